Context: an optimization exercise on an open-source flow, tuned for a short achievable clock period and few clock cycles per item. The choices shown serve that exercise and are no tape-out recipe.
RTL that was checked went through simulation tests only; none was proved equivalent to the original.
Runs are listed by start time; runs that overlapped did not see each other's results, and the first one shown may already differ from the original design.
The series may have gaps, and a smaller design here may also do less where the tests do not look.
Only the layout flow was run in runs 2 and 3; the RTL was not checked for function there.
Power is estimated from default activity; no workload was simulated.

File: design.v
`default_nettype none
package cpu_pkg;
    localparam int xlen       = 32;
    localparam int reg_addr_w = 5;
    localparam logic [6:0] op_reg    = 7'b0110011;
    localparam logic [6:0] op_imm    = 7'b0010011;
    localparam logic [6:0] op_lui    = 7'b0110111;
    localparam logic [6:0] op_branch = 7'b1100011;
    localparam logic [2:0] f3_add_sub = 3'b000;
    localparam logic [2:0] f3_xor     = 3'b100;
    localparam logic [2:0] f3_or      = 3'b110;
    localparam logic [2:0] f3_and     = 3'b111;
    localparam logic [2:0] f3_beq     = 3'b000;
    localparam logic [2:0] f3_bne     = 3'b001;
    localparam logic [6:0] f7_sub = 7'b0100000;  
    typedef enum logic [2:0] {
        alu_add,
        alu_sub,
        alu_and,
        alu_or,
        alu_xor,
        alu_pass_b
    } alu_op_t;
    typedef enum logic [1:0] {
        fetch_s,
        load_s,
        exec_s,
        wb_s
    } state_t;
endpackage
`default_nettype wire
`default_nettype none
import cpu_pkg::*;
module inst_decoder (
    input  logic [xlen-1:0]       i_inst,
    output logic [reg_addr_w-1:0] o_rd,
    output logic [reg_addr_w-1:0] o_rs1,
    output logic [reg_addr_w-1:0] o_rs2,
    output logic [xlen-1:0]       o_imm,
    output logic [2:0]            o_alu_op,
    output logic                  o_type_imm,
    output logic                  o_type_int_imm,
    output logic                  o_type_int_reg,
    output logic                  o_type_branch,
    output logic                  o_rd_is_zero
);
    logic [6:0]      opcode;
    logic            type_lui;
    logic [xlen-1:0] imm_i;
    logic [xlen-1:0] imm_b;
    logic [xlen-1:0] imm_u;
    assign opcode = i_inst[6:0];
    assign o_rd   = i_inst[11:7];
    assign o_rs1  = i_inst[19:15];
    assign o_rs2  = i_inst[24:20];
    assign o_type_int_imm = (opcode == op_imm);
    assign o_type_int_reg = (opcode == op_reg);
    assign o_type_branch  = (opcode == op_branch);
    assign type_lui       = (opcode == op_lui);
    assign o_type_imm     = o_type_int_imm | type_lui;  
    assign o_rd_is_zero   = (i_inst[11:7] == '0);
    assign imm_i = {{(xlen-12){i_inst[31]}}, i_inst[31:20]};
    assign imm_b = {{(xlen-12){i_inst[31]}}, i_inst[7], i_inst[30:25], i_inst[11:8], 1'b0};
    assign imm_u = {i_inst[31:12], 12'b0};
    assign o_imm = o_type_branch ? imm_b : (type_lui ? imm_u : imm_i);
    always_comb begin
        o_alu_op = alu_add;
        if (o_type_int_reg || o_type_int_imm) begin
            case (i_inst[14:12])
                f3_add_sub: begin
                    if (o_type_int_reg && i_inst[31:25] == f7_sub) begin
                        o_alu_op = alu_sub;
                    end
                end
                f3_xor:  o_alu_op = alu_xor;
                f3_or:   o_alu_op = alu_or;
                f3_and:  o_alu_op = alu_and;
                default: o_alu_op = alu_add;
            endcase
        end else if (o_type_branch) begin
            o_alu_op = alu_sub;  
        end else if (type_lui) begin
            o_alu_op = alu_pass_b;
        end
    end
endmodule
`default_nettype wire
`default_nettype none
import cpu_pkg::*;
module reg_file (
    input  logic                  clk,
    input  logic                  i_rs1_en,
    input  logic [reg_addr_w-1:0] i_rs1,
    output logic [xlen-1:0]       o_rs1_dout,
    input  logic                  i_rs2_en,
    input  logic [reg_addr_w-1:0] i_rs2,
    output logic [xlen-1:0]       o_rs2_dout,
    input  logic                  i_rd_en,
    input  logic [reg_addr_w-1:0] i_rd,
    input  logic [xlen-1:0]       i_rd_din
);
    logic [xlen-1:0] regs [0:(1<<reg_addr_w)-1];
    always_ff @(posedge clk) begin
        if (i_rd_en && i_rd != '0) begin
            regs[i_rd] <= i_rd_din;
        end
    end
    always_ff @(posedge clk) begin
        if (i_rs1_en) begin
            o_rs1_dout <= (i_rs1 == '0) ? '0 : regs[i_rs1];
        end
        if (i_rs2_en) begin
            o_rs2_dout <= (i_rs2 == '0) ? '0 : regs[i_rs2];
        end
    end
endmodule
`default_nettype wire
`default_nettype none
import cpu_pkg::*;
module cpu_alu (
    input  logic [2:0]        i_op,
    input  logic [xlen-1:0] i_a,
    input  logic [xlen-1:0] i_b,
    input  logic            i_is_bne,
    output logic [xlen-1:0] o_result,
    output logic            o_branch_taken
);
    logic operands_equal;
    always_comb begin
        case (i_op)
            alu_add:    o_result = i_a + i_b;
            alu_sub:    o_result = i_a - i_b;
            alu_and:    o_result = i_a & i_b;
            alu_or:     o_result = i_a | i_b;
            alu_xor:    o_result = i_a ^ i_b;
            alu_pass_b: o_result = i_b;
            default:    o_result = '0;
        endcase
    end
    assign operands_equal = (o_result == '0);
    assign o_branch_taken = operands_equal ^ i_is_bne;
endmodule
`default_nettype wire
`default_nettype none
import cpu_pkg::*;
module cpu_control (
    input  logic clk,
    input  logic rst,
    input  logic i_raddr_ready,
    input  logic i_rdata_valid,
    input  logic i_type_int_reg,
    input  logic i_type_branch,
    input  logic i_rd_is_zero,
    output logic o_raddr_valid,
    output logic o_rdata_ready,
    output logic o_inst_load,
    output logic o_rs1_en,
    output logic o_rs2_en,
    output logic o_rd_en,
    output logic o_pc_update
);
    logic [1:0] state;
    logic [1:0] state_next;
    logic   addr_hs;
    logic   data_hs;
    assign addr_hs = o_raddr_valid & i_raddr_ready;
    assign data_hs = o_rdata_ready & i_rdata_valid;
    always_comb begin
        state_next = state;
        case (state)
            fetch_s: if (addr_hs) state_next = load_s;
            load_s:  if (data_hs) state_next = exec_s;
            exec_s:  state_next = wb_s;
            wb_s:    state_next = fetch_s;
            default: state_next = fetch_s;
        endcase
    end
    always_ff @(posedge clk) begin
        if (rst) begin
            state         <= fetch_s;
            o_raddr_valid <= 1'b0;
            o_rdata_ready <= 1'b0;
        end else begin
            state         <= state_next;
            o_raddr_valid <= (state_next == fetch_s);
            o_rdata_ready <= (state_next == load_s);
        end
    end
    assign o_inst_load = data_hs;
    assign o_rs1_en    = (state == exec_s);
    assign o_rs2_en    = (state == exec_s) & (i_type_int_reg | i_type_branch);
    assign o_rd_en     = (state == wb_s) & ~i_type_branch & ~i_rd_is_zero;
    assign o_pc_update = (state == wb_s);
endmodule
`default_nettype wire
`default_nettype none
import cpu_pkg::*;
module cpu_core (
    input  logic                  clk,
    input  logic                  rst,
    output logic                  o_raddr_valid,
    output logic [xlen-1:0]       o_raddr,
    input  logic                  i_raddr_ready,
    input  logic                  i_rdata_valid,
    input  logic [xlen-1:0]       i_rdata,
    output logic                  o_rdata_ready,
    output logic                  o_wb_en,
    output logic [reg_addr_w-1:0] o_wb_addr,
    output logic [xlen-1:0]       o_wb_data,
    output logic [xlen-1:0]       o_pc
);
    logic [xlen-1:0]       pc;
    logic [xlen-1:0]       inst;
    logic                  inst_load;
    logic                  pc_update;
    logic                  rs1_en;
    logic                  rs2_en;
    logic                  rd_en;
    logic [reg_addr_w-1:0] rd;
    logic [reg_addr_w-1:0] rs1;
    logic [reg_addr_w-1:0] rs2;
    logic [xlen-1:0]       imm;
    logic [2:0]            alu_op;
    logic                  type_imm;
    logic                  type_int_reg;
    logic                  type_branch;
    logic                  rd_is_zero;
    logic [xlen-1:0]       rs1_dout;
    logic [xlen-1:0]       rs2_dout;
    logic [xlen-1:0]       alu_b;
    logic [xlen-1:0]       alu_result;
    logic                  branch_taken;
    logic                  is_bne;
    always_ff @(posedge clk) begin
        if (rst) begin
            pc <= '0;
        end else if (pc_update) begin
            if (type_branch && branch_taken) begin
                pc <= pc + imm;  
            end else begin
                pc <= pc + xlen'(4);
            end
        end
    end
    always_ff @(posedge clk) begin
        if (inst_load) begin
            inst <= i_rdata;
        end
    end
    assign o_raddr = pc;
    assign o_pc    = pc;
    assign alu_b  = type_imm ? imm : rs2_dout;
    assign is_bne = (inst[14:12] == f3_bne);
    assign o_wb_en   = rd_en;
    assign o_wb_addr = rd;
    assign o_wb_data = alu_result;
    cpu_control control (
        .clk            (clk),
        .rst            (rst),
        .i_raddr_ready  (i_raddr_ready),
        .i_rdata_valid  (i_rdata_valid),
        .i_type_int_reg (type_int_reg),
        .i_type_branch  (type_branch),
        .i_rd_is_zero   (rd_is_zero),
        .o_raddr_valid  (o_raddr_valid),
        .o_rdata_ready  (o_rdata_ready),
        .o_inst_load    (inst_load),
        .o_rs1_en       (rs1_en),
        .o_rs2_en       (rs2_en),
        .o_rd_en        (rd_en),
        .o_pc_update    (pc_update)
    );
    inst_decoder idec (
        .i_inst         (inst),
        .o_rd           (rd),
        .o_rs1          (rs1),
        .o_rs2          (rs2),
        .o_imm          (imm),
        .o_alu_op       (alu_op),
        .o_type_imm     (type_imm),
        .o_type_int_imm (),
        .o_type_int_reg (type_int_reg),
        .o_type_branch  (type_branch),
        .o_rd_is_zero   (rd_is_zero)
    );
    reg_file rf (
        .clk        (clk),
        .i_rs1_en   (rs1_en),
        .i_rs1      (rs1),
        .o_rs1_dout (rs1_dout),
        .i_rs2_en   (rs2_en),
        .i_rs2      (rs2),
        .o_rs2_dout (rs2_dout),
        .i_rd_en    (rd_en),
        .i_rd       (rd),
        .i_rd_din   (alu_result)
    );
    cpu_alu alu (
        .i_op           (alu_op),
        .i_a            (rs1_dout),
        .i_b            (alu_b),
        .i_is_bne       (is_bne),
        .o_result       (alu_result),
        .o_branch_taken (branch_taken)
    );
endmodule
`default_nettype wire
File: config.mk
export PLATFORM = sky130hd
export DESIGN_NAME = cpu_core
export DESIGN_NICKNAME = cpu_core
export VERILOG_FILES = /design/flow/design.v
export SDC_FILE = /design/flow/constraint.sdc
export NUM_CORES = 4
export LEC_CHECK = 0
export CAP_MARGIN = 20
export CORE_MARGIN = 2
export CORE_UTILIZATION = 40
export SLEW_MARGIN = 20
File: run.sh
#!/bin/bash
# synth_recipe.tcl (not shown) runs the flow's synth.tcl, then flattens the netlist and writes it again
# the make line also repeats each setting of config.mk as NAME=value (left out here)
make -C /OpenROAD-flow-scripts/flow DESIGN_CONFIG=/design/flow/config.mk WORK_HOME=/design/flow/orfs CLKGATE_MAP_FILE= SYNTH_SCRIPT=/design/flow/synth_recipe.tcl finish
File: constraint.sdc
create_clock -name core_clock -period 11.0 [get_ports {clk}]
set_input_delay 2.2000 -clock core_clock [delete_from_list [all_inputs] [get_ports {clk}]]
set_output_delay 2.2000 -clock core_clock [all_outputs]
set_load 0.01 [all_outputs]
==> results of run 1 <==
## cell usage in the layout (no fill, tap or decap), types with 15 or more instances in the layout
cell | Yosys | final
a211oi_1 | 24 | 24
a21o_1 | 31 | 31
a21oi_1 | 121 | 120
a22oi_1 | 21 | 21
a31oi_1 | 37 | 37
and2_1 | 18 | 18
and3_1 | 18 | 18
buf_4 | 39 | 104
clkbuf_1 | 143 | 26
clkbuf_16 | 0 | 122
clkdlybuf4s50_1 | 0 | 139
clkinv_1 | 0 | 30
clkinv_2 | 0 | 17
conb_1 | 1 | 32
dfxtp_1 | 36 | 36
edfxtp_1 | 1120 | 1120
ha_1 | 127 | 127
inv_1 | 136 | 133
mux2i_1 | 57 | 57
mux4_2 | 640 | 640
nand2_1 | 171 | 171
nand2b_1 | 21 | 21
nand3_1 | 61 | 61
nor2_1 | 197 | 165
nor2_4 | 0 | 31
nor2b_1 | 17 | 17
nor3_1 | 40 | 39
nor4_1 | 15 | 15
o21ai_0 | 101 | 97
or3_1 | 15 | 15
xnor2_1 | 62 | 62
xor2_1 | 16 | 16
## worst max-delay path by stage
stage                                  from            end  slack, ps  depth (start not counted)
after global routing      inst[3]$_DFFE_PP_  o_wb_data[31]         30                         23
after floorplan           inst[2]$_DFFE_PP_  o_wb_data[31]       3480                         25
after CTS                 inst[5]$_DFFE_PP_  o_wb_data[31]        390                         24
after detailed placement  inst[5]$_DFFE_PP_  o_wb_data[31]       1260                         24
final                     inst[3]$_DFFE_PP_  o_wb_data[31]        490                         24
after global placement    inst[5]$_DFFE_PP_  o_wb_data[31]       1270                         23
## power breakdown
group          leakage (nW)  switching (W)  total [W]  internal [W]
clock network          1.89        0.00175    0.00406       0.00231
logic                  9.85       0.000299   0.000536      0.000237
registers              10.4      0.0000240    0.00485       0.00483
## worst max-delay path: stages (launching register included)
cell,delay [ps]
edfxtp_1,430
and3b_1,510
nand2_1,490
and2_1,370
o31ai_2,330
nand3_1,200
nor2_1,170
nand2_1,160
nor4_1,640
and2_1,330
o211ai_1,140
nand2_1,110
xnor2_1,90
ha_1,430
and3_4,260
nand2_2,70
or4b_1,510
a22o_1,210
a21oi_1,230
a21oi_1,120
o21ai_0,210
xnor2_1,100
a221oi_2,470
inv_1,330
clkdlybuf4s50_1,560
## Yosys cell counts (all sizes together), types with 16 or more instances
cell type / n / share of area
and2: 19 / 0.0020
nor4: 17 / 0.0023
nor2b: 17 / 0.0018
nand3: 61 / 0.0051
xnor2: 62 / 0.0091
a21oi: 121 / 0.010
a31oi: 37 / 0.0039
nor2: 197 / 0.012
dfxtp: 36 / 0.012
nand2b: 21 / 0.0022
buf: 136 / 0.012
mux4: 640 / 0.24
nand2: 173 / 0.011
o21ai: 108 / 0.0094
a211oi: 25 / 0.0032
nor3: 41 / 0.0035
edfxtp: 1120 / 0.56
clkbuf: 143 / 0.0090
ha: 127 / 0.027
xor2: 16 / 0.0023
a21o: 31 / 0.0039
a22oi: 21 / 0.0026
mux2i: 57 / 0.0096
and3: 19 / 0.0021
nand4: 16 / 0.0020
inv: 136 / 0.0086
## registers in the layout (all words and copies together), names as in the netlist
signal	cells
inst	32
rf.o_rs2_dout	32
pc	32
control.o_rdata_ready	1
rf.o_rs1_dout	32
control.o_raddr_valid	1
control.state	2
rf.regs	1024
## through the flow
step	hold slack [ps]	total power (W)	cell area, um2	std cells
after floorplan	481	0.00528	59800	3624
after global placement	517	0.00548	63700	5526
after detailed placement	525	0.00548	63800	5529
after CTS	537	0.00952	67600	5751
after global routing	564	0.00972	67700	5753
final	537	0.00945	67700	5754
## layout make-up
cell class,instances,area share
antenna,1,0.0000370
clock buffer,148,0.0465
clock inverter,74,0.0108
inverter,136,0.00760
multi-input combinational,2053,0.356
sequential,1156,0.508
tap,1930,0.0357
timing repair buffer,256,0.0362
## layer usage
layer	routed length, um	vias up	share of wire
met3	16200	285	0.086
met1	78700	19486	0.42
met5	11	-	0.000059
met2	86900	1818	0.46
li1	-	14994	-
met4	5800	2	0.031
## kinds of logic (layout without fill, tap and decap cells)
kind of cell | Yosys count | count (layout) | synth area share
xor gates and xnor gates | 78 | 78 | 0.0114
DFF | 1156 | 1156 | 0.575
muxes | 711 | 711 | 0.254
other | 1 | 33 | 0.0000628
adders and majority gates | 129 | 129 | 0.0273
and+or+nand+nor | 627 | 627 | 0.0506
AOI/OAI and AO/OA | 476 | 476 | 0.0523
buffers and inverters | 415 | 614 | 0.0293
## repair_timing
item                                    in CTS  in global routing
setup buffers                                0                  1
endpoints found under the setup margin       0                  2
resized for setup                            0                  1
==> results by group, run 1 <==
Global routing
  • M1 GR Usage: 0.353
  • Total global-route track usage: 0.245
  • Antenna violations before repair: 4
  • Most Used Layer, Global Route: met2
  • Number of global-route vias before repair: 35,843
  • Met2 Use GR: 0.380
  • Met3 usage: 0.0433
  • Remaining global-route overflow: 0
  • First-pass GRT wire length: 266,000 um
  • Largest net degree at the start of global routing: 137

Floorplanning
  • Core area: 148,000 um2
  • FP Rows: 141
  • I/O pin count: 140
  • Initial Utilization: 0.403
  • Die Y: 390 um
  • Die ar.: 152,000 um2
  • Die Width: 390 um

Clock tree
  • Clk root buf: clkbuf_16
  • Total CTS buffers: 120
  • Worst skew pair latency: 780 ps
  • TritonCTS clock tree: done
  • CTS Buffer Depth: 3
  • Clock Pin Slew Worst Setup and Hold Paths: 60 ps
  • CTS HTree Levels: 3
  • CTS Hold Bufs: 0
  • Num Clock Sinks: 1,156

Route
  • Detailed-route wire length per cell: 32.6 um
  • WL final: 187,000 um
  • ANT nets after route: 0
  • Detailed Route Iter0 Violations: 4,883
  • Pre-antenna DRT Iters: 6
  • Via-per-instance ratio: 6.36
  • Post-route DRC violation count: 0
  • Vias post-DR: 36,585

Cells and area
  • Layout Utilization: 0.457
  • Fraction of layout cells with a size suffix above 1: 0.268
  • Multi-input logic area: 24,100 um2
  • Fillers: 12,558
  • Synthesis-to-layout area growth: 13.4%
  • Final-stage net count: 3,888
  • Reg area: 34,400 um2

Critical path
  • FF-to-FF Start: inst[3]$_DFFE_PP_
  • Critical Path Sink Type: primary output
  • CP Launch Type: flip-flop
  • WS Path Type: reg2out
  • CP max FO: 14
  • Worst EP required: 8800 ps
  • Worst r2r path cells: 27
  • R2R Path End: pc[29]$_SDFFE_PP0N_
  • FF-to-FF setup slack: 1810 ps
  • Worst path arrival time: 8310 ps

Placed design
  • Pre-CTS setup slack: 1260 ps
  • IO buf count: 139
  • GPL Wtd Cong: 0.984
  • Post-DP HPWL: 114,000 um

Power
  • Pleak: 22.1 nW
  • PD cells: 140 nW/um2
  • Worst VDD drop: 0.000127 V

Synth
  • EDFF count, synth: 1,120
  • Post-synth ARST share: 0
  • Yosys warns: 5
  • Synth Instances: 3,593
  • Syn avg cell area: 16.6 um2
  • Flops & latches, synth: 1,156
  • Mapped Area: 59,700 um2
  • Synth unique cells: 96
  • Dominant synthesized flop cell: edfxtp_1
  • Sequential cell area fraction in the yosys report: 0.575

STA
  • Post-route setup TNS: 0 ps
  • Max Freq: 95.2 MHz
  • Post-route clock period utilization: 0.955
  • Worst Max-Slew Pin Slew: 1260 ps
  • Clk_skew: 43.1 ps
  • Final WS setup: 491 ps
  • Slew Limit Fails: 0
  • RSZ-0062 raised after global routing: false
  • Slew margin rel.: 0.163
  • Tmin final: 10,510 ps
  • Hold Violations, Final: 0
  • Final Setup Violations: 0

Worst hold path
  • HP Class: reg2reg
  • Worst hold stages: 1
  • Worst hold path startpoint: control.state[1]$_SDFF_PP0_
  • Hold endpoint: control.o_rdata_ready$_SDFF_PP0_

Run status
  • Status: no timing/DRC/antenna violations

Run
  • Max cap viols: 0
Testbench counts, summed over its fixed seeds: cycles 32,028, instrs 7,995.
==> inputs of run 2 (changes only) <==
==> design.v (replaced) <==
`default_nettype none
package cpu_pkg;
    localparam int xlen       = 32;
    localparam int reg_addr_w = 5;
    localparam logic [6:0] op_reg    = 7'b0110011;
    localparam logic [6:0] op_imm    = 7'b0010011;
    localparam logic [6:0] op_lui    = 7'b0110111;
    localparam logic [6:0] op_branch = 7'b1100011;
    localparam logic [2:0] f3_add_sub = 3'b000;
    localparam logic [2:0] f3_xor     = 3'b100;
    localparam logic [2:0] f3_or      = 3'b110;
    localparam logic [2:0] f3_and     = 3'b111;
    localparam logic [2:0] f3_beq     = 3'b000;
    localparam logic [2:0] f3_bne     = 3'b001;
    localparam logic [6:0] f7_sub = 7'b0100000;  
    localparam int aop_add = 0;
    localparam int aop_sub = 1;
    localparam int aop_and = 2;
    localparam int aop_or  = 3;
    localparam int aop_xor = 4;
    localparam int aop_w   = 5;
endpackage
`default_nettype wire
`default_nettype none
import cpu_pkg::*;
module inst_decoder (
    input  logic [xlen-1:0]       i_inst,
    output logic [reg_addr_w-1:0] o_rs1,
    output logic [reg_addr_w-1:0] o_rs2,
    output logic                  o_use_rs1,    
    output logic                  o_use_rs2,    
    output logic [xlen-1:0]       o_imm,        
    output logic [12:1]           o_imm_br,     
    output logic [aop_w-1:0]      o_alu_op,
    output logic                  o_branch,
    output logic                  o_bne,
    output logic                  o_predict,    
    output logic                  o_wr,         
    output logic [reg_addr_w-1:0] o_rd
);
    logic [6:0] opcode;
    logic [2:0] f3;
    logic       type_reg;
    logic       type_imm;
    logic       type_lui;
    assign opcode = i_inst[6:0];
    assign f3     = i_inst[14:12];
    assign o_rs1  = i_inst[19:15];
    assign o_rs2  = i_inst[24:20];
    assign o_rd   = i_inst[11:7];
    assign type_reg = (opcode == op_reg);
    assign type_imm = (opcode == op_imm);
    assign type_lui = (opcode == op_lui);
    assign o_branch = (opcode == op_branch);
    assign o_bne    = (f3 == f3_bne);
    assign o_use_rs1 = type_reg | type_imm | o_branch;  
    assign o_use_rs2 = type_reg | o_branch;
    assign o_predict = o_branch & (o_bne ^ (o_rs1 == o_rs2));
    assign o_wr = (type_reg | type_imm | type_lui) & (o_rd != '0);
    assign o_imm    = type_lui ? {i_inst[31:12], 12'b0} : {{(xlen-12){i_inst[31]}}, i_inst[31:20]};
    assign o_imm_br = {i_inst[31], i_inst[7], i_inst[30:25], i_inst[11:8]};
    always_comb begin
        o_alu_op = '0;
        case (f3)
            f3_xor:  o_alu_op[aop_xor] = 1'b1;
            f3_or:   o_alu_op[aop_or]  = 1'b1;
            f3_and:  o_alu_op[aop_and] = 1'b1;
            default: begin
                if (type_reg && i_inst[30]) o_alu_op[aop_sub] = 1'b1;
                else                        o_alu_op[aop_add] = 1'b1;
            end
        endcase
        if (type_lui) o_alu_op = aop_w'(1 << aop_add);
    end
endmodule
`default_nettype wire
`default_nettype none
import cpu_pkg::*;
module reg_file (
    input  logic                  clk,
    input  logic                  i_rs1_en,
    input  logic [reg_addr_w-1:0] i_rs1,
    output logic [xlen-1:0]       o_rs1_dout,
    input  logic                  i_rs2_en,
    input  logic [reg_addr_w-1:0] i_rs2,
    output logic [xlen-1:0]       o_rs2_dout,
    input  logic                  i_rd_en,
    input  logic [reg_addr_w-1:0] i_rd,
    input  logic [xlen-1:0]       i_rd_din
);
    logic [xlen-1:0] regs [1:31];
    always_ff @(posedge clk) begin
        for (int i = 1; i < 32; i++) begin
            if (i_rd_en && i_rd == 5'(i)) regs[i] <= i_rd_din;
        end
    end
    always_comb begin
        o_rs1_dout = '0;
        o_rs2_dout = '0;
        for (int i = 1; i < 32; i++) begin
            o_rs1_dout = o_rs1_dout | ({xlen{i_rs1_en && i_rs1 == 5'(i)}} & regs[i]);
            o_rs2_dout = o_rs2_dout | ({xlen{i_rs2_en && i_rs2 == 5'(i)}} & regs[i]);
        end
    end
endmodule
`default_nettype wire
`default_nettype none
import cpu_pkg::*;
module cpu_alu (
    input  logic [aop_w-1:0] i_op,
    input  logic [xlen-1:0]  i_a,
    input  logic [xlen-1:0]  i_b,
    input  logic             i_is_bne,
    output logic [xlen-1:0]  o_result,
    output logic             o_branch_taken
);
    logic [xlen-1:0] sum;
    logic [xlen-1:0] diff;
    assign sum  = i_a + i_b;
    assign diff = i_a - i_b;
    assign o_result = ({xlen{i_op[aop_add]}} & sum)
                    | ({xlen{i_op[aop_sub]}} & diff)
                    | ({xlen{i_op[aop_and]}} & (i_a & i_b))
                    | ({xlen{i_op[aop_or]}}  & (i_a | i_b))
                    | ({xlen{i_op[aop_xor]}} & (i_a ^ i_b));
    assign o_branch_taken = (i_a == i_b) ^ i_is_bne;
endmodule
`default_nettype wire
`default_nettype none
import cpu_pkg::*;
module cpu_control (
    input  logic            clk,
    input  logic            rst,
    input  logic            i_raddr_ready,
    input  logic            i_rdata_valid,
    input  logic            i_redirect,       
    input  logic [xlen-1:0] i_redirect_addr,
    input  logic            i_predict,        
    input  logic [xlen-1:0] i_predict_addr,
    output logic            o_raddr_valid,
    output logic [xlen-1:0] o_raddr,
    output logic            o_rdata_ready,
    output logic [xlen-1:0] o_word_pc,        
    output logic [xlen-1:0] o_resume          
);
    logic [xlen-1:0] fa;
    logic            jump_pending;
    logic [xlen-1:0] jump_addr;
    logic [xlen-1:0] seq_next;
    logic [xlen-1:0] q_addr [0:1];
    logic            wptr;
    logic            rptr;
    logic            accept;
    assign accept        = o_raddr_valid & i_raddr_ready;
    assign o_raddr       = fa;
    assign o_rdata_ready = 1'b1;
    assign o_word_pc     = q_addr[rptr];
    assign seq_next      = jump_pending ? jump_addr : fa + xlen'(4);
    always_ff @(posedge clk) begin
        if (rst) begin
            o_raddr_valid <= 1'b1;
            fa            <= '0;
            jump_pending  <= 1'b0;
            wptr          <= 1'b0;
            rptr          <= 1'b0;
        end else begin
            o_raddr_valid <= 1'b1;
            if (accept) wptr <= ~wptr;
            if (i_rdata_valid) rptr <= ~rptr;
            if (i_redirect || i_predict) begin
                jump_pending <= ~accept;
                if (accept) fa <= i_redirect ? i_redirect_addr : i_predict_addr;
            end else if (accept) begin
                jump_pending <= 1'b0;
                fa           <= seq_next;
            end
        end
    end
    always_ff @(posedge clk) begin
        if (i_redirect)     jump_addr <= i_redirect_addr;
        else if (i_predict) jump_addr <= i_predict_addr;
        if (i_predict) o_resume <= seq_next;
        if (accept) q_addr[wptr] <= fa;
    end
endmodule
`default_nettype wire
`default_nettype none
import cpu_pkg::*;
module cpu_core (
    input  logic                  clk,
    input  logic                  rst,
    output logic                  o_raddr_valid,
    output logic [xlen-1:0]       o_raddr,
    input  logic                  i_raddr_ready,
    input  logic                  i_rdata_valid,
    input  logic [xlen-1:0]       i_rdata,
    output logic                  o_rdata_ready,
    output logic                  o_wb_en,
    output logic [reg_addr_w-1:0] o_wb_addr,
    output logic [xlen-1:0]       o_wb_data,
    output logic [xlen-1:0]       o_pc
);
    logic [xlen-1:0]       d_pc;
    logic [xlen-1:0]       d_resume;
    logic [reg_addr_w-1:0] d_rs1;
    logic [reg_addr_w-1:0] d_rs2;
    logic                  d_use_rs1;
    logic                  d_use_rs2;
    logic [xlen-1:0]       d_imm;
    logic [12:1]           d_imm_br;
    logic [aop_w-1:0]      d_alu_op;
    logic                  d_branch;
    logic                  d_bne;
    logic                  d_predict;
    logic                  d_wr;
    logic [reg_addr_w-1:0] d_rd;
    logic [xlen-1:0]       d_rs1_dout;
    logic [xlen-1:0]       d_rs2_dout;
    logic                  d_fwd1;
    logic                  d_fwd2;
    logic [xlen-1:0]       d_target;
    logic                  d_ok;        
    logic                  d_take;      
    logic                  x_valid;
    logic [xlen-1:0]       x_pc;
    logic [xlen-1:0]       x_pc4;
    logic [xlen-1:0]       x_target;
    logic                  x_pred;
    logic [xlen-1:0]       x_a;
    logic [xlen-1:0]       x_b;
    logic [aop_w-1:0]      x_alu_op;
    logic                  x_branch;
    logic                  x_bne;
    logic                  x_wr;
    logic [reg_addr_w-1:0] x_rd;
    logic [xlen-1:0]       x_result;
    logic                  x_eq_taken;
    logic                  x_taken;
    logic                  x_wrong;
    logic [xlen-1:0]       x_redirect_addr;
    logic [xlen-1:0]       expect_pc;   
    logic                  x_rf_we;
    logic                  w_en;
    logic [reg_addr_w-1:0] w_rd;
    logic [xlen-1:0]       w_data;
    logic [xlen-1:0]       w_pc;
    cpu_control fetch (
        .clk             (clk),
        .rst             (rst),
        .i_raddr_ready   (i_raddr_ready),
        .i_rdata_valid   (i_rdata_valid),
        .i_redirect      (x_wrong),
        .i_redirect_addr (x_redirect_addr),
        .i_predict       (d_take),
        .i_predict_addr  (d_target),
        .o_raddr_valid   (o_raddr_valid),
        .o_raddr         (o_raddr),
        .o_rdata_ready   (o_rdata_ready),
        .o_word_pc       (d_pc),
        .o_resume        (d_resume)
    );
    inst_decoder idec (
        .i_inst    (i_rdata),
        .o_rs1     (d_rs1),
        .o_rs2     (d_rs2),
        .o_use_rs1 (d_use_rs1),
        .o_use_rs2 (d_use_rs2),
        .o_imm     (d_imm),
        .o_imm_br  (d_imm_br),
        .o_alu_op  (d_alu_op),
        .o_branch  (d_branch),
        .o_bne     (d_bne),
        .o_predict (d_predict),
        .o_wr      (d_wr),
        .o_rd      (d_rd)
    );
    assign x_rf_we = x_valid & x_wr;
    reg_file rf (
        .clk        (clk),
        .i_rs1_en   (d_use_rs1),
        .i_rs1      (d_rs1),
        .o_rs1_dout (d_rs1_dout),
        .i_rs2_en   (d_use_rs2),
        .i_rs2      (d_rs2),
        .o_rs2_dout (d_rs2_dout),
        .i_rd_en    (x_rf_we),
        .i_rd       (x_rd),
        .i_rd_din   (x_result)
    );
    assign d_fwd1   = x_rf_we & d_use_rs1 & (x_rd == d_rs1);
    assign d_fwd2   = x_rf_we & d_use_rs2 & (x_rd == d_rs2);
    assign d_target = d_pc + {{(xlen-13){d_imm_br[12]}}, d_imm_br, 1'b0};
    always_comb begin
        if (!x_valid)     d_ok = (d_pc == expect_pc);
        else if (x_taken) d_ok = (d_pc == x_target);
        else              d_ok = (d_pc == x_pc4);
        d_ok = d_ok & i_rdata_valid;
    end
    assign d_take = d_ok & d_predict & ~x_wrong;
    always_ff @(posedge clk) begin
        if (rst) begin
            x_valid   <= 1'b0;
            expect_pc <= '0;
        end else begin
            x_valid <= d_ok;
            if (x_valid) expect_pc <= x_taken ? x_target : x_pc4;
        end
    end
    always_ff @(posedge clk) begin
        x_pc     <= d_pc;
        x_pc4    <= d_pc + xlen'(4);
        x_target <= d_target;
        x_pred   <= d_take;
        x_a      <= d_fwd1 ? x_result : d_rs1_dout;
        x_b      <= d_use_rs2 ? (d_fwd2 ? x_result : d_rs2_dout) : d_imm;
        x_alu_op <= d_alu_op;
        x_branch <= d_branch;
        x_bne    <= d_bne;
        x_wr     <= d_wr;
        x_rd     <= d_rd;
    end
    cpu_alu alu (
        .i_op           (x_alu_op),
        .i_a            (x_a),
        .i_b            (x_b),
        .i_is_bne       (x_bne),
        .o_result       (x_result),
        .o_branch_taken (x_eq_taken)
    );
    assign x_taken         = x_branch & x_eq_taken;
    assign x_wrong         = x_valid & x_branch & (x_eq_taken ^ x_pred);
    assign x_redirect_addr = x_taken ? x_target : d_resume;
    always_ff @(posedge clk) begin
        if (rst) begin
            w_en <= 1'b0;
        end else begin
            w_en <= x_rf_we;
        end
    end
    always_ff @(posedge clk) begin
        w_rd   <= x_rd;
        w_data <= x_result;
        w_pc   <= x_pc;
    end
    assign o_wb_en   = w_en;
    assign o_wb_addr = w_rd;
    assign o_wb_data = w_data;
    assign o_pc      = w_pc;
endmodule
`default_nettype wire
--- a/config.mk
+++ b/config.mk
@@ -8,4 +8,6 @@
 export CAP_MARGIN = 20
 export CORE_MARGIN = 2
 export CORE_UTILIZATION = 40
+export SETUP_SLACK_MARGIN = 5
 export SLEW_MARGIN = 20
+export TNS_END_PERCENT = 100
==> run 2 against run 1 <==
  * Still clean on timing, DRC and antenna
  * Non-clock buffer count up 88
  * Sequential power up 26%
  * Critical path depth fell by 11
  * Maximum frequency is 68% higher
  * Clock skew rose by 16 ps
  * Wire length grew 59%
  * Final cell count up 29%
  * Core utilization rose by 1.1 points
  * Highest routed layer unchanged
==> results by group, run 2 <==
Clock tree
  • Worst skew pair latency: 840 ps (+60 ps)
  • Clock Pin Slew Worst Setup and Hold Paths: 60 ps (about the same)
  • Num Clock Sinks: 1,430 (+24%)
  • Clk root buf: clkbuf_16
  • Total CTS buffers: 150 (+25%)
  • TritonCTS clock tree: done
  • CTS Buffer Depth: 3 (unchanged)
  • CTS HTree Levels: 4 (+1)
  • CTS Hold Bufs: 0 (unchanged)

Synth
  • Mapped Area: 63,700 um2 (+6.6%)
  • Synth Instances: 5,065 (+41%)
  • Top-count cell post-synth: edfxtp_1
  • Post-synth ARST share: 0 (unchanged)
  • Yosys warns: 5 (unchanged)
  • EDFF count, synth: 1,120 (unchanged)
  • Synth cell count leaders: edfxtp_1 (1,120), a221oi_1 (342), a22o_1 (335), nor2_1 (316), dfxtp_1 (310)
  • Syn avg cell area: 12.6 um2 (-24%)
  • Dominant synthesized flop cell: edfxtp_1
  • Largest area contributor in the netlist: edfxtp_1
  • Flops & latches, synth: 1,430 (+24%)
  • Synth top area cells: edfxtp_1 (53%), dfxtp_1 (9.7%), a221oi_1 (4.7%)
  • Synth top area share: 0.528 (-0.0349)
  • Synth unique cells: 91 (-5.2%)
  • Sequential cell area fraction in the yosys report: 0.626 (+0.0505)

Route
  • Pre-antenna DRT Iters: 14 (+8)
  • WL final: 299,000 um (+59%)
  • Via-per-instance ratio: 7.39 (+16%)
  • Post-route DRC violation count: 0 (unchanged)
  • ANT nets after route: 0 (unchanged)
  • Vias post-DR: 54,939 (+50%)
  • Detailed Route Iter0 Violations: 12,718 (+160%)
  • Detailed-route wire length per cell: 40.2 um (+23%)

STA
  • Hold Violations, Final: 0 (unchanged)
  • Post-route clock period utilization: 0.568 (-0.388)
  • RSZ-0062 raised after global routing: true
  • Slew margin rel.: 0.0360 (-0.127)
  • Post-route setup TNS: 0 ps (unchanged)
  • Max Freq: 160 MHz (+68%)
  • Clk_skew: 58.7 ps (+15.7 ps)
  • Final Setup Violations: 0 (unchanged)
  • Tmin final: 6250 ps (-4260 ps)
  • Worst Max-Slew Pin Slew: 1430 ps (+180 ps)
  • Slew Limit Fails: 0 (unchanged)

Placed design
  • Post-DP HPWL: 171,000 um (+50%)
  • Placed cells: 7,105 (+29%)
  • GPL Wtd Cong: 0.997 (+1.3%)
  • IO buf count: 137 (-1.4%)

Critical path
  • Worst path arrival time: 6970 ps (-1340 ps)
  • WS Path Type: in2reg
  • Worst EP required: 11,720 ps (+2920 ps)
  • Critical Path Sink Type: flip-flop
  • CP Launch Type: input pin
  • FF-to-FF setup slack: 5060 ps (+3250 ps)
  • CP max FO: 18 (+4)

Worst hold path
  • HP Class: reg2reg

Global routing
  • Number of global-route vias before repair: 49,968 (+39%)
  • Antenna violations before repair: 16 (+12)
  • Total global-route track usage: 0.354 (+0.108)
  • First-pass GRT wire length: 402,000 um (+51%)
  • Remaining global-route overflow: 0 (unchanged)
  • Largest net degree at the start of global routing: 71 (-48%)

Floorplanning
  • Die Y: 403 um (+3.2%)
  • I/O pin count: 140 (unchanged)
  • Initial Utilization: 0.402 (-0.000998)
  • Die Width: 403 um (+3.2%)
  • Die ar.: 162,000 um2 (+6.5%)
  • FP Rows: 146 (+3.5%)
  • Core area: 158,000 um2 (+6.9%)

Cells and area
  • Most frequent cells in the layout: edfxtp_1 (1,120), a221oi_1 (341), a22o_1 (335)
  • Max reg flops: 992 (-3.1%)
  • Final non-filler cell total: 7,432 (+29%)
  • Synthesis-to-layout area growth: 16.3%
  • Most flops, register: rf.regs
  • Fillers: 14,006 (+12%)
  • Most common cell after layout, fill and taps aside: edfxtp_1
  • Final-stage net count: 5,386 (+39%)
  • Fraction of layout cells with a size suffix above 1: 0.119 (-0.149)
  • Top flop regs: rf.regs: 992 flops, fetch.q_addr: 64 flops

Run
  • Max cap viols: 0 (unchanged)

Run status
  • Status: no timing/DRC/antenna violations

Power
  • PD cells: 168 nW/um2 (+20%)
  • Worst VDD drop: 0.000172 V (+35%)
  • Pleak: 24.8 nW (+12%)
-- run 2: cell types whose count changed in the layout (fill, tap and decap cells not counted), sizes merged, moves of 125 or more --
cell / before / now
a22oi: 21 / 281
nand3: 61 / 199
nand4: 16 / 141
mux4: 640 / 0
a221oi: 4 / 342
a22o: 6 / 335
dfxtp: 36 / 310
-- run 2: report_power, final --
part	total, W	internal [W]	switching, W	leakage (nW)
combinational	0.000928	0.000298	0.000630	9.56
clock	0.00539	0.00311	0.00229	2.53
sequential	0.00611	0.00604	0.0000690	12.7
-- run 2: cells by family after synthesis --
logic type	share of synthesized area
compound gates	0.201
xor+xnor	0.0184
fa+ha+maj	0.0259
buf+inv	0.0310
flops	0.626
mux	0.00755
other cells	0.0000589
simple gates	0.0901
-- run 2: what timing repair did --
action / in CTS / in global routing
gates cloned: 0 / 1
resized for setup: 5 / 8
setup endpoints to repair: 44 / 83
pin swaps: 5 / 11
setup buffers: 7 / 24
-- run 2: worst paths after layout --
kind | depth (start not counted) | to | from
worst max-delay path | 13 | x_b[7]$_DFF_P_ | i_rdata[0]
worst min-delay path | 0 | w_pc[12]$_DFF_P_ | x_pc[12]$_DFF_P_
worst max register to register | 15 | fetch.jump_addr[5]$_DFFE_PN_ | x_b[30]$_DFF_P_
worst min register to register | 0 | w_pc[12]$_DFF_P_ | x_pc[12]$_DFF_P_
-- run 2: worst max-delay path: stages --
cell             delay (ps)
clkdlybuf4s50_1         480
nor4bb_1                340
buf_4                   190
nand3_1                 160
buf_4                   310
or3_1                   630
nor2_4                  860
buf_4                   580
a222oi_1                180
nand3_1                 130
or4_1                   290
mux2i_1                 260
o21ai_0                 270
-- run 2: final cells by class --
class,count,area [um2],area share
sequential,1430,39800,0.538
multi-input combinational,3134,22700,0.307
clock buffer,202,4230,0.0571
timing repair buffer,344,3040,0.0410
tap,2072,2590,0.0350
clock inverter,80,980,0.0132
inverter,160,601,0.00811
antenna,10,25.0,0.000338
-- run 2: per-stage QoR --
step / setup WS, ps / power [W] / instance area [um2] / hold slack (ps) / util
6_report: 4750 / 0.0124 / 74000 / 325 / 0.468
3_5_place_dp: 4110 / 0.00712 / 68400 / 312 / 0.433
4_1_cts: 5010 / 0.0124 / 73700 / 325 / 0.466
3_3_place_gp: 4190 / 0.00711 / 68400 / 310 / 0.432
2_1_floorplan: 5410 / 0.00670 / 63700 / 310 / -
5_1_grt: 4940 / 0.0127 / 74000 / 327 / 0.468
-- run 2: routing by layer --
| metal | global-route usage | wire (um) | up-vias |
|---|---|---|---|
| met4 | 0.190 | 22200 | 25 |
| li1 | - | - | 20714 |
| met2 | 0.488 | 118000 | 5844 |
| met1 | 0.444 | 104000 | 26640 |
| met5 | 0.0277 | 811 | - |
| met3 | 0.183 | 53600 | 1716 |
==> inputs of run 3 (changes only) <==
--- a/design.v
+++ b/design.v
@@ -78,10 +78,8 @@
 import cpu_pkg::*;
 module reg_file (
     input  logic                  clk,
-    input  logic                  i_rs1_en,
     input  logic [reg_addr_w-1:0] i_rs1,
     output logic [xlen-1:0]       o_rs1_dout,
-    input  logic                  i_rs2_en,
     input  logic [reg_addr_w-1:0] i_rs2,
     output logic [xlen-1:0]       o_rs2_dout,
     input  logic                  i_rd_en,
@@ -98,8 +96,8 @@
         o_rs1_dout = '0;
         o_rs2_dout = '0;
         for (int i = 1; i < 32; i++) begin
-            o_rs1_dout = o_rs1_dout | ({xlen{i_rs1_en && i_rs1 == 5'(i)}} & regs[i]);
-            o_rs2_dout = o_rs2_dout | ({xlen{i_rs2_en && i_rs2 == 5'(i)}} & regs[i]);
+            o_rs1_dout = o_rs1_dout | ({xlen{i_rs1 == 5'(i)}} & regs[i]);
+            o_rs2_dout = o_rs2_dout | ({xlen{i_rs2 == 5'(i)}} & regs[i]);
         end
     end
 endmodule
@@ -127,6 +125,37 @@
 endmodule
 `default_nettype wire
 `default_nettype none
+module target_adder (
+    input  logic [11:0] i_pc,
+    input  logic [11:1] i_off,
+    output logic [11:0] o_sum,
+    output logic        o_carry
+);
+    logic [11:1] g;
+    logic [11:1] p;
+    logic [11:1] gg;
+    logic [11:1] pp;
+    always_comb begin
+        g  = i_pc[11:1] & i_off;
+        p  = i_pc[11:1] ^ i_off;
+        gg = g;
+        pp = p;
+        for (int l = 0; l < 4; l++) begin
+            for (int i = 1; i <= 11; i++) begin
+                if ((((i - 1) >> l) & 1) == 1) begin
+                    gg[i] = gg[i] | (pp[i] & gg[(((i - 1) >> l) << l)]);
+                    pp[i] = pp[i] & pp[(((i - 1) >> l) << l)];
+                end
+            end
+        end
+        o_sum[0] = i_pc[0];
+        o_sum[1] = p[1];
+        for (int i = 2; i <= 11; i++) o_sum[i] = p[i] ^ gg[i - 1];
+        o_carry = gg[11];
+    end
+endmodule
+`default_nettype wire
+`default_nettype none
 import cpu_pkg::*;
 module cpu_control (
     input  logic            clk,
@@ -137,36 +166,77 @@
     input  logic [xlen-1:0] i_redirect_addr,
     input  logic            i_predict,        
     input  logic [xlen-1:0] i_predict_addr,
+    input  logic            i_bt_we,          
+    input  logic            i_bt_taken,
+    input  logic [xlen-1:0] i_bt_pc,
+    input  logic [xlen-1:0] i_bt_target,
     output logic            o_raddr_valid,
     output logic [xlen-1:0] o_raddr,
     output logic            o_rdata_ready,
     output logic [xlen-1:0] o_word_pc,        
+    output logic [xlen-1:0] o_word_pc4,       
+    output logic [xlen-1:12] o_word_hi_up,    
+    output logic [xlen-1:12] o_word_hi_dn,    
+    output logic            o_word_bt,        
     output logic [xlen-1:0] o_resume          
 );
+    localparam int bt_n = 8;
+    localparam int bt_w = $clog2(bt_n);
     logic [xlen-1:0] fa;
     logic            jump_pending;
     logic [xlen-1:0] jump_addr;
     logic [xlen-1:0] seq_next;
-    logic [xlen-1:0] q_addr [0:1];
-    logic            wptr;
-    logic            rptr;
     logic            accept;
+    logic            push_bt;
+    logic [1:0]      q_cnt;
+    logic [xlen-1:0] q_head;
+    logic [xlen-1:0] q_head_pc4;
+    logic [xlen-1:12] q_head_up;
+    logic [xlen-1:12] q_head_dn;
+    logic            q_head_bt;
+    logic [xlen-1:0] q_tail;
+    logic [xlen-1:0] q_tail_pc4;
+    logic [xlen-1:12] q_tail_up;
+    logic [xlen-1:12] q_tail_dn;
+    logic            q_tail_bt;
+    logic [xlen-1:0] fa4;
+    logic [xlen-1:12] fa_up;
+    logic [xlen-1:12] fa_dn;
+    logic [bt_n-1:0] bt_valid;
+    logic [xlen-1:2] bt_tag [0:bt_n-1];
+    logic [xlen-1:0] bt_target [0:bt_n-1];
+    logic [bt_w-1:0] bt_idx;
+    logic            bt_hit;
+    logic [bt_w-1:0] bt_widx;
     assign accept        = o_raddr_valid & i_raddr_ready;
     assign o_raddr       = fa;
     assign o_rdata_ready = 1'b1;
-    assign o_word_pc     = q_addr[rptr];
-    assign seq_next      = jump_pending ? jump_addr : fa + xlen'(4);
+    assign o_word_pc     = q_head;
+    assign o_word_bt     = q_head_bt;
+    assign o_word_pc4    = q_head_pc4;
+    assign o_word_hi_up  = q_head_up;
+    assign o_word_hi_dn  = q_head_dn;
+    assign fa4           = fa + xlen'(4);
+    assign fa_up         = fa[xlen-1:12] + 1'b1;
+    assign fa_dn         = fa[xlen-1:12] - 1'b1;
+    assign bt_idx   = fa[bt_w+1:2];
+    assign bt_hit   = bt_valid[bt_idx] & (bt_tag[bt_idx] == fa[xlen-1:2]);
+    assign bt_widx  = i_bt_pc[bt_w+1:2];
+    assign push_bt  = bt_hit & ~jump_pending;
+    assign seq_next = jump_pending ? jump_addr : bt_hit ? bt_target[bt_idx] : fa4;
     always_ff @(posedge clk) begin
         if (rst) begin
             o_raddr_valid <= 1'b1;
             fa            <= '0;
             jump_pending  <= 1'b0;
-            wptr          <= 1'b0;
-            rptr          <= 1'b0;
+            jump_addr     <= '0;
+            q_cnt         <= '0;
+            bt_valid      <= '0;
         end else begin
             o_raddr_valid <= 1'b1;
-            if (accept) wptr <= ~wptr;
-            if (i_rdata_valid) rptr <= ~rptr;
+            q_cnt <= q_cnt + 2'(accept) - 2'(i_rdata_valid);
+            if (i_redirect)     jump_addr <= i_redirect_addr;
+            else if (i_predict) jump_addr <= i_predict_addr;
             if (i_redirect || i_predict) begin
                 jump_pending <= ~accept;
                 if (accept) fa <= i_redirect ? i_redirect_addr : i_predict_addr;
@@ -174,13 +244,51 @@
                 jump_pending <= 1'b0;
                 fa           <= seq_next;
             end
+            if (i_bt_we) bt_valid[bt_widx] <= i_bt_taken;
+        end
+    end
+    always_ff @(posedge clk) begin
+        o_resume <= accept ? seq_next : jump_pending ? jump_addr : fa4;
+        if (i_bt_we) begin
+            bt_tag[bt_widx]    <= i_bt_pc[xlen-1:2];
+            bt_target[bt_widx] <= i_bt_target;
         end
     end
     always_ff @(posedge clk) begin
-        if (i_redirect)     jump_addr <= i_redirect_addr;
-        else if (i_predict) jump_addr <= i_predict_addr;
-        if (i_predict) o_resume <= seq_next;
-        if (accept) q_addr[wptr] <= fa;
+        if (rst) begin
+            q_tail     <= '0;
+            q_tail_pc4 <= '0;
+            q_tail_up  <= '0;
+            q_tail_dn  <= '0;
+            q_tail_bt  <= 1'b0;
+        end else if (accept) begin
+            q_tail     <= fa;
+            q_tail_pc4 <= fa4;
+            q_tail_up  <= fa_up;
+            q_tail_dn  <= fa_dn;
+            q_tail_bt  <= push_bt;
+        end
+    end
+    always_ff @(posedge clk) begin
+        if (rst) begin
+            q_head     <= '0;
+            q_head_pc4 <= '0;
+            q_head_up  <= '0;
+            q_head_dn  <= '0;
+            q_head_bt  <= 1'b0;
+        end else if (i_rdata_valid && q_cnt == 2'd2) begin
+            q_head     <= q_tail;
+            q_head_pc4 <= q_tail_pc4;
+            q_head_up  <= q_tail_up;
+            q_head_dn  <= q_tail_dn;
+            q_head_bt  <= q_tail_bt;
+        end else if (i_rdata_valid || q_cnt == 2'd0) begin
+            q_head     <= fa;
+            q_head_pc4 <= fa4;
+            q_head_up  <= fa_up;
+            q_head_dn  <= fa_dn;
+            q_head_bt  <= push_bt;
+        end
     end
 endmodule
 `default_nettype wire
@@ -219,8 +327,22 @@
     logic                  d_fwd1;
     logic                  d_fwd2;
     logic [xlen-1:0]       d_target;
+    logic [11:0]           d_lo;
+    logic                  d_lo_carry;
+    logic [xlen-1:0]       d_pc4;
+    logic [xlen-1:12]      d_hi_up;
+    logic [xlen-1:12]      d_hi_down;
     logic                  d_ok;        
     logic                  d_take;      
+    logic                  d_bt;        
+    logic                  x_bt;
+    logic                  x_guess;     
+    logic                  x_lost;      
+    logic                  x_pred_br;
+    logic                  d_eq_expect;
+    logic                  d_eq_target;
+    logic                  d_eq_pc4;
+    logic                  d_ok_guess;
     logic                  x_valid;
     logic [xlen-1:0]       x_pc;
     logic [xlen-1:0]       x_pc4;
@@ -253,10 +375,18 @@
         .i_redirect_addr (x_redirect_addr),
         .i_predict       (d_take),
         .i_predict_addr  (d_target),
+        .i_bt_we         (x_valid & x_branch),
+        .i_bt_taken      (x_eq_taken),
+        .i_bt_pc         (x_pc),
+        .i_bt_target     (x_target),
         .o_raddr_valid   (o_raddr_valid),
         .o_raddr         (o_raddr),
         .o_rdata_ready   (o_rdata_ready),
         .o_word_pc       (d_pc),
+        .o_word_pc4      (d_pc4),
+        .o_word_hi_up    (d_hi_up),
+        .o_word_hi_dn    (d_hi_down),
+        .o_word_bt       (d_bt),
         .o_resume        (d_resume)
     );
     inst_decoder idec (
@@ -277,10 +407,8 @@
     assign x_rf_we = x_valid & x_wr;
     reg_file rf (
         .clk        (clk),
-        .i_rs1_en   (d_use_rs1),
         .i_rs1      (d_rs1),
         .o_rs1_dout (d_rs1_dout),
-        .i_rs2_en   (d_use_rs2),
         .i_rs2      (d_rs2),
         .o_rs2_dout (d_rs2_dout),
         .i_rd_en    (x_rf_we),
@@ -289,14 +417,34 @@
     );
     assign d_fwd1   = x_rf_we & d_use_rs1 & (x_rd == d_rs1);
     assign d_fwd2   = x_rf_we & d_use_rs2 & (x_rd == d_rs2);
-    assign d_target = d_pc + {{(xlen-13){d_imm_br[12]}}, d_imm_br, 1'b0};
+    target_adder tadd (
+        .i_pc    (d_pc[11:0]),
+        .i_off   (d_imm_br[11:1]),
+        .o_sum   (d_lo),
+        .o_carry (d_lo_carry)
+    );
+    always_comb begin
+        case ({d_imm_br[12], d_lo_carry})
+            2'b01:   d_target = {d_hi_up,         d_lo};
+            2'b10:   d_target = {d_hi_down,       d_lo};
+            default: d_target = {d_pc[xlen-1:12], d_lo};
+        endcase
+    end
+    assign d_eq_expect = (d_pc == expect_pc);
+    assign d_eq_target = (d_pc == x_target);
+    assign d_eq_pc4    = (d_pc == x_pc4);
     always_comb begin
-        if (!x_valid)     d_ok = (d_pc == expect_pc);
-        else if (x_taken) d_ok = (d_pc == x_target);
-        else              d_ok = (d_pc == x_pc4);
+        if (!x_valid)     d_ok = d_eq_expect;
+        else if (x_taken) d_ok = d_eq_target;
+        else              d_ok = d_eq_pc4;
         d_ok = d_ok & i_rdata_valid;
     end
-    assign d_take = d_ok & d_predict & ~x_wrong;
+    always_comb begin
+        if (!x_valid)       d_ok_guess = d_eq_expect;
+        else if (x_pred_br) d_ok_guess = d_eq_target;
+        else                d_ok_guess = d_eq_pc4;
+    end
+    assign d_take = i_rdata_valid & d_ok_guess & d_predict & ~d_bt;
     always_ff @(posedge clk) begin
         if (rst) begin
             x_valid   <= 1'b0;
@@ -308,10 +456,12 @@
     end
     always_ff @(posedge clk) begin
         x_pc     <= d_pc;
-        x_pc4    <= d_pc + xlen'(4);
+        x_pc4    <= d_pc4;
         x_target <= d_target;
-        x_pred   <= d_take;
-        x_a      <= d_fwd1 ? x_result : d_rs1_dout;
+        x_guess  <= d_predict & ~d_bt;
+        x_lost   <= x_wrong;
+        x_bt     <= d_bt;
+        x_a      <= d_fwd1 ? x_result : d_use_rs1 ? d_rs1_dout : '0;
         x_b      <= d_use_rs2 ? (d_fwd2 ? x_result : d_rs2_dout) : d_imm;
         x_alu_op <= d_alu_op;
         x_branch <= d_branch;
@@ -327,9 +477,11 @@
         .o_result       (x_result),
         .o_branch_taken (x_eq_taken)
     );
+    assign x_pred          = (x_guess & ~x_lost) | x_bt;
+    assign x_pred_br       = x_branch & x_pred;
     assign x_taken         = x_branch & x_eq_taken;
-    assign x_wrong         = x_valid & x_branch & (x_eq_taken ^ x_pred);
-    assign x_redirect_addr = x_taken ? x_target : d_resume;
+    assign x_wrong         = x_valid & (x_branch ? (x_eq_taken ^ x_pred) : x_bt);
+    assign x_redirect_addr = x_pred ? (x_bt ? x_pc4 : d_resume) : x_target;
     always_ff @(posedge clk) begin
         if (rst) begin
             w_en <= 1'b0;
==> flow/run.sh (new file) <==
#!/bin/bash
# The standard layout, with timing repair asked for more setup margin
# than the design's period needs, so the resizer keeps working on the
# critical paths (the worst 30% of endpoints), free to pick any cell size,
# with the port buffers made of plain buffers, and signal routing kept
# off met1, which the cells' pins crowd.
set -euo pipefail
bash standard.sh SETUP_SLACK_MARGIN=8 TNS_END_PERCENT=30 MATCH_CELL_FOOTPRINT=0 MIN_ROUTING_LAYER=met2 \
    BUFFER_PORTS_ARGS="-buffer_cell sky130_fd_sc_hd__buf_4" finish > standard_finish.log 2>&1
==> standard.sh (new file) <==
#!/bin/bash
# synth_recipe.tcl (not shown) runs the flow's synth.tcl, then flattens the netlist and writes it again
# the make line also repeats each setting of config.mk as NAME=value (left out here)
make -C /OpenROAD-flow-scripts/flow DESIGN_CONFIG=/design/flow/config.mk WORK_HOME=/design/flow/orfs CLKGATE_MAP_FILE= SYNTH_SCRIPT=/design/flow/synth_recipe.tcl "${@:-finish}"
--- a/config.mk
+++ b/config.mk
@@ -8,6 +8,4 @@
 export CAP_MARGIN = 20
 export CORE_MARGIN = 2
 export CORE_UTILIZATION = 40
-export SETUP_SLACK_MARGIN = 5
 export SLEW_MARGIN = 20
-export TNS_END_PERCENT = 100
removed: run.sh
==> run 3 against run 2 <==
  * Synthesized area rose by 41%
  * Synthesized cell count rose by 42%
  * The flow now stops in global routing
==> results by group, run 3 <==
Floorplanning
  • Initial Utilization: 0.403 (+0.000562)
  • I/O pin count: 140 (unchanged)
  • Die Width: 477 um (+18%)
  • Die Y: 477 um (+18%)
  • FP Rows: 173 (+18%)

Synth
  • Dominant synthesized flop cell: edfxtp_1
  • Syn avg cell area: 12.5 um2 (-0.80%)
  • Largest area contributor in the netlist: edfxtp_1
  • Sequential cell area fraction in the yosys report: 0.630 (+0.00424)
  • Synth cell count leaders: edfxtp_1 (1,488), a22oi_1 (634), dfxtp_1 (590), nor2_1 (571), nand2_1 (554)
  • Synth unique cells: 82 (-9.9%)
  • Flops & latches, synth: 2,078 (+45%)
  • Synth top area share: 0.498 (-0.0300)
  • EDFF count, synth: 1,488 (+33%)
  • Post-synth ARST share: 0 (unchanged)
  • Yosys warns: 6 (+1)
  • Top-count cell post-synth: edfxtp_1
  • Synth Instances: 7,192 (+42%)
  • Synth top area cells: edfxtp_1 (50%), dfxtp_1 (13%), a22oi_1 (5.3%)
  • Mapped Area: 89,700 um2 (+41%)

Global routing
  • Number of global-route vias before repair: 115,414
  • Remaining global-route overflow: 679
  • First-pass GRT wire length: 780,000 um
  • Largest net degree at the start of global routing: 110
  • Total global-route track usage: 0.723

Placed design
  • Placed cells: 9,992 (+41%)
  • Post-DP HPWL: 225,000 um (+31%)
  • IO buf count: 137 (unchanged)
  • GPL Wtd Cong: 1.07 (+7.4%)

Run status
  • Status: aborted with a tool error
  • Run Error: [ERROR GRT-0116] Global routing finished with congestion. Check the congestion regions in the DRC Viewer.
  • Stopped at: global routing

Clock tree
  • CTS Hold Bufs: 0 (unchanged)
  • CTS Buffer Depth: 3 (unchanged)
  • Num Clock Sinks: 2,078 (+45%)
  • CTS HTree Levels: 4 (unchanged)
  • Clk root buf: clkbuf_16
  • Total CTS buffers: 208 (+39%)
run 3: changes by cell type after synthesis, moves of 122 or more:
cell and delta:
edfxtp_1 +368, a22oi_1 +353, nand2_1 +339, dfxtp_1 +280
nor2_1 +255, clkbuf_1 +181, a221oi_1 -171, a22o_1 -169
mux2i_1 +142, a211oi_1 +122
run 3: cells by family after synthesis:
logic type	synth area share
flip-flops	0.630
AO/OA/AOI/OAI	0.168
AND/OR/NAND/NOR	0.0873
buffers and inverters	0.0294
multiplexers	0.0444
XOR/XNOR	0.0232
adder cells (fa/ha/maj)	0.0174
other	0.0000418
run 3: routing by layer:
| metal | overflow | track usage |
|---|---|---|
| met5 | 77 | 0.529 |
| met4 | 116 | 0.598 |
| met3 | 367 | 0.794 |
| met2 | 119 | 0.746 |
| met1 | - | - |
run 3: metrics by stage:
step	setup slack (ps)	cell area (um2)
after CTS	6920	117000
after detailed placement	4620	96200
after global placement	4720	96200
after floorplan	6290	92200
run 3: worst max path at each step:
| stage | to | slack [ps] | cells past startpoint |
|---|---|---|---|
| CTS | fetch.fa[28]$_SDFFE_PP0P_ | 6920 | 18 |
| detailed placement | flip-flop | 4620 | 13 |
| global placement | flip-flop | 4720 | 13 |
| floorplan | fetch.fa[29]$_SDFFE_PP0P_ | 6290 | 18 |
run 3: power groups by stage:
stage | combinational (W) | clock [W] | sequential (W)
CTS | 0.00212 | 0.00758 | 0.00906
detailed placement | 0.00166 | 0 | 0.00924
global placement | 0.00165 | 0 | 0.00923
floorplan | 0.00103 | 0 | 0.00903
run 3: timing repair:
item / 4_1_cts
gates cloned: 110
endpoints found under the setup margin: 1698
pin swaps: 407
setup buffers: 554
resized for setup: 1263
==> inputs of run 4 (changes only) <==
--- a/design.v
+++ b/design.v
@@ -84,20 +84,25 @@
     output logic [xlen-1:0]       o_rs2_dout,
     input  logic                  i_rd_en,
     input  logic [reg_addr_w-1:0] i_rd,
+    input  logic [31:1]           i_rd_sel,     
     input  logic [xlen-1:0]       i_rd_din
 );
     logic [xlen-1:0] regs [1:31];
     always_ff @(posedge clk) begin
         for (int i = 1; i < 32; i++) begin
-            if (i_rd_en && i_rd == 5'(i)) regs[i] <= i_rd_din;
+            if (i_rd_sel[i]) regs[i] <= i_rd_din;
         end
     end
+    logic        rs1_new;
+    logic        rs2_new;
+    assign rs1_new = i_rd_en && i_rd == i_rs1;
+    assign rs2_new = i_rd_en && i_rd == i_rs2;
     always_comb begin
-        o_rs1_dout = '0;
-        o_rs2_dout = '0;
+        o_rs1_dout = {xlen{rs1_new}} & i_rd_din;
+        o_rs2_dout = {xlen{rs2_new}} & i_rd_din;
         for (int i = 1; i < 32; i++) begin
-            o_rs1_dout = o_rs1_dout | ({xlen{i_rs1 == 5'(i)}} & regs[i]);
-            o_rs2_dout = o_rs2_dout | ({xlen{i_rs2 == 5'(i)}} & regs[i]);
+            o_rs1_dout = o_rs1_dout | ({xlen{i_rs1 == 5'(i) && !i_rd_sel[i]}} & regs[i]);
+            o_rs2_dout = o_rs2_dout | ({xlen{i_rs2 == 5'(i) && !i_rd_sel[i]}} & regs[i]);
         end
     end
 endmodule
@@ -181,7 +186,7 @@
     output logic [xlen-1:0] o_resume          
 );
     localparam int bt_n = 8;
-    localparam int bt_w = $clog2(bt_n);
+    localparam int bt_w = 3;   
     logic [xlen-1:0] fa;
     logic            jump_pending;
     logic [xlen-1:0] jump_addr;
@@ -207,6 +212,7 @@
     logic [xlen-1:0] bt_target [0:bt_n-1];
     logic [bt_w-1:0] bt_idx;
     logic            bt_hit;
+    logic [bt_n-1:0] bt_match;
     logic [bt_w-1:0] bt_widx;
     assign accept        = o_raddr_valid & i_raddr_ready;
     assign o_raddr       = fa;
@@ -219,8 +225,11 @@
     assign fa4           = fa + xlen'(4);
     assign fa_up         = fa[xlen-1:12] + 1'b1;
     assign fa_dn         = fa[xlen-1:12] - 1'b1;
+    always_comb begin
+        for (int i = 0; i < bt_n; i++) bt_match[i] = bt_valid[i] & (bt_tag[i] == fa[xlen-1:2]);
+    end
     assign bt_idx   = fa[bt_w+1:2];
-    assign bt_hit   = bt_valid[bt_idx] & (bt_tag[bt_idx] == fa[xlen-1:2]);
+    assign bt_hit   = |bt_match;
     assign bt_widx  = i_bt_pc[bt_w+1:2];
     assign push_bt  = bt_hit & ~jump_pending;
     assign seq_next = jump_pending ? jump_addr : bt_hit ? bt_target[bt_idx] : fa4;
@@ -326,7 +335,8 @@
     logic [xlen-1:0]       d_rs2_dout;
     logic                  d_fwd1;
     logic                  d_fwd2;
-    logic [xlen-1:0]       d_target;
+    logic [xlen-1:0]       d_target_near;
+    logic                  d_far;
     logic [11:0]           d_lo;
     logic                  d_lo_carry;
     logic [xlen-1:0]       d_pc4;
@@ -347,6 +357,14 @@
     logic [xlen-1:0]       x_pc;
     logic [xlen-1:0]       x_pc4;
     logic [xlen-1:0]       x_target;
+    logic [11:0]           x_lo;
+    logic [1:0]            x_hi_sel;
+    logic [xlen-1:12]      x_hi;
+    logic [xlen-1:12]      x_hi_up;
+    logic [xlen-1:12]      x_hi_dn;
+    logic                  x_far;
+    logic                  x_guessed;
+    logic                  x_far_guess;
     logic                  x_pred;
     logic [xlen-1:0]       x_a;
     logic [xlen-1:0]       x_b;
@@ -366,6 +384,10 @@
     logic [reg_addr_w-1:0] w_rd;
     logic [xlen-1:0]       w_data;
     logic [xlen-1:0]       w_pc;
+    logic                  r_en;
+    logic [reg_addr_w-1:0] r_rd;
+    logic [31:1]           r_sel;
+    logic [xlen-1:0]       r_data;
     cpu_control fetch (
         .clk             (clk),
         .rst             (rst),
@@ -374,7 +396,7 @@
         .i_redirect      (x_wrong),
         .i_redirect_addr (x_redirect_addr),
         .i_predict       (d_take),
-        .i_predict_addr  (d_target),
+        .i_predict_addr  (d_target_near),
         .i_bt_we         (x_valid & x_branch),
         .i_bt_taken      (x_eq_taken),
         .i_bt_pc         (x_pc),
@@ -411,9 +433,10 @@
         .o_rs1_dout (d_rs1_dout),
         .i_rs2      (d_rs2),
         .o_rs2_dout (d_rs2_dout),
-        .i_rd_en    (x_rf_we),
-        .i_rd       (x_rd),
-        .i_rd_din   (x_result)
+        .i_rd_en    (r_en),
+        .i_rd       (r_rd),
+        .i_rd_sel   (r_sel),
+        .i_rd_din   (r_data)
     );
     assign d_fwd1   = x_rf_we & d_use_rs1 & (x_rd == d_rs1);
     assign d_fwd2   = x_rf_we & d_use_rs2 & (x_rd == d_rs2);
@@ -423,13 +446,8 @@
         .o_sum   (d_lo),
         .o_carry (d_lo_carry)
     );
-    always_comb begin
-        case ({d_imm_br[12], d_lo_carry})
-            2'b01:   d_target = {d_hi_up,         d_lo};
-            2'b10:   d_target = {d_hi_down,       d_lo};
-            default: d_target = {d_pc[xlen-1:12], d_lo};
-        endcase
-    end
+    assign d_target_near = {d_pc[xlen-1:12], d_lo};
+    assign d_far         = d_lo_carry ^ d_imm_br[12];
     assign d_eq_expect = (d_pc == expect_pc);
     assign d_eq_target = (d_pc == x_target);
     assign d_eq_pc4    = (d_pc == x_pc4);
@@ -457,18 +475,33 @@
     always_ff @(posedge clk) begin
         x_pc     <= d_pc;
         x_pc4    <= d_pc4;
-        x_target <= d_target;
+        x_lo     <= d_lo;
+        x_hi_sel <= {d_imm_br[12], d_lo_carry};
+        x_hi     <= d_pc[xlen-1:12];
+        x_hi_up  <= d_hi_up;
+        x_hi_dn  <= d_hi_down;
+        x_far    <= d_far;
         x_guess  <= d_predict & ~d_bt;
         x_lost   <= x_wrong;
         x_bt     <= d_bt;
-        x_a      <= d_fwd1 ? x_result : d_use_rs1 ? d_rs1_dout : '0;
-        x_b      <= d_use_rs2 ? (d_fwd2 ? x_result : d_rs2_dout) : d_imm;
+        x_a      <= ({xlen{d_fwd1}} & x_result)
+                  | ({xlen{d_use_rs1 & ~d_fwd1}} & d_rs1_dout);
+        x_b      <= ({xlen{d_fwd2}} & x_result)
+                  | ({xlen{d_use_rs2 & ~d_fwd2}} & d_rs2_dout)
+                  | ({xlen{~d_use_rs2}} & d_imm);
         x_alu_op <= d_alu_op;
         x_branch <= d_branch;
         x_bne    <= d_bne;
         x_wr     <= d_wr;
         x_rd     <= d_rd;
     end
+    always_comb begin
+        case (x_hi_sel)
+            2'b01:   x_target = {x_hi_up, x_lo};
+            2'b10:   x_target = {x_hi_dn, x_lo};
+            default: x_target = {x_hi,    x_lo};
+        endcase
+    end
     cpu_alu alu (
         .i_op           (x_alu_op),
         .i_a            (x_a),
@@ -477,22 +510,31 @@
         .o_result       (x_result),
         .o_branch_taken (x_eq_taken)
     );
-    assign x_pred          = (x_guess & ~x_lost) | x_bt;
+    assign x_guessed       = x_guess & ~x_lost;
+    assign x_pred          = x_guessed | x_bt;
     assign x_pred_br       = x_branch & x_pred;
     assign x_taken         = x_branch & x_eq_taken;
-    assign x_wrong         = x_valid & (x_branch ? (x_eq_taken ^ x_pred) : x_bt);
-    assign x_redirect_addr = x_pred ? (x_bt ? x_pc4 : d_resume) : x_target;
+    assign x_far_guess     = x_guessed & x_far;   
+    assign x_wrong         = x_valid & (x_branch ? ((x_eq_taken ^ x_pred) | x_far_guess) : x_bt);
+    assign x_redirect_addr = (x_pred & ~(x_far_guess & x_eq_taken)) ? (x_bt ? x_pc4 : d_resume) : x_target;
     always_ff @(posedge clk) begin
         if (rst) begin
-            w_en <= 1'b0;
+            w_en  <= 1'b0;
+            r_sel <= '0;
         end else begin
             w_en <= x_rf_we;
+            for (int i = 1; i < 32; i++) r_sel[i] <= x_rf_we && x_rd == 5'(i);
         end
     end
     always_ff @(posedge clk) begin
         w_rd   <= x_rd;
         w_data <= x_result;
         w_pc   <= x_pc;
+        r_en   <= x_rf_we;
+        if (x_rf_we) begin
+            r_rd   <= x_rd;
+            r_data <= x_result;
+        end
     end
     assign o_wb_en   = w_en;
     assign o_wb_addr = w_rd;
==> flow/run.sh (replaced) <==
#!/bin/bash
# The standard layout, with timing repair asked for more setup margin
# than the design's period needs, so the resizer keeps working on the
# critical paths (the worst 30% of endpoints), free to pick any cell size,
# and with the port buffers made of plain buffers.
set -euo pipefail
bash standard.sh SETUP_SLACK_MARGIN=8 TNS_END_PERCENT=30 MATCH_CELL_FOOTPRINT=0 \
    BUFFER_PORTS_ARGS="-buffer_cell sky130_fd_sc_hd__buf_4" finish > standard_finish.log 2>&1
==> run 4 against run 3 <==
  * Synthesized cell count increased by 1.0%
  * Synthesized area increased by 3.6%
  * Now clean on timing, DRC and antenna
==> results by group, run 4 <==
Global routing
  • Largest net degree at the start of global routing: 100
  • Number of global-route vias before repair: 73,307
  • First-pass GRT wire length: 616,000 um
  • Antenna violations before repair: 47
  • Total global-route track usage: 0.376
  • Remaining global-route overflow: 0

STA
  • Worst Max-Slew Pin Slew: 1270 ps
  • Hold Violations, Final: 0
  • Post-route setup TNS: 0 ps
  • Clk_skew: 93.4 ps
  • Max Freq: 256 MHz
  • RSZ-0062 raised after global routing: true
  • Slew Limit Fails: 0
  • Tmin final: 3910 ps
  • Post-route clock period utilization: 0.355
  • Final WS setup: 7090 ps
  • Slew margin rel.: 0.154
  • Final Setup Violations: 0

Power
  • Switching Share: 0.257
  • PD cells: 155 nW/um2
  • Pleak: 42.2 nW
  • Worst VDD drop: 0.000156 V
  • Reg power frac: 0.485
  • Logic pwr share: 0.098
  • Clock network fraction of total power: 0.418
  • P_sw: 0.00487 W
  • Internal cell power: 0.0141 W

Clock tree
  • Clock Pin Slew Worst Setup and Hold Paths: 60 ps
  • CTS HTree Levels: 4 (unchanged)
  • Clk root buf: clkbuf_16
  • CTS Buffer Depth: 3 (unchanged)
  • Num Clock Sinks: 2,169 (+4.4%)
  • CTS Hold Bufs: 0 (unchanged)
  • Total CTS buffers: 218 (+4.8%)
  • Worst skew pair latency: 920 ps
  • TritonCTS clock tree: done

Synth
  • Mapped Area: 92,800 um2 (+3.6%)
  • Dominant synthesized flop cell: edfxtp_1
  • Yosys warns: 6 (unchanged)
  • Sequential cell area fraction in the yosys report: 0.632 (+0.00201)
  • Largest area contributor in the netlist: edfxtp_1
  • Synth Instances: 7,264 (+1.0%)
  • Synth top area cells: edfxtp_1 (49%), dfxtp_1 (14%), a22oi_1 (3.7%)
  • EDFF count, synth: 1,525 (+2.5%)
  • Flops & latches, synth: 2,169 (+4.4%)
  • Synth cell count leaders: edfxtp_1 (1,525), dfxtp_1 (644), nor2_1 (500), clkbuf_1 (463), a22oi_1 (459)
  • Synth top area share: 0.493 (-0.00512)
  • Synth unique cells: 97 (+18%)
  • Post-synth ARST share: 0 (unchanged)
  • Syn avg cell area: 12.8 um2 (+2.5%)
  • Top-count cell post-synth: edfxtp_1

Critical path
  • Cell Chain, Critical Path: buf_16 > or3b_4 > buf_6 > nor3_4 > clkbuf_16 > a22oi_2 > nand4_1 > a2111oi_2 > nand2_1 > o21ai_4 > o21ai_2
  • Worst r2r path cells: 13
  • Crit path max-delay cell type: nor3_4
  • CP Depth: 11
  • Slowest stage delay, CP: 550 ps
  • CP delay by family, top: simple AND/OR/NAND/NOR gates
  • Worst EP required: 11,790 ps
  • WS Path Type: in2reg
  • Worst path arrival time: 4700 ps
  • CP Launch Type: input pin
  • CP max FO: 11
  • Critical Path Sink Type: flip-flop
  • Critical path buffers and inverters: 3

Cells and area
  • Most flops, register: rf.regs
  • Synthesis-to-layout area growth: 31.6%
  • Reg area: 59,000 um2
  • Final-stage net count: 8,289
  • Most common cell after layout, fill and taps aside: edfxtp_1
  • Final non-filler cell total: 11,415
  • Most frequent cells in the layout: edfxtp_1 (1,525), buf_4 (669), dfxtp_1 (499)
  • Multi-input logic area: 36,800 um2
  • Top flop regs: rf.regs: 992 flops, fetch.bt_target: 256 flops, fetch.bt_tag: 240 flops
  • Fraction of layout cells with a size suffix above 1: 0.310
  • Fillers: 18,695
  • Max reg flops: 992

Placed design
  • Placed cells: 10,168 (+1.8%)
  • Pre-CTS setup slack: 5040 ps (+419 ps)
  • IO buf count: 137 (unchanged)
  • Post-DP HPWL: 247,000 um (+9.9%)
  • GPL Wtd Cong: 0.977 (-8.8%)

Route
  • Detailed Route Iter0 Violations: 16,966
  • Via-per-instance ratio: 7.08
  • Post-route DRC violation count: 0
  • Vias post-DR: 80,871
  • Detailed-route wire length per cell: 40.5 um
  • ANT nets after route: 0
  • Pre-antenna DRT Iters: 17
  • WL final: 463,000 um

Floorplanning
  • Core area: 230,000 um2
  • Initial Utilization: 0.403 (about the same)
  • I/O pin count: 140 (unchanged)
  • FP Rows: 176 (+1.7%)
  • Die Width: 486 um (+1.7%)
  • Die ar.: 236,000 um2
  • Die Y: 486 um (+1.7%)

Run
  • Max cap viols: 0

Worst hold path
  • HP Class: reg2reg
  • Worst hold stages: 0

Run status
  • Status: no timing/DRC/antenna violations
==> run 4: cell count changes after synthesis, moves of 51 or more <==
cell and delta:
nand2_1 -199, xor2_1 +51, a221oi_1 +83, xnor2_1 +171, o21ai_0 +70, a22o_1 +61, dfxtp_1 +54, mux2i_1 -56
a22oi_1 -175, nor2_1 -71, nand3_1 -74, nand4_1 +162
==> run 4: area by class of cell <==
cell class / instances / area share
Antenna cell: 61 / 0.00125
Clock buffer: 290 / 0.0499
Clock inverter: 126 / 0.0126
Inverter: 158 / 0.00554
Multi-Input combinational cell: 4387 / 0.302
Sequential cell: 2169 / 0.483
Tap cell: 3026 / 0.0310
Timing Repair Buffer: 1197 / 0.115
Timing Repair inverter: 1 / 0.000133
==> run 4: power groups by stage <==
stage | registers [W] | clock network [W] | logic [W]
6_report | 0.00918 | 0.00792 | 0.00185
5_1_grt | 0.00918 | 0.00822 | 0.00189
4_1_cts | 0.00916 | 0.00789 | 0.00167
3_5_place_dp | 0.00934 | 0 | 0.00140
3_3_place_gp | 0.00933 | 0 | 0.00139
2_1_floorplan | 0.00919 | 0 | 0.000863
==> run 4: cells by family after synthesis <==
group	share of synthesized area
adder cells (fa/ha/maj)	0.0168
buffers and inverters	0.0299
XOR/XNOR	0.0436
AO/OA/AOI/OAI	0.163
other	0.0000404
multiplexers	0.0324
AND/OR/NAND/NOR	0.0823
flip-flops	0.632
==> run 4: what timing repair did <==
action | in CTS | in global routing
resized for setup | 1233 | 388
cloned | 74 | 4
pin swaps | 331 | 242
setup buffers | 544 | 147
endpoints found under the setup margin | 774 | 801
==> run 4: final timing paths <==
check,from,slack [ps],endpoint
worst min register to register,fetch.q_head_up[21]$_SDFFE_PP0P_,280,x_hi_up[21]$_DFF_P_
worst min-delay path,fetch.q_head_up[21]$_SDFFE_PP0P_,280,x_hi_up[21]$_DFF_P_
worst max register to register,x_b[11]$_DFF_P_,7220,fetch.fa[31]$_SDFFE_PP0P_
worst max-delay path,i_rdata[23],7090,x_b[3]$_DFF_P_
==> run 4: through the flow <==
step / instance area [um2] / hold WS [ps] / total power, W / util
floorplan: 95500 / 326 / 0.0101 / -
global placement: 99700 / 333 / 0.0107 / 0.433
detailed placement: 99700 / 334 / 0.0107 / 0.433
CTS: 119000 / 291 / 0.0187 / 0.517
global route: 122000 / 301 / 0.0193 / 0.530
finish: 122000 / 285 / 0.0189 / 0.530
==> run 4: worst register-to-register path, stage by stage, from the launching register on <==
cell and delay [ps]:
dfxtp_4 420, inv_4 50, ha_4 210, or4_4 520
or4_4 550, buf_4 170, nor4_2 240, or4b_1 160
nor4b_4 260, buf_12 200, buf_4 210, clkinv_8 200
o22a_1 240, a31o_1 230
==> run 4: per-layer routing <==
metal	track usage	part of all wire	vias up
li1	-	-	30295
met1	0.463	0.35	39620
met2	0.515	0.39	8428
met3	0.194	0.17	2464
met4	0.229	0.084	64
met5	0.0461	0.0043	-
Testbench counts for the RTL of run 4, summed over its fixed seeds: cycles 9,511, instrs 7,995.

==> afterwards: timing with drivers on the ports <==
Ports are ideal in the flow. The routed layouts listed here were re-timed in OpenROAD. Step 1 sets driving cells, clkbuf_16 on the clock port and buf_2 on the other inputs (assumed; they add their load-dependent delay and slew). Step 2 also shifts input and output timing later by t, the mid clock arrival at the registers, as if the neighbouring blocks saw the same clock. a / b / c = no drivers / after step 1 / after step 2; a / b = the first two.
run	t (ns)	setup WS [ns]	worst setup path at the end
run 1	0.845	0.491 / 0.409 / 1.253	register to output
run 2	0.882	4.754 / 4.809 / 3.927	input to register
run 4	0.970	7.090 / 6.955 / 5.986	input to register
After both steps every run listed still meets setup and hold. The setup slack of run 4, which loses most, moves by -0.135 ns with the drivers and by -1.104 ns with both steps.
